Context: an optimization exercise on an open-source flow, tuned for small area, a short achievable clock period and few clock cycles per item. The choices shown serve that exercise and are no tape-out recipe. Where RTL was checked, it was by simulation tests only, not by an equivalence proof against the original. Runs are listed by start time; runs that overlapped did not see each other's results, and the first one shown may already differ from the original design. Not every run is shown, and edits may drop behaviour that the tests do not exercise. Function not checked in runs 2 to 4 and 7: the RTL went through the layout flow alone. Power is estimated from default activity; no workload was simulated.

===== constraint.sdc =====
create_clock -name core_clock -period 4.0 [get_ports {CLK}]
set_input_delay 0.8000 -clock core_clock [delete_from_list [all_inputs] [get_ports {CLK}]]
set_output_delay 0.8000 -clock core_clock [all_outputs]
set_load 0.01 [all_outputs]

===== design.v =====
package data_mem_pkg;
  typedef enum logic [1:0] {S_IDLE, S_WAIT, S_DONE} state_t;
  localparam logic SZ_BYTE  = 1'b0;
  localparam logic SZ_WORD  = 1'b1;
  localparam logic RW_READ  = 1'b0;
  localparam logic RW_WRITE = 1'b1;
  localparam int   CNT_W    = 4;
endpackage
module dm_ram #(
  parameter int WORDS = 64,
  parameter int AW    = 6
) (
  input  logic          i_clk,
  input  logic [3:0]    i_we,
  input  logic          i_re,
  input  logic [AW-1:0] i_addr,
  input  logic [31:0]   i_wdata,
  output logic [31:0]   o_rdata
);
  logic [31:0] r_mem [WORDS];
  always_ff @(posedge i_clk) begin
    for (int b = 0; b < 4; b++)
      if (i_we[b]) r_mem[i_addr][8*b +: 8] <= i_wdata[8*b +: 8];
    if (i_re) o_rdata <= r_mem[i_addr];
  end
endmodule
module data_mem_ctrl #(
  parameter int DEPTH_BYTES = 256,
  parameter int WAIT_STATES = 1
) (
  input  logic        CLK,
  input  logic        CLR,
  input  logic        enable_i,
  input  logic        rw_i,
  input  logic        size_i,
  input  logic        load_i,
  input  logic [31:0] addr_i,
  input  logic [31:0] wdata_i,
  output logic [31:0] rdata_o,
  output logic        load_o,
  output logic        stall_o,
  output logic        done_o
  ,
  output logic        fault_o
);
  localparam int ADDR_W = $clog2(DEPTH_BYTES);
  localparam int WA_W   = (ADDR_W > 2) ? ADDR_W - 2 : 1;
  data_mem_pkg::state_t r_state, w_next;
  logic [ADDR_W-1:0] r_eff;
  logic [31:0] r_wdata, r_rdata, w_q, w_rd, w_wdata;
  logic [data_mem_pkg::CNT_W-1:0] r_cnt;
  logic r_rw, r_size, r_load, w_acc, w_fault, w_unused;
  logic [3:0] w_lanes;
  logic [WA_W-1:0] w_widx;
  assign w_unused = ^addr_i[31:ADDR_W];
  assign w_fault = r_size == data_mem_pkg::SZ_WORD && r_eff[1:0] != 2'b00;
  assign fault_o = r_state == data_mem_pkg::S_DONE && w_fault;
  assign w_acc   = r_state == data_mem_pkg::S_WAIT && r_cnt == '0;
  assign w_widx  = WA_W'(r_eff >> 2);
  assign w_lanes = r_size == data_mem_pkg::SZ_WORD ? 4'hF : 4'b1000 >> r_eff[1:0];
  assign w_wdata = r_size == data_mem_pkg::SZ_WORD ? r_wdata : {4{r_wdata[7:0]}};
  assign w_rd    = w_fault ? 32'h0 : r_size == data_mem_pkg::SZ_WORD ? w_q : {24'h0, 8'(w_q >> {~r_eff[1:0], 3'b000})};
  assign rdata_o = (r_state == data_mem_pkg::S_DONE && (r_rw == data_mem_pkg::RW_READ || w_fault)) ? w_rd : r_rdata;
  dm_ram #(.WORDS(DEPTH_BYTES / 4), .AW(WA_W)) u_ram (
    .i_clk  (CLK),
    .i_we   ((w_acc && r_rw == data_mem_pkg::RW_WRITE && !w_fault) ? w_lanes : 4'h0),
    .i_re   (w_acc && r_rw == data_mem_pkg::RW_READ),
    .i_addr (w_widx),
    .i_wdata(w_wdata),
    .o_rdata(w_q)
  );
  always_ff @(posedge CLK) begin
    if (CLR) begin
      r_state <= data_mem_pkg::S_IDLE;
      r_cnt   <= '0;
      r_rdata <= '0;
      r_eff   <= '0;
      r_wdata <= '0;
      r_rw    <= 1'b0;
      r_size  <= 1'b0;
      r_load  <= 1'b0;
    end else begin
      r_state <= w_next;
      r_rdata <= rdata_o;
      if (r_state == data_mem_pkg::S_IDLE && enable_i) begin
        r_eff   <= addr_i[ADDR_W-1:0];
        r_wdata <= wdata_i;
        r_rw    <= rw_i;
        r_size  <= size_i;
        r_load  <= load_i;
        r_cnt   <= data_mem_pkg::CNT_W'(WAIT_STATES);
      end else if (r_state == data_mem_pkg::S_WAIT && r_cnt != '0) begin
        r_cnt <= r_cnt - 1'b1;
      end
    end
  end
  always_comb begin
    w_next  = r_state == data_mem_pkg::S_IDLE ? (enable_i ? data_mem_pkg::S_WAIT : data_mem_pkg::S_IDLE) : r_state == data_mem_pkg::S_WAIT ? (r_cnt == '0 ? data_mem_pkg::S_DONE : data_mem_pkg::S_WAIT) : data_mem_pkg::S_IDLE;
    stall_o = r_state == data_mem_pkg::S_IDLE ? enable_i : r_state == data_mem_pkg::S_WAIT;
    done_o  = r_state == data_mem_pkg::S_DONE;
    load_o  = r_state == data_mem_pkg::S_DONE && r_load;
  end
endmodule

===== config.mk =====
export PLATFORM = sky130hd
export DESIGN_NAME = data_mem_ctrl
export DESIGN_NICKNAME = data_mem_ctrl
export VERILOG_FILES = /design/flow/design.v
export SDC_FILE = /design/flow/constraint.sdc
export NUM_CORES = 4
export LEC_CHECK = 0
export CAP_MARGIN = 20
export CORE_MARGIN = 2
export CORE_UTILIZATION = 40
export SLEW_MARGIN = 20

===== run.sh =====
#!/bin/bash
# synth_recipe.tcl (not shown) runs the flow's synth.tcl, then flattens the netlist and writes it again
# the make line also repeats each setting of config.mk as NAME=value (left out here)
make -C /OpenROAD-flow-scripts/flow DESIGN_CONFIG=/design/flow/config.mk WORK_HOME=/design/flow/orfs CLKGATE_MAP_FILE= SYNTH_SCRIPT=/design/flow/synth_recipe.tcl finish

==> qor.csv, run 1 <==
stage,metric,value,unit
sta,drv_slew,0,
setup_path,path_class,reg2out,
logic_synthesis,ys.flop_type,edfxtp_1,
logic_synthesis,yosysMostFrequentCell,edfxtp_1,
global_route,grt_usage,24.30,%
clock_tree,cts_tree,built,
place,portBuffers,81,
detailed_routing,drtIter0Drc,8315,
floorplan,fp.coreArea,0.2042,mm²
clock_tree,clockRootBuffer,clkbuf_16,
setup_path,reg2reg_from,r_eff[5],
min_path,worstHoldStart,r_load,
power,clockPowerShare,41.1,%
sta,hold_viol_final,0,
logic_synthesis,ys.warnings.count,2,
power,p_int,37290,µW
sta,skew,0.06415,ns
job,cap_violations,0,
final_layout,fin_area,0.09624,mm²
place,gp_congestion,0.8943,
setup_path,crit_fanout,9,
final_layout,area_growth,17.44,%
setup_path,r2r_cells,7,
logic_synthesis,synth-seq-cells,2161,
floorplan,dieArea,0.2085,mm²
power,p_seq_share,51.8,%
detailed_routing,ant_nets,0,
detailed_routing,drt-pass1-iter-count,8,
clock_tree,cts_buffers,208,
sta,finalSetupViolations,0,
floorplan,initial_utilization,40.14,%
setup_path,rr_endpoint,u_ram.o_rdata[10],
clock_tree,htreeDepth,4,
logic_synthesis,syn-num-nets,5072,
power,switchingPower,11350,µW
power,combPwrFrac,7.2,%
setup_path,startpoint_type,flop,
power,p_total,48650,µW
sta,fin_setup_tns,0,ns
logic_synthesis,synth-edff-count,2080,
place,dp_slack,0.5296,ns
floorplan,die_h,456.6,µm
sta,layout_min_cycle_time,3.803,ns
logic_synthesis,synthCells,5000,
detailed_routing,vias_per_cell,6.123,
floorplan,io_pins,106,
global_route,overflow,0,
run_status,status,timing/DRC/antenna clean,
sta,setup_ws,0.1974,ns
setup_path,worstPathArrival,3.00,ns
sta,slew-limit-headroom,20.59,%
logic_synthesis,synthArstFlopShare,0,%
logic_synthesis,syn_avg_cell_area,16.39,µm²
power,leakagePower,0.03143,µW
global_route,grt_pass1_vias,48781,
place,post_dp_cell_area,0.08923,mm²
power,peakVddDrop,529.8,µV
sta,worstMarginPinSlew,1.191,ns
power,swShare,23.34,%
logic_synthesis,synth_top_area_share,76.22,%
floorplan,die_x,456.6,µm
place,dp_hpwl,166700,µm
global_route,grt_pass1_wl,363300,µm
logic_synthesis,synthTopCellsByCount,"edfxtp_1, a22oi_1, nor2_1, a221oi_1, nand2_1",
clock_tree,cts_sinks,2161,
sta,rsz0062_at_grt,false,
sta,period_share,95.07,%
setup_path,crit_path_end,rdata_o[1],
sta,fmax,0.2630,GHz
logic_synthesis,synth.distinct_cells,58,
setup_path,cp.required,3.20,ns
logic_synthesis,synth_top_area_cell,edfxtp_1,
final_layout,layout-drive-gt1-share,18.52,%
global_route,antenna_found_initial,11,
detailed_routing,drcViolationCount,0,
setup_path,rrSetupSlack,0.37,ns
setup_path,end_kind,primary output,
min_path,hold_path.class,reg2reg,
setup_path,cp-startpoint,r_eff[1],
detailed_routing,totalWireLength,260600,µm
logic_synthesis,synth_area_leaders,"edfxtp_1, a221oi_1, a22oi_1",
clock_tree,clkTransAtPathRegs,0.06,ns
final_layout,nets,5531,
power,power_density,505.5,mW/mm²
detailed_routing,wl_per_cell,31.30,µm
logic_synthesis,synth_area,0.08194,mm²
floorplan,fp-row-count,166,
clock_tree,clk_latency,0.88,ns
global_route,grt_max_degree,69,
detailed_routing,vias,50981,
logic_synthesis,ys_seq_area_share,78.20,%
clock_tree,clk_path_buf_depth,3,
[cells in the final DEF (no fill, tap or decap), drive strengths merged, types with 6 or more instances in the layout]
master	n
o21ai	101
a2111oi	27
clkinv	92
inv	15
a221oi	381
nand4	31
a22o	15
or4	28
or3	13
clkdlybuf4s50	80
nor2b	41
mux4	21
a222oi	53
bufinv	23
and2	6
edfxtp	2080
o221ai	8
dfxtp	81
mux2i	77
clkinvlp	11
nand2	299
a22oi	414
nand3	37
a31oi	30
nor2	411
mux2	54
clkbuf	248
o22a	27
buf	561
diode	6
a21oi	102
o22ai	169
nor3	43
nand2b	15
[power by group through the flow]
stage	registers [µW]	clock network (µW)	logic (µW)
2_1_floorplan	25600	0	1750
3_3_place_gp	25700	0	3360
3_5_place_dp	25700	0	3410
4_1_cts	25200	20100	3420
5_1_grt	25200	21000	3630
6_report	25200	20000	3490
[metal layers]
metal  vias to the layer above  global-route usage [%]  share of wire [%]
met5                         -                       0              0.038
met4                        16                   10.39                4.8
met3                       501                   5.937                 11
met2                      3214                   37.13                 45
met1                     25894                   33.17                 39
li1                      21356                       -                  -
[area by class of cell]
cell class              count  area, µm²
clock buffers             248       5428
diodes                      6      15.01
flip-flops and latches   2161      64110
repair buffers            641       5360
multi-input cells        2441      16410
inverters                   6      26.28
clock inverters           135       1530
fillers                 17363     107900
well taps                2688       3363
[logic make-up (layout without fill, tap and decap cells)]
| logic type | count (synthesis) | after routing | synth area share (%) |
|---|---|---|---|
| DFF | 2161 | 2161 | 78.20 |
| AOI/OAI and AO/OA | 1343 | 1343 | 12.43 |
| and+or+nand+nor | 939 | 939 | 4.958 |
| buffers and inverters | 398 | 1030 | 2.070 |
| muxes | 152 | 152 | 2.260 |
| xor gates and xnor gates | 5 | 5 | 0.05344 |
| adders and majority gates | 2 | 2 | 0.03053 |
| other | 0 | 6 | 0 |
[how the worst min path moves through the flow]
stage | slack (ns) | to | depth (start not counted)
2_1_floorplan | 0.43 | r_load | 2
3_3_place_gp | 0.45 | r_load | 2
3_5_place_dp | 0.45 | r_load | 2
4_1_cts | 0.42 | r_wdata[8] | 3
5_1_grt | 0.45 | r_wdata[8] | 3
6_report | 0.45 | r_load | 2
[through the flow]
stage                     utilization [%]  hold WS (ns)  instances
after floorplan                         -        0.4317       5000
after global placement              43.71        0.4461       7936
after detailed placement            43.71        0.4484       7936
after CTS                           47.12        0.4178       8319
after global routing                47.13        0.4513       8321
final                               47.14        0.4533       8326
[critical path, stage by stage (launching register included)]
cell	delay (ns)
dfxtp_1	0.53
buf_4	0.28
mux2i_1	0.31
nor2_1	0.07
a21oi_1	0.14
o21ai_0	0.10
a22o_1	0.23
clkdlybuf4s50_1	0.48
[timing repair]
action	4_1_cts	5_1_grt
setup endpoints to repair	3	4
gates resized for setup	2	1
hold buffers	0	0
setup buffers	0	0
[state kept, by name, indices dropped and copies added (netlist names)]
register       count
r_eff              8
u_ram.r_mem     2048
r_rdata           32
r_wdata           32
r_size             1
r_state            2
r_load             1
r_cnt              4
u_ram.o_rdata     32
r_rw               1
Testbench counts, summed over its fixed seeds: cycles 19,200, items 4,800.
==> run 2: changes to the inputs <==
==> design.v (replaced) <==
package data_mem_pkg;
  localparam logic SZ_BYTE  = 1'b0;
  localparam logic SZ_WORD  = 1'b1;
  localparam logic RW_READ  = 1'b0;
  localparam logic RW_WRITE = 1'b1;
endpackage
module dm_rd_or8 (
  input  logic [7:0] d,
  input  logic [7:0] sel,
  output logic       y
);
  logic [3:0] w_l1;
  for (genvar i = 0; i < 4; i++) begin : g_l1
    assign w_l1[i] = ~((d[2*i] & sel[2*i]) | (d[2*i+1] & sel[2*i+1]));
  end
  assign y = ~&w_l1;
endmodule
module dm_rd_bit (
  input  logic [63:0] d,
  input  logic [7:0]  sel_lo,
  input  logic [7:0]  sel_hi,
  output logic        y
);
  logic [7:0] w_grp;
  for (genvar g = 0; g < 8; g++) begin : g_grp
    dm_rd_or8 u (.d(d[8*g +: 8]), .sel(sel_lo), .y(w_grp[g]));
  end
  dm_rd_or8 u_top (.d(w_grp), .sel(sel_hi), .y(y));
endmodule
module dm_out_word (
  input  logic v,
  input  logic load_w,
  input  logic q,
  input  logic hold,
  output logic d
);
  assign d = (v & load_w) | (q & hold);
endmodule
module dm_out_byte (
  input  logic [3:0] v,
  input  logic [3:0] load,
  input  logic       q,
  input  logic       hold,
  output logic       d
);
  assign d = |(v & load) | (q & hold);
endmodule
module data_mem_ctrl (
  input  logic        CLK,
  input  logic        CLR,
  input  logic        enable_i,
  input  logic        rw_i,
  input  logic        size_i,
  input  logic        load_i,
  input  logic [31:0] addr_i,
  input  logic [31:0] wdata_i,
  output logic [31:0] rdata_o,
  output logic        load_o,
  output logic        stall_o,
  output logic        done_o
  ,
  output logic        fault_o
);
  logic [31:0] r_mem [64];
  logic [7:0]  w_eff;
  logic [31:0] r_out, w_out_d, w_q, w_wdata;
  logic [7:0]  w_sel_lo, w_sel_hi;
  logic [3:0]  w_lanes, w_we, w_ld_byte;
  logic        r_ph, w_fault, w_rd_start, w_clr_out, w_ld_word, w_hold, w_unused;
  assign w_unused = ^addr_i[31:8];
  assign w_eff    = addr_i[7:0];
  assign w_fault = size_i == data_mem_pkg::SZ_WORD && w_eff[1:0] != 2'b00;
  assign fault_o = enable_i && w_fault;
  assign w_rd_start = enable_i && rw_i == data_mem_pkg::RW_READ && !w_fault && !r_ph;
  assign w_lanes = size_i == data_mem_pkg::SZ_WORD ? 4'hF : 4'b1000 >> w_eff[1:0];
  assign w_we    = (!CLR && enable_i && rw_i == data_mem_pkg::RW_WRITE && !w_fault) ? w_lanes : 4'h0;
  assign w_wdata = size_i == data_mem_pkg::SZ_WORD ? wdata_i : {4{wdata_i[7:0]}};
  always_ff @(posedge CLK) begin
    for (int b = 0; b < 4; b++)
      if (w_we[b]) r_mem[w_eff[7:2]][8*b +: 8] <= w_wdata[8*b +: 8];
  end
  always_comb
    for (int i = 0; i < 8; i++) begin
      w_sel_lo[i] = w_eff[4:2] == 3'(i);
      w_sel_hi[i] = w_eff[7:5] == 3'(i);
    end
  for (genvar j = 0; j < 32; j++) begin : g_rd
    logic [63:0] w_col;
    always_comb
      for (int i = 0; i < 64; i++) w_col[i] = r_mem[i][j];
    dm_rd_bit u_bit (.d(w_col), .sel_lo(w_sel_lo), .sel_hi(w_sel_hi), .y(w_q[j]));
  end
  assign w_clr_out = CLR || (enable_i && w_fault);
  assign w_hold    = !w_clr_out && !w_rd_start;
  assign w_ld_word = !w_clr_out && w_rd_start && size_i == data_mem_pkg::SZ_WORD;
  always_comb
    for (int k = 0; k < 4; k++)
      w_ld_byte[k] = !w_clr_out && w_rd_start &&
                     (size_i == data_mem_pkg::SZ_WORD ? k == 3 : w_eff[1:0] == 2'(k));
  for (genvar j = 8; j < 32; j++) begin : g_ow
    dm_out_word u (.v(w_q[j]), .load_w(w_ld_word), .q(r_out[j]), .hold(w_hold), .d(w_out_d[j]));
  end
  for (genvar j = 0; j < 8; j++) begin : g_ob
    dm_out_byte u (.v({w_q[j], w_q[8+j], w_q[16+j], w_q[24+j]}), .load(w_ld_byte), .q(r_out[j]),
                   .hold(w_hold), .d(w_out_d[j]));
  end
  assign rdata_o = (enable_i && w_fault) ? 32'h0 : r_out;
  assign done_o  = enable_i && (r_ph || rw_i == data_mem_pkg::RW_WRITE || w_fault);
  assign stall_o = enable_i && !done_o;
  assign load_o  = done_o && load_i;
  always_ff @(posedge CLK) begin
    r_ph  <= !CLR && w_rd_start;
    r_out <= w_out_d;
  end
endmodule
--- a/config.mk
+++ b/config.mk
@@ -8,4 +8,8 @@
 export CAP_MARGIN = 20
 export CORE_MARGIN = 2
-export CORE_UTILIZATION = 40
+export CORE_UTILIZATION = 55
+export CTS_CLUSTER_DIAMETER = 100
+export CTS_CLUSTER_SIZE = 30
+export SETUP_SLACK_MARGIN = 1.8
 export SLEW_MARGIN = 20
+export SYNTH_HIERARCHICAL = 1
==> run 2 against run 1 <==
  * Routed wire length decreased by 3.9%
  * Global-route usage increased by 10 points
  * Area after synthesis decreased by 7.4%
  * Combinational power decreased by 17%
  * First-iteration DRC count decreased by 14%
  * Sequential power decreased by 4%
  * Critical path depth increased by 1
  * Power decreased by 23%
  * Critical path type is now in2out
==> qor.csv, run 2 <==
stage,metric,value,unit
run_status,status,timing/DRC/antenna clean,
sta,rsz0062_at_grt,true,
setup_path,worstPathArrival,2.02,ns
logic_synthesis,synth.distinct_cells,39,
power,p_int,28940,µW
detailed_routing,vias,46565,
floorplan,die_h,375.4,µm
sta,fin_setup_tns,0,ns
final_layout,final_cell_mix,"edfxtp_1, a22oi_1, buf_4",
setup_path,startpoint_type,input pin,
logic_synthesis,syn-num-nets,4165,
detailed_routing,totalWireLength,250500,µm
place,gp_congestion,0.8757,
logic_synthesis,synth_area_leaders,"edfxtp_1, a22oi_1, nand4_1",
final_layout,area_growth,20.30,%
setup_path,cp-startpoint,addr_i[1],
power,clockPowerShare,27.6,%
place,post_dp_cell_area,0.08290,mm²
global_route,grt_pass1_wl,338300,µm
logic_synthesis,syn_avg_cell_area,18.53,µm²
floorplan,die_x,375.4,µm
logic_synthesis,synth-edff-count,2048,
logic_synthesis,ys_seq_area_share,81.92,%
clock_tree,clockRootBuffer,clkbuf_16,
final_layout,layout-drive-gt1-share,26.73,%
logic_synthesis,synth_top_area_share,81.04,%
clock_tree,clkTransAtPathRegs,0.11,ns
final_layout,seq_area,0.06216,mm²
final_layout,final_common_cell,edfxtp_1,
final_layout,multi_input_area,0.01560,mm²
floorplan,initial_utilization,55.33,%
setup_path,crit_path_end,rdata_o[23],
clock_tree,clk_latency,0.75,ns
logic_synthesis,ys.flop_type,edfxtp_1,
clock_tree,cts_tree,built,
floorplan,io_pins,106,
sta,period_share,70.54,%
setup_path,r2r_cells,7,
power,p_seq_share,64.6,%
logic_synthesis,synth_top_area_cell,edfxtp_1,
clock_tree,htreeDepth,3,
power,p_total,37280,µW
setup_path,rr_endpoint,r_out[1],
detailed_routing,drcViolationCount,0,
global_route,grt_pass1_vias,43285,
floorplan,fp-row-count,136,
detailed_routing,drt-pass1-iter-count,5,
sta,slew-limit-headroom,40.97,%
sta,fmax,0.3544,GHz
sta,worstMarginPinSlew,0.8855,ns
clock_tree,cts_buffers,79,
power,power_density,408.3,mW/mm²
clock_tree,cts_sinks,2081,
power,leakagePower,0.02804,µW
logic_synthesis,yosysMostFrequentCell,edfxtp_1,
logic_synthesis,ys.warnings.count,7,
floorplan,dieArea,0.1410,mm²
detailed_routing,vias_per_cell,6.924,
logic_synthesis,synthArstFlopShare,0,%
sta,skew,0.03162,ns
detailed_routing,wl_per_cell,37.24,µm
detailed_routing,ant_nets,0,
final_layout,largest_reg_flops,2048,
final_layout,fin_area,0.09129,mm²
final_layout,nets,4936,
detailed_routing,drtIter0Drc,7180,
logic_synthesis,synth-seq-cells,2081,
logic_synthesis,synth_area,0.07588,mm²
setup_path,rrSetupSlack,1.87,ns
place,dp_hpwl,134400,µm
setup_path,crit_fanout,7,
power,combPwrFrac,7.8,%
power,switchingPower,8340,µW
sta,finalSetupViolations,0,
clock_tree,clk_path_buf_depth,3,
power,swShare,22.37,%
logic_synthesis,synthCells,4095,
power,peakVddDrop,340.5,µV
global_route,grt_usage,34.68,%
sta,hold_viol_final,0,
job,cap_violations,0,
global_route,grt_max_degree,65,
global_route,antenna_found_initial,11,
setup_path,cp.required,3.20,ns
setup_path,path_class,in2out,
sta,layout_min_cycle_time,2.822,ns
floorplan,fp.coreArea,0.1372,mm²
place,portBuffers,81,
sta,drv_slew,0,
setup_path,reg2reg_from,r_ph,
setup_path,end_kind,primary output,
logic_synthesis,synthTopCellsByCount,"edfxtp_1, a22oi_1, nand4_1, nor2_1, nand2_1",
min_path,hold_path.class,in2reg,
global_route,overflow,0,
final_layout,n_fill_cell,9176,
==> run 2: worst min-delay path by stage <==
| stage | slack [ns] | end | start | cells after the start |
|---|---|---|---|---|
| 3_3_place_gp | 0.46 | r_out[12] | r_out[12] | 1 |
| 3_5_place_dp | 0.46 | r_out[12] | r_out[12] | 1 |
| 4_1_cts | 0.31 | r_mem[15][0] | wdata_i[0] | 1 |
| 6_report | 0.33 | r_mem[15][0] | wdata_i[0] | 1 |
| 2_1_floorplan | 0.43 | r_out[12] | r_out[12] | 1 |
| 5_1_grt | 0.33 | r_mem[15][0] | wdata_i[0] | 1 |
==> run 2: worst max-delay path, stage by stage <==
cell,delay (ns)
buf_8,0.10
o21ai_4,0.15
buf_12,0.17
or2_4,0.21
buf_12,0.17
buf_6,0.11
and2_4,0.16
buf_6,0.11
==> run 2: timing repair <==
item                                     CTS  global route
endpoints found under the setup margin  3652          2071
gates cloned                              62            11
hold buffers                               0             0
pin swaps                                290           106
gates resized for setup                  733           138
setup buffers                             94            26
==> run 2: power by group through the flow <==
stage / clock (µW) / sequential [µW] / combinational, µW
4_1_cts: 10300 / 24100 / 2740
3_5_place_dp: 0 / 24600 / 2220
3_3_place_gp: 0 / 24600 / 2190
6_report: 10300 / 24100 / 2910
5_1_grt: 11000 / 24100 / 3000
2_1_floorplan: 0 / 24600 / 1030
==> run 2: modules after synthesis (local to each module, per instance), a selection <==
| module | area [µm²] | cells | flops+latches |
|---|---|---|---|
| dm_out_word | 8.758 | 1 | 0 |
| dm_out_byte | 21.27 | 3 | 0 |
| data_mem_ctrl | 65050 | 2607 | 2081 |
| dm_rd_or8 | 36.28 | 5 | 0 |
==> run 2: cell type report <==
type / instances / area share (%)
multi-input combinational: 1963 / 17.09
tap: 1794 / 2.459
timing repair buffer: 737 / 9.822
inverter: 4 / 0.01919
clock inverter: 6 / 0.06579
sequential: 2081 / 68.09
antenna: 7 / 0.01919
clock buffer: 133 / 2.434
==> run 2: cell families after synthesis <==
logic type / after synthesis / synth area share (%)
AOI/OAI and AO/OA: 1196 / 11.89
xor gates and xnor gates: 2 / 0.02309
DFF: 2081 / 81.92
and+or+nand+nor: 761 / 5.717
buffers and inverters: 55 / 0.4567
==> run 2: metal layers <==
metal	GRT usage [%]	part of all wire, %	vias to the layer above
li1	-	-	19066
met1	50.59	39	24204
met2	49.84	44	2902
met3	10.07	13	377
met4	12.72	3.9	16
met5	1.921	0.31	-
==> run 2: per-stage QoR <==
stage | setup slack (ns) | std cells | hold slack (ns) | util (%)
floorplan | -2.566 | 4095 | 0.4339 | -
detailed placement | 0.02153 | 6386 | 0.4594 | 60.44
global route | 1.175 | 6719 | 0.3267 | 66.55
finish | 1.178 | 6725 | 0.3281 | 66.56
global placement | 0.03672 | 6386 | 0.4569 | 60.44
CTS | 1.211 | 6681 | 0.3138 | 65.77
==> run 3: changes to the inputs <==
--- a/design.v
+++ b/design.v
@@ -46,4 +46,33 @@
   assign d = |(v & load) | (q & hold);
 endmodule
+module dm_we (
+  input  logic sel_lo,
+  input  logic sel_hi,
+  input  logic lane,
+  output logic we
+);
+  assign we = sel_lo & sel_hi & lane;
+endmodule
+module dm_ctl (
+  input  logic       en,
+  input  logic       rw,
+  input  logic       size,
+  input  logic       ld,
+  input  logic [1:0] off,
+  input  logic       ph,
+  output logic       done,
+  output logic       stall,
+  output logic       load,
+  output logic       fault,
+  output logic       zero_n
+);
+  logic w_mis;
+  assign w_mis  = size && off != 2'b00;
+  assign done   = en && (ph || rw || w_mis);
+  assign stall  = en && !(ph || rw || w_mis);
+  assign load   = en && ld && (ph || rw || w_mis);
+  assign fault  = en && w_mis;
+  assign zero_n = !(en && w_mis);
+endmodule
 module data_mem_ctrl (
   input  logic        CLK,
@@ -66,18 +95,15 @@
   logic [31:0] r_out, w_out_d, w_q, w_wdata;
   logic [7:0]  w_sel_lo, w_sel_hi;
-  logic [3:0]  w_lanes, w_we, w_ld_byte;
-  logic        r_ph, w_fault, w_rd_start, w_clr_out, w_ld_word, w_hold, w_unused;
+  logic [3:0]  w_lanes, w_ld_byte;
+  logic        r_ph, w_fault, w_rd_start, w_clr_out, w_ld_word, w_hold, w_zero_n, w_fault_o;
+  logic        w_unused;
   assign w_unused = ^addr_i[31:8];
   assign w_eff    = addr_i[7:0];
   assign w_fault = size_i == data_mem_pkg::SZ_WORD && w_eff[1:0] != 2'b00;
-  assign fault_o = enable_i && w_fault;
+  assign fault_o = w_fault_o;
   assign w_rd_start = enable_i && rw_i == data_mem_pkg::RW_READ && !w_fault && !r_ph;
-  assign w_lanes = size_i == data_mem_pkg::SZ_WORD ? 4'hF : 4'b1000 >> w_eff[1:0];
-  assign w_we    = (!CLR && enable_i && rw_i == data_mem_pkg::RW_WRITE && !w_fault) ? w_lanes : 4'h0;
+  assign w_lanes = (!CLR && enable_i && rw_i == data_mem_pkg::RW_WRITE && !w_fault) ?
+                   (size_i == data_mem_pkg::SZ_WORD ? 4'hF : 4'b1000 >> w_eff[1:0]) : 4'h0;
   assign w_wdata = size_i == data_mem_pkg::SZ_WORD ? wdata_i : {4{wdata_i[7:0]}};
-  always_ff @(posedge CLK) begin
-    for (int b = 0; b < 4; b++)
-      if (w_we[b]) r_mem[w_eff[7:2]][8*b +: 8] <= w_wdata[8*b +: 8];
-  end
   always_comb
     for (int i = 0; i < 8; i++) begin
@@ -85,4 +111,12 @@
       w_sel_hi[i] = w_eff[7:5] == 3'(i);
     end
+  for (genvar i = 0; i < 64; i++) begin : g_word
+    for (genvar b = 0; b < 4; b++) begin : g_lane
+      logic w_we;
+      dm_we u_we (.sel_lo(w_sel_lo[i % 8]), .sel_hi(w_sel_hi[i / 8]), .lane(w_lanes[b]), .we(w_we));
+      always_ff @(posedge CLK)
+        if (w_we) r_mem[i][8*b +: 8] <= w_wdata[8*b +: 8];
+    end
+  end
   for (genvar j = 0; j < 32; j++) begin : g_rd
     logic [63:0] w_col;
@@ -105,8 +139,18 @@
                    .hold(w_hold), .d(w_out_d[j]));
   end
-  assign rdata_o = (enable_i && w_fault) ? 32'h0 : r_out;
-  assign done_o  = enable_i && (r_ph || rw_i == data_mem_pkg::RW_WRITE || w_fault);
-  assign stall_o = enable_i && !done_o;
-  assign load_o  = done_o && load_i;
+  dm_ctl u_ctl (
+    .en    (enable_i),
+    .rw    (rw_i),
+    .size  (size_i),
+    .ld    (load_i),
+    .off   (w_eff[1:0]),
+    .ph    (r_ph),
+    .done  (done_o),
+    .stall (stall_o),
+    .load  (load_o),
+    .fault (w_fault_o),
+    .zero_n(w_zero_n)
+  );
+  assign rdata_o = r_out & {32{w_zero_n}};
   always_ff @(posedge CLK) begin
     r_ph  <= !CLR && w_rd_start;
==> run 3 against run 2 <==
  * Still clean
  * Routed wire length down 16%
  * Fmax up 2.7%
  * Hold slack gained 0.065 ns
  * Highest routed layer unchanged
==> qor.csv, run 3 <==
stage,metric,value,unit
run_status,status,timing/DRC/antenna clean,
power,leakagePower,0.02724,µW
setup_path,crit_fanout,8,
final_layout,final_cell_mix,"edfxtp_1, a22oi_1, a22oi_2",
clock_tree,clockRootBuffer,clkbuf_16,
sta,skew,0.03043,ns
logic_synthesis,synth-edff-count,2048,
power,swShare,21.92,%
sta,worstMarginPinSlew,0.8633,ns
floorplan,die_h,374.2,µm
place,dp_hpwl,114800,µm
final_layout,layout-drive-gt1-share,28.72,%
logic_synthesis,synthArstFlopShare,0,%
logic_synthesis,syn_avg_cell_area,18.99,µm²
min_path,worstHoldStart,wdata_i[1],
global_route,grt_pass1_vias,41570,
power,p_int,28940,µW
logic_synthesis,ys.warnings.count,8,
setup_path,crit_family,buffers and inverters,
logic_synthesis,synthCells,3970,
clock_tree,cts_hold_buf,0,
logic_synthesis,ys.flop_type,edfxtp_1,
final_layout,seq_area,0.06216,mm²
sta,finalSetupViolations,0,
sta,drv_slew,0,
final_layout,area_growth,19.40,%
logic_synthesis,synth_area,0.07538,mm²
floorplan,io_pins,106,
setup_path,cp.required,3.20,ns
clock_tree,cts_sinks,2081,
floorplan,fp-row-count,135,
detailed_routing,drtIter0Drc,5539,
setup_path,worstPathArrival,1.95,ns
floorplan,dieArea,0.1400,mm²
final_layout,fin_cells,6371,
clock_tree,clk_latency,0.73,ns
clock_tree,cts_tree,built,
final_layout,nets,4622,
setup_path,crit_slowest_cell,or2_4,
final_layout,final_common_cell,edfxtp_1,
logic_synthesis,synth.distinct_cells,30,
setup_path,cp_num_buf_inv,4,
detailed_routing,totalWireLength,210300,µm
power,p_seq_share,64.9,%
detailed_routing,vias,43683,
sta,rsz0062_at_grt,true,
global_route,grt_usage,29.24,%
sta,fmax,0.3640,GHz
power,peakVddDrop,356.1,µV
floorplan,fp.coreArea,0.1358,mm²
sta,holdWs,0.3929,ns
clock_tree,clkTransAtPathRegs,0.11,ns
final_layout,n_fill_cell,9129,
global_route,overflow,0,
sta,period_share,68.69,%
floorplan,initial_utilization,55.51,%
place,dp_cells,6082,
setup_path,rrSetupSlack,1.58,ns
clock_tree,htreeDepth,3,
sta,hold_viol_final,0,
setup_path,cp-startpoint,addr_i[1],
place,gp_congestion,0.8080,
detailed_routing,drt-pass1-iter-count,6,
power,combPwrFrac,7.7,%
min_path,hold_path.class,in2reg,
final_layout,multi_input_area,0.01631,mm²
logic_synthesis,ys_seq_area_share,82.46,%
setup_path,end_kind,primary output,
setup_path,startpoint_type,input pin,
detailed_routing,vias_per_cell,6.857,
sta,layout_min_cycle_time,2.748,ns
power,p_total,37060,µW
logic_synthesis,synthTopCellsByCount,"edfxtp_1, a22oi_1, nand4_1, and3_1, nand2_1",
logic_synthesis,synth_area_leaders,"edfxtp_1, a22oi_1, nand4_1",
job,cap_violations,0,
final_layout,utilization,66.28,%
clock_tree,cts_buffers,79,
logic_synthesis,syn-num-nets,4040,
setup_path,cpPeakStageDelay,0.25,ns
global_route,grt_max_degree,82,
detailed_routing,ant_nets,0,
global_route,antenna_found_initial,2,
clock_tree,clk_path_buf_depth,3,
place,portBuffers,81,
setup_path,path_class,in2out,
setup_path,worstPathCellList,"buf_8, o21ai_4, or2_4, buf_12, buf_16, and2_4, buf_6",
logic_synthesis,synth_top_area_cell,edfxtp_1,
detailed_routing,wl_per_cell,33.01,µm
detailed_routing,drcViolationCount,0,
logic_synthesis,yosysMostFrequentCell,edfxtp_1,
sta,slew-limit-headroom,42.44,%
logic_synthesis,synth-seq-cells,2081,
setup_path,reg2reg_from,r_ph,
global_route,grt_pass1_wl,297500,µm
final_layout,largest_reg_flops,2048,
logic_synthesis,synth_top_area_share,81.58,%
power,clockPowerShare,27.4,%
power,power_density,411.7,mW/mm²
floorplan,die_x,374.2,µm
power,switchingPower,8124,µW
run 3: cell types whose count changed after synthesis, moves of 7 or more:
| cell | previous run | this run |
|---|---|---|
| nor2_1 | 200 | 7 |
| and3_1 | 2 | 259 |
| buf_2 | 19 | 2 |
| clkbuf_1 | 17 | 8 |
| nor2_4 | 59 | 0 |
| nand2_1 | 130 | 60 |
| nand2b_1 | 1 | 8 |
run 3: power groups by stage:
| stage | combinational [µW] | clock (µW) | sequential (µW) |
|---|---|---|---|
| after floorplan | 1020 | 0 | 24600 |
| after global placement | 2170 | 0 | 24600 |
| after detailed placement | 2200 | 0 | 24600 |
| after CTS | 2710 | 10200 | 24100 |
| after global routing | 2960 | 11000 | 24100 |
| final | 2840 | 10200 | 24100 |
run 3: final timing paths:
kind | endpoint | depth (start not counted)
max | rdata_o[18] | 7
max reg2reg | r_out[5] | 6
min | r_mem[12][1] | 1
min reg2reg | r_out[6] | 2
run 3: modules after synthesis, one instance, submodules excluded, a selection:
module | flip-flops and latches | area, µm² | copies in the design | cells
data_mem_ctrl | 2081 | 62900 | 1 | 2217
dm_ctl | 0 | 46.29 | 1 | 9
dm_rd_or8 | 0 | 36.28 | 288 | 5
dm_out_byte | 0 | 21.27 | 8 | 3
dm_out_word | 0 | 8.758 | 24 | 1
dm_we | 0 | 6.256 | 256 | 1
run 3: timing repair:
item,4_1_cts,5_1_grt
gates cloned,57,14
gates resized for setup,1052,157
setup endpoints to repair,2182,2307
setup buffers,84,15
pin swaps,292,158
run 3: through the flow:
stage | cell area, µm² | setup TNS, ns | worst slack [ns]
floorplan | 75470 | -4646.47 | -3.058
CTS | 88900 | 0 | 1.285
detailed placement | 81450 | 0 | 0.1810
finish | 90010 | 0 | 1.252
global route | 90000 | 0 | 1.269
global placement | 81450 | 0 | 0.1816
run 3: routing by layer:
metal / track usage (%) / routed length, µm / vias up / share of wire [%]
met4: 5.805 / 3563 / 2 / 1.7
li1: - / - / 18605 / -
met2: 46.14 / 100500 / 1958 / 48
met1: 43.80 / 88100 / 22940 / 42
met3: 4.675 / 18130 / 178 / 8.6
met5: 0 / 13 / - / 0.0062
run 3: logic make-up after synthesis:
logic type	Yosys count	share of synthesized area, %
compound gates	1200	12.00
simple gates	676	5.454
flops	2081	82.46
buf+inv	11	0.05809
xor+xnor	2	0.02324
run 3: final cells by class:
type,count,area share [%]
Antenna cell,1,0.002780
Clock buffer,113,2.433
Clock inverter,5,0.05561
Inverter,1,0.006951
Multi-Input combinational cell,1880,18.12
Sequential cell,2081,69.06
Tap cell,1781,2.476
Timing Repair Buffer,509,7.840
==> run 4: changes to the inputs <==
--- a/design.v
+++ b/design.v
@@ -64,6 +64,5 @@
   output logic       stall,
   output logic       load,
-  output logic       fault,
-  output logic       zero_n
+  output logic       fault
 );
   logic w_mis;
@@ -73,5 +72,19 @@
   assign load   = en && ld && (ph || rw || w_mis);
   assign fault  = en && w_mis;
-  assign zero_n = !(en && w_mis);
+endmodule
+module dm_rdata4 (
+  input  logic [3:0] r,
+  input  logic       en,
+  input  logic       size,
+  input  logic [1:0] off,
+  output logic [3:0] y
+);
+  assign y = (en && size && off != 2'b00) ? 4'h0 : r;
+endmodule
+module dm_dec8 (
+  input  logic [2:0] a,
+  output logic [7:0] y
+);
+  assign y = 8'b1 << a;
 endmodule
 module data_mem_ctrl (
@@ -95,6 +108,8 @@
   logic [31:0] r_out, w_out_d, w_q, w_wdata;
   logic [7:0]  w_sel_lo, w_sel_hi;
+  logic [7:0]  w_rsel_lo [4];
+  logic [7:0]  w_rsel_hi [2];
   logic [3:0]  w_lanes, w_ld_byte;
-  logic        r_ph, w_fault, w_rd_start, w_clr_out, w_ld_word, w_hold, w_zero_n, w_fault_o;
+  logic        r_ph, w_fault, w_rd_start, w_clr_out, w_ld_word, w_hold, w_fault_o;
   logic        w_unused;
   assign w_unused = ^addr_i[31:8];
@@ -106,9 +121,12 @@
                    (size_i == data_mem_pkg::SZ_WORD ? 4'hF : 4'b1000 >> w_eff[1:0]) : 4'h0;
   assign w_wdata = size_i == data_mem_pkg::SZ_WORD ? wdata_i : {4{wdata_i[7:0]}};
-  always_comb
-    for (int i = 0; i < 8; i++) begin
-      w_sel_lo[i] = w_eff[4:2] == 3'(i);
-      w_sel_hi[i] = w_eff[7:5] == 3'(i);
-    end
+  dm_dec8 u_dec_wlo (.a(w_eff[4:2]), .y(w_sel_lo));
+  dm_dec8 u_dec_whi (.a(w_eff[7:5]), .y(w_sel_hi));
+  for (genvar c = 0; c < 4; c++) begin : g_dec_lo
+    dm_dec8 u (.a(w_eff[4:2]), .y(w_rsel_lo[c]));
+  end
+  for (genvar c = 0; c < 2; c++) begin : g_dec_hi
+    dm_dec8 u (.a(w_eff[7:5]), .y(w_rsel_hi[c]));
+  end
   for (genvar i = 0; i < 64; i++) begin : g_word
     for (genvar b = 0; b < 4; b++) begin : g_lane
@@ -123,5 +141,5 @@
     always_comb
       for (int i = 0; i < 64; i++) w_col[i] = r_mem[i][j];
-    dm_rd_bit u_bit (.d(w_col), .sel_lo(w_sel_lo), .sel_hi(w_sel_hi), .y(w_q[j]));
+    dm_rd_bit u_bit (.d(w_col), .sel_lo(w_rsel_lo[j / 8]), .sel_hi(w_rsel_hi[j / 16]), .y(w_q[j]));
   end
   assign w_clr_out = CLR || (enable_i && w_fault);
@@ -149,8 +167,10 @@
     .stall (stall_o),
     .load  (load_o),
-    .fault (w_fault_o),
-    .zero_n(w_zero_n)
+    .fault (w_fault_o)
   );
-  assign rdata_o = r_out & {32{w_zero_n}};
+  for (genvar j = 0; j < 8; j++) begin : g_rdo
+    dm_rdata4 u (.r(r_out[4*j +: 4]), .en(enable_i), .size(size_i), .off(w_eff[1:0]),
+                 .y(rdata_o[4*j +: 4]));
+  end
   always_ff @(posedge CLK) begin
     r_ph  <= !CLR && w_rd_start;
--- a/config.mk
+++ b/config.mk
@@ -8,8 +8,8 @@
 export CAP_MARGIN = 20
 export CORE_MARGIN = 2
-export CORE_UTILIZATION = 55
+export CORE_UTILIZATION = 65
 export CTS_CLUSTER_DIAMETER = 100
-export CTS_CLUSTER_SIZE = 30
-export SETUP_SLACK_MARGIN = 1.8
+export CTS_CLUSTER_SIZE = 24
+export SETUP_SLACK_MARGIN = 2.0
 export SLEW_MARGIN = 20
 export SYNTH_HIERARCHICAL = 1
==> run 4 against run 3 <==
  * Clock-buffer cell count rose by 4
  * Clock power up 5%
  * Synthesized cell count grew 1.2%
  * Critical path depth rose by 5
  * Area after synthesis increased by 0.65%
  * Combinational power is 7.7% higher
  * Power grew 2.0%
  * Worst setup slack better by 0.14 ns
  * Non-clock buffer count increased by 29
  * Die area shrank 15%
  * Sequential power about the same
  * Via count up 6.1%
  * Largest cell class unchanged
==> qor.csv, run 4 <==
stage,metric,value,unit
run_status,status,timing/DRC/antenna clean,
final_layout,n_fill_cell,6168,
sta,fin_setup_tns,0,ns
min_path,min_to,r_out[10],
power,p_seq_share,63.7,%
global_route,grt_pass1_vias,43788,
sta,drv_slew,0,
final_layout,final_cell_mix,"edfxtp_1, a22oi_1, nand4_1",
logic_synthesis,synthTopCellsByCount,"edfxtp_1, a22oi_1, nand4_1, and3_1, nand2_1",
setup_path,r2r_cells,4,
job,cap_violations,0,
clock_tree,clkTransAtPathRegs,0.09,ns
final_layout,final_common_cell,edfxtp_1,
logic_synthesis,synth_top_area_cell,edfxtp_1,
sta,rsz0062_at_grt,true,
logic_synthesis,synth_comb_area_leader,compound AO/OA/AOI/OAI gates,
logic_synthesis,ys.flop_type,edfxtp_1,
floorplan,die_x,345.6,µm
final_layout,seq_area,0.06216,mm²
sta,finalSetupViolations,0,
floorplan,dieArea,0.1195,mm²
logic_synthesis,synthCells,4019,
setup_path,rrSetupSlack,1.83,ns
sta,period_share,65.30,%
logic_synthesis,synth.distinct_cells,31,
power,clockPowerShare,28.2,%
logic_synthesis,syn_avg_cell_area,18.88,µm²
setup_path,crit_slowest_cell,a222oi_1,
min_path,worstHoldStart,r_out[10],
power,leakagePower,0.02762,µW
setup_path,end_kind,flop,
floorplan,fp.coreArea,0.1160,mm²
sta,skew,0.02712,ns
floorplan,die_h,345.6,µm
sta,hold_viol_final,0,
power,peakVddDrop,502.8,µV
logic_synthesis,synth-compound-area-share,12.06,%
clock_tree,clockRootBuffer,clkbuf_16,
place,gp_congestion,0.8607,
sta,fmax,0.3829,GHz
clock_tree,cts_tree,built,
setup_path,reg2reg_from,r_ph,
final_layout,multi_input_area,0.01726,mm²
power,combPwrFrac,8.1,%
power,p_int,29470,µW
min_path,hold_path.class,reg2reg,
clock_tree,clk_path_buf_depth,3,
min_path,min_path_cells,1,
place,portBuffers,81,
detailed_routing,vias,46355,
detailed_routing,vias_per_cell,7.465,
clock_tree,cts_sinks,2081,
global_route,grt_pass1_wl,311000,µm
logic_synthesis,synth_xor_area_share,0.02309,%
clock_tree,clk_latency,0.73,ns
logic_synthesis,ys_seq_area_share,81.93,%
setup_path,path_class,in2reg,
detailed_routing,ant_nets,0,
place,post_dp_cell_area,0.08117,mm²
logic_synthesis,yosysMostFrequentCell,edfxtp_1,
final_layout,nets,4729,
setup_path,worstPathCellList,"buf_16, buf_12, buf_6, and3b_4, buf_12, buf_16, a22oi_2, nand4_1, a22oi_2, nand4_1, a222oi_1, nand2_1",
sta,slew-limit-headroom,41.68,%
detailed_routing,drcViolationCount,0,
logic_synthesis,synth_area,0.07587,mm²
sta,layout_min_cycle_time,2.612,ns
setup_path,crit_fanout,8,
floorplan,io_pins,106,
final_layout,area_growth,20.21,%
sta,holdWs,0.4826,ns
logic_synthesis,synth_simple_gate_area_share,5.944,%
logic_synthesis,synth_top_area_share,81.06,%
final_layout,layout-drive-gt1-share,27.61,%
detailed_routing,wl_per_cell,36.77,µm
logic_synthesis,synthMuxAreaShare,0,%
clock_tree,cts_buffers,96,
logic_synthesis,synth-seq-cells,2081,
sta,worstMarginPinSlew,0.8719,ns
final_layout,largest_reg_flops,2048,
clock_tree,htreeDepth,3,
logic_synthesis,synthAdderAreaFrac,0,%
global_route,grt_max_degree,65,
logic_synthesis,synth_area_leaders,"edfxtp_1, a22oi_1, nand4_1",
power,swShare,22.03,%
final_layout,utilization,78.59,%
power,switchingPower,8325,µW
setup_path,startpoint_type,input pin,
detailed_routing,drtIter0Drc,7587,
global_route,grt_usage,36.47,%
setup_path,cpPeakStageDelay,0.42,ns
final_layout,fin_area,0.09120,mm²
floorplan,fp-row-count,125,
setup_path,cp.required,4.61,ns
global_route,antenna_found_initial,16,
floorplan,initial_utilization,65.38,%
logic_synthesis,syn-num-nets,4089,
detailed_routing,drt-pass1-iter-count,8,
power,p_total,37790,µW
global_route,overflow,0,
setup_path,worstPathArrival,3.22,ns
place,dp_hpwl,118500,µm
clock_tree,cts_hold_buf,0,
logic_synthesis,ys.warnings.count,11,
power,power_density,414.4,mW/mm²
setup_path,rr_endpoint,r_out[0],
logic_synthesis,synthArstFlopShare,0,%
logic_synthesis,synth-edff-count,2048,
detailed_routing,totalWireLength,228400,µm
## run 4: kinds of logic after synthesis
| group | Yosys count |
|---|---|
| AND/OR/NAND/NOR | 720 |
| flip-flops | 2081 |
| XOR/XNOR | 2 |
| buffers and inverters | 8 |
| AO/OA/AOI/OAI | 1208 |
## run 4: Yosys stat by module, one instance, submodules excluded, a selection
| module | flops+latches | times used | cell area [µm²] | cells |
|---|---|---|---|---|
| data_mem_ctrl | 2081 | 1 | 62580 | 2163 |
| dm_ctl | 0 | 1 | 40.04 | 8 |
| dm_we | 0 | 256 | 6.256 | 1 |
| dm_rdata4 | 0 | 8 | 37.54 | 5 |
| dm_out_word | 0 | 24 | 8.758 | 1 |
| dm_rd_or8 | 0 | 288 | 36.28 | 5 |
| dm_out_byte | 0 | 8 | 21.27 | 3 |
| dm_dec8 | 0 | 8 | 65.06 | 8 |
## run 4: power by group through the flow
stage / Combinational (µW) / Clock [µW] / Sequential (µW)
after floorplan: 959 / 0 / 24600
after global placement: 2200 / 0 / 24600
after detailed placement: 2240 / 0 / 24600
after CTS: 2760 / 10700 / 24100
after global routing: 3120 / 11400 / 24100
final: 3060 / 10700 / 24100
## run 4: how the worst max path moves through the flow
stage,startpoint,to,cells past startpoint
finish,addr_i[2],r_out[6],12
global route,addr_i[2],r_out[3],11
CTS,r_ph,stall_o,3
detailed placement,addr_i[3],r_out[6],10
global placement,addr_i[3],r_out[4],10
floorplan,addr_i[3],r_out[0],7
## run 4: final cells by class
cell class / count / area share [%]
Tap cell: 1524 / 2.091
Timing Repair Buffer: 538 / 8.046
Multi-Input combinational cell: 1941 / 18.92
Clock buffer: 117 / 2.744
Antenna cell: 7 / 0.01921
Clock inverter: 1 / 0.009604
Sequential cell: 2081 / 68.16
Inverter: 1 / 0.004116
## run 4: timing repair
action / CTS / global route
gates resized for setup: 1025 / 213
setup buffers: 146 / 29
hold endpoints to repair: 0 / 0
pin swaps: 225 / 189
endpoints found under the setup margin: 3588 / 2674
cloned: 54 / 32
## run 4: per-layer routing
metal,up-vias,GRT usage (%),part of all wire [%]
met5,-,0,0.020
met4,6,11.83,4.0
met3,511,8.536,14
met2,3336,55.36,46
met1,23568,53.42,37
li1,18934,-,-
## run 4: metrics by stage
step | setup slack, ns | cells
after floorplan | 1.076 | 4019
after global placement | 0.2679 | 5824
after detailed placement | 0.2306 | 5824
after CTS | 1.502 | 6142
after global routing | 1.402 | 6203
final | 1.388 | 6210
## run 4: critical path: cells and delay by family
kind / cells / cell delay [ns]
and+or+nand+nor: 4 / 0.86
AOI/OAI and AO/OA: 3 / 0.90
buffers and inverters: 5 / 0.63
==> run 5: changes to the inputs <==
--- a/design.v
+++ b/design.v
@@ -82,10 +82,4 @@
   assign y = (en && size && off != 2'b00) ? 4'h0 : r;
 endmodule
-module dm_dec8 (
-  input  logic [2:0] a,
-  output logic [7:0] y
-);
-  assign y = 8'b1 << a;
-endmodule
 module data_mem_ctrl (
   input  logic        CLK,
@@ -108,6 +102,4 @@
   logic [31:0] r_out, w_out_d, w_q, w_wdata;
   logic [7:0]  w_sel_lo, w_sel_hi;
-  logic [7:0]  w_rsel_lo [4];
-  logic [7:0]  w_rsel_hi [2];
   logic [3:0]  w_lanes, w_ld_byte;
   logic        r_ph, w_fault, w_rd_start, w_clr_out, w_ld_word, w_hold, w_fault_o;
@@ -121,12 +113,9 @@
                    (size_i == data_mem_pkg::SZ_WORD ? 4'hF : 4'b1000 >> w_eff[1:0]) : 4'h0;
   assign w_wdata = size_i == data_mem_pkg::SZ_WORD ? wdata_i : {4{wdata_i[7:0]}};
-  dm_dec8 u_dec_wlo (.a(w_eff[4:2]), .y(w_sel_lo));
-  dm_dec8 u_dec_whi (.a(w_eff[7:5]), .y(w_sel_hi));
-  for (genvar c = 0; c < 4; c++) begin : g_dec_lo
-    dm_dec8 u (.a(w_eff[4:2]), .y(w_rsel_lo[c]));
-  end
-  for (genvar c = 0; c < 2; c++) begin : g_dec_hi
-    dm_dec8 u (.a(w_eff[7:5]), .y(w_rsel_hi[c]));
-  end
+  always_comb
+    for (int i = 0; i < 8; i++) begin
+      w_sel_lo[i] = w_eff[4:2] == 3'(i);
+      w_sel_hi[i] = w_eff[7:5] == 3'(i);
+    end
   for (genvar i = 0; i < 64; i++) begin : g_word
     for (genvar b = 0; b < 4; b++) begin : g_lane
@@ -141,5 +130,5 @@
     always_comb
       for (int i = 0; i < 64; i++) w_col[i] = r_mem[i][j];
-    dm_rd_bit u_bit (.d(w_col), .sel_lo(w_rsel_lo[j / 8]), .sel_hi(w_rsel_hi[j / 16]), .y(w_q[j]));
+    dm_rd_bit u_bit (.d(w_col), .sel_lo(w_sel_lo), .sel_hi(w_sel_hi), .y(w_q[j]));
   end
   assign w_clr_out = CLR || (enable_i && w_fault);
==> run 5 against run 4 <==
  * Still clean on timing, DRC and antenna
  * Non-clock buffer count up 38
  * Register-to-register slack about the same
  * Sequential share of layout area down 0.088 points
  * Sequential cell count unchanged
  * Sequential power about the same
  * First-iteration DRC count down 12%
  * Power up 0.44%
  * Global-route usage down 1.5 points
  * Clock skew up 0.00064 ns
  * Combinational power down 6.9%
  * Die area down 0.53%
  * Largest power group unchanged
==> qor.csv, run 5 <==
stage,metric,value,unit
run_status,status,timing/DRC/antenna clean,
place,portBuffers,81,
logic_synthesis,synth_top_area_share,81.49,%
clock_tree,cts_tree,built,
place,gp_congestion,0.8392,
floorplan,io_pins,106,
clock_tree,clkTransAtPathRegs,0.09,ns
sta,period_share,64.24,%
global_route,grt.met1_usage,52.29,%
detailed_routing,drcViolationCount,0,
detailed_routing,vias,45122,
sta,rsz0062_at_grt,true,
sta,holdWs,0.4859,ns
logic_synthesis,synth_comb_area_leader,compound AO/OA/AOI/OAI gates,
place,dp_hpwl,116500,µm
clock_tree,cts_buffers,96,
clock_tree,clk_path_buf_depth,3,
power,power_density,415.7,mW/mm²
final_layout,final_cell_mix,"edfxtp_1, a22oi_1, a22oi_2",
logic_synthesis,synthCells,3974,
global_route,grt_pass1_vias,42841,
final_layout,final_common_cell,edfxtp_1,
logic_synthesis,synthTopCellsByCount,"edfxtp_1, a22oi_1, nand4_1, and3_1, nand2_1",
global_route,top_usage_layer,met2,
setup_path,crit_fanout,7,
logic_synthesis,ys.warnings.count,8,
min_path,hold_path.class,reg2reg,
setup_path,startpoint_type,input pin,
setup_path,crit_path_end,r_out[1],
floorplan,die_h,344.7,µm
logic_synthesis,synthMuxAreaShare,0,%
final_layout,largest_reg_flops,2048,
global_route,met3_usage,7.327,%
final_layout,utilization,78.90,%
sta,finalSetupViolations,0,
logic_synthesis,ys.flop_type,edfxtp_1,
global_route,grt_usage,35.00,%
setup_path,rr_endpoint,r_out[4],
sta,slew-limit-headroom,46.36,%
global_route,met2_usage,53.44,%
detailed_routing,drt-pass1-iter-count,8,
setup_path,cp-startpoint,addr_i[3],
logic_synthesis,synth_xor_area_share,0.02321,%
power,peakVddDrop,467.7,µV
logic_synthesis,synth_area,0.07546,mm²
power,leakagePower,0.02769,µW
logic_synthesis,syn_avg_cell_area,18.99,µm²
detailed_routing,totalWireLength,212200,µm
final_layout,fin_cells,6213,
logic_synthesis,syn-num-nets,4044,
logic_synthesis,synth_top_area_cell,edfxtp_1,
final_layout,layout-drive-gt1-share,28.20,%
global_route,overflow,0,
setup_path,end_kind,flop,
clock_tree,cts_sinks,2081,
job,cap_violations,0,
clock_tree,cts_hold_buf,0,
floorplan,die_x,344.7,µm
final_layout,nets,4712,
global_route,grt_pass1_wl,297700,µm
floorplan,fp-row-count,125,
sta,hold_viol_final,0,
logic_synthesis,synth_area_leaders,"edfxtp_1, a22oi_1, nand4_1",
logic_synthesis,synthAdderAreaFrac,0,%
floorplan,initial_utilization,65.20,%
logic_synthesis,synth-edff-count,2048,
sta,drv_slew,0,
logic_synthesis,synth_simple_gate_area_share,5.440,%
detailed_routing,drtIter0Drc,6675,
logic_synthesis,synth.distinct_cells,30,
setup_path,path_class,in2reg,
setup_path,reg2reg_from,r_ph,
final_layout,area_growth,21.00,%
clock_tree,clk_latency,0.72,ns
sta,fmax,0.3892,GHz
floorplan,dieArea,0.1188,mm²
logic_synthesis,synthArstFlopShare,0,%
setup_path,cp.required,4.61,ns
sta,worstMarginPinSlew,0.8046,ns
logic_synthesis,yosysMostFrequentCell,edfxtp_1,
sta,skew,0.02776,ns
place,dp_cells,5898,
global_route,grt_max_degree,65,
logic_synthesis,synth-compound-area-share,12.12,%
setup_path,worstPathArrival,3.18,ns
setup_path,rrSetupSlack,1.84,ns
clock_tree,clockRootBuffer,clkbuf_16,
setup_path,r2r_cells,5,
detailed_routing,ant_nets,0,
final_layout,n_fill_cell,6092,
logic_synthesis,synth-seq-cells,2081,
floorplan,fp.coreArea,0.1157,mm²
clock_tree,htreeDepth,3,
logic_synthesis,ys_seq_area_share,82.37,%
detailed_routing,wl_per_cell,34.16,µm
detailed_routing,vias_per_cell,7.263,
global_route,antenna_found_initial,9,
sta,layout_min_cycle_time,2.570,ns
==> run 5: cell count changes in the layout (fill, tap and decap cells not counted), moves of 6 or more <==
cell	delta
nand2_8	-8
buf_6	-49
and3b_2	-8
nor3b_4	-14
and3b_4	-19
a22oi_1	-40
clkbuf_16	+6
clkbuf_1	+17
buf_12	+13
a22oi_2	+40
nand2_4	+6
buf_16	+10
buf_4	+65
==> run 5: layout make-up <==
type                    count  area (µm²)  area share [%]
diodes                      4       10.01         0.01096
clock buffers             139        2691           2.947
clock inverters             2       25.02         0.02740
inverters                   1       3.754        0.004111
multi-input cells        1886       16630           18.21
flip-flops and latches   2081       62160           68.07
well taps                1524        1907           2.088
repair buffers            576        7890           8.641
==> run 5: per-stage QoR <==
| stage | total power, µW | TNS (ns) | area (µm²) | worst slack, ns |
|---|---|---|---|---|
| final | 37960 | 0 | 91310 | 1.430 |
| after global placement | 26730 | 0 | 81660 | 0.09114 |
| after CTS | 37780 | 0 | 89510 | 1.479 |
| after detailed placement | 26780 | 0 | 81660 | 0.04568 |
| after global routing | 38820 | 0 | 91310 | 1.420 |
| after floorplan | 25600 | -4646.47 | 75550 | -3.058 |
==> run 5: layer usage <==
metal | wire length (µm) | vias up
met4 | 6009 | 10
met3 | 24630 | 318
li1 | - | 18845
met2 | 98970 | 2785
met5 | 192 | -
met1 | 82450 | 23164
==> run 5: worst min-delay path by stage <==
stage	from	to	slack, ns	cells after the start
5_1_grt	r_out[2]	r_out[2]	0.51	2
3_3_place_gp	r_out[24]	r_out[24]	0.45	1
6_report	r_out[1]	r_out[1]	0.49	2
3_5_place_dp	r_out[30]	r_out[30]	0.45	1
2_1_floorplan	r_out[0]	r_out[0]	0.43	2
4_1_cts	r_out[29]	r_out[29]	0.49	1
==> run 5: worst max-delay path, stage by stage <==
cell     delay [ns]
buf_12         0.10
and3b_4        0.32
buf_12         0.21
buf_16         0.19
buf_8          0.14
a22oi_2        0.14
nand4_1        0.18
a22oi_2        0.29
nand4_1        0.28
a22oi_2        0.22
buf_4          0.19
nand2_1        0.06
==> run 5: timing repair <==
| action | in CTS | in global routing |
|---|---|---|
| setup endpoints to repair | 2604 | 2153 |
| gates resized for setup | 1052 | 252 |
| cloned | 55 | 22 |
| setup buffers | 74 | 19 |
| pin swaps | 280 | 233 |
==> run 5: per-module statistics from Yosys (local to each module, per instance), excerpt <==
module         cells  copies in the design  flip-flops and latches  cell area (µm²)
data_mem_ctrl   2182                     1                    2081            62690
dm_ctl             8                     1                       0            40.04
dm_out_byte        3                     8                       0            21.27
dm_out_word        1                    24                       0            8.758
dm_rd_or8          5                   288                       0            36.28
dm_rdata4          5                     8                       0            37.54
dm_we              1                   256                       0            6.256
==> run 5: power by group <==
part           internal [µW]  switching [µW]  total, µW
Clock                   4690            6360      11000
Combinational            989            1860       2850
Sequential             24100            8.72      24100
Total                  29700            8230      38000
==> run 5: kinds of logic after synthesis <==
kind of cell    Yosys count
flops                  2081
compound gates         1208
simple gates            675
buf+inv                   8
xor+xnor                  2
Testbench counts for the RTL of run 5, summed over its fixed seeds: cycles 7,338, items 4,800.
==> run 6: changes to the inputs <==
--- a/design.v
+++ b/design.v
@@ -54,22 +54,42 @@
   assign we = sel_lo & sel_hi & lane;
 endmodule
-module dm_ctl (
+module dm_done (
   input  logic       en,
   input  logic       rw,
   input  logic       size,
-  input  logic       ld,
   input  logic [1:0] off,
   input  logic       ph,
-  output logic       done,
-  output logic       stall,
-  output logic       load,
+  output logic       done
+);
+  assign done = en && (ph || rw || (size && off != 2'b00));
+endmodule
+module dm_stall (
+  input  logic       en,
+  input  logic       rw,
+  input  logic       size,
+  input  logic [1:0] off,
+  input  logic       ph,
+  output logic       stall
+);
+  assign stall = en && !(ph || rw || (size && off != 2'b00));
+endmodule
+module dm_load (
+  input  logic       en,
+  input  logic       rw,
+  input  logic       size,
+  input  logic [1:0] off,
+  input  logic       ph,
+  input  logic       ld,
+  output logic       load
+);
+  assign load = en && ld && (ph || rw || (size && off != 2'b00));
+endmodule
+module dm_fault (
+  input  logic       en,
+  input  logic       size,
+  input  logic [1:0] off,
   output logic       fault
 );
-  logic w_mis;
-  assign w_mis  = size && off != 2'b00;
-  assign done   = en && (ph || rw || w_mis);
-  assign stall  = en && !(ph || rw || w_mis);
-  assign load   = en && ld && (ph || rw || w_mis);
-  assign fault  = en && w_mis;
+  assign fault = en && size && off != 2'b00;
 endmodule
 module dm_rdata4 (
@@ -81,4 +101,10 @@
 );
   assign y = (en && size && off != 2'b00) ? 4'h0 : r;
+endmodule
+module dm_dec8 (
+  input  logic [2:0] a,
+  output logic [7:0] y
+);
+  assign y = 8'b1 << a;
 endmodule
 module data_mem_ctrl (
@@ -102,4 +128,6 @@
   logic [31:0] r_out, w_out_d, w_q, w_wdata;
   logic [7:0]  w_sel_lo, w_sel_hi;
+  logic [7:0]  w_rsel_lo [4];
+  logic [7:0]  w_rsel_hi [2];
   logic [3:0]  w_lanes, w_ld_byte;
   logic        r_ph, w_fault, w_rd_start, w_clr_out, w_ld_word, w_hold, w_fault_o;
@@ -113,9 +141,12 @@
                    (size_i == data_mem_pkg::SZ_WORD ? 4'hF : 4'b1000 >> w_eff[1:0]) : 4'h0;
   assign w_wdata = size_i == data_mem_pkg::SZ_WORD ? wdata_i : {4{wdata_i[7:0]}};
-  always_comb
-    for (int i = 0; i < 8; i++) begin
-      w_sel_lo[i] = w_eff[4:2] == 3'(i);
-      w_sel_hi[i] = w_eff[7:5] == 3'(i);
-    end
+  dm_dec8 u_dec_wlo (.a(w_eff[4:2]), .y(w_sel_lo));
+  dm_dec8 u_dec_whi (.a(w_eff[7:5]), .y(w_sel_hi));
+  for (genvar c = 0; c < 4; c++) begin : g_dec_lo
+    dm_dec8 u (.a(w_eff[4:2]), .y(w_rsel_lo[c]));
+  end
+  for (genvar c = 0; c < 2; c++) begin : g_dec_hi
+    dm_dec8 u (.a(w_eff[7:5]), .y(w_rsel_hi[c]));
+  end
   for (genvar i = 0; i < 64; i++) begin : g_word
     for (genvar b = 0; b < 4; b++) begin : g_lane
@@ -130,5 +161,5 @@
     always_comb
       for (int i = 0; i < 64; i++) w_col[i] = r_mem[i][j];
-    dm_rd_bit u_bit (.d(w_col), .sel_lo(w_sel_lo), .sel_hi(w_sel_hi), .y(w_q[j]));
+    dm_rd_bit u_bit (.d(w_col), .sel_lo(w_rsel_lo[j / 8]), .sel_hi(w_rsel_hi[j / 16]), .y(w_q[j]));
   end
   assign w_clr_out = CLR || (enable_i && w_fault);
@@ -146,16 +177,11 @@
                    .hold(w_hold), .d(w_out_d[j]));
   end
-  dm_ctl u_ctl (
-    .en    (enable_i),
-    .rw    (rw_i),
-    .size  (size_i),
-    .ld    (load_i),
-    .off   (w_eff[1:0]),
-    .ph    (r_ph),
-    .done  (done_o),
-    .stall (stall_o),
-    .load  (load_o),
-    .fault (w_fault_o)
-  );
+  dm_done  u_done  (.en(enable_i), .rw(rw_i), .size(size_i), .off(w_eff[1:0]), .ph(r_ph),
+                    .done(done_o));
+  dm_stall u_stall (.en(enable_i), .rw(rw_i), .size(size_i), .off(w_eff[1:0]), .ph(r_ph),
+                    .stall(stall_o));
+  dm_load  u_load  (.en(enable_i), .rw(rw_i), .size(size_i), .off(w_eff[1:0]), .ph(r_ph),
+                    .ld(load_i), .load(load_o));
+  dm_fault u_fault (.en(enable_i), .size(size_i), .off(w_eff[1:0]), .fault(w_fault_o));
   for (genvar j = 0; j < 8; j++) begin : g_rdo
     dm_rdata4 u (.r(r_out[4*j +: 4]), .en(enable_i), .size(size_i), .off(w_eff[1:0]),
==> flow/run.sh (new file) <==
#!/bin/bash
set -euo pipefail
bash standard.sh MATCH_CELL_FOOTPRINT=0 "BUFFER_PORTS_ARGS=-buffer_cell sky130_fd_sc_hd__buf_4" finish > standard.log 2>&1
==> standard.sh (new file) <==
#!/bin/bash
# synth_recipe.tcl (not shown) runs the flow's synth.tcl, then flattens the netlist and writes it again
# the make line also repeats each setting of config.mk as NAME=value (left out here)
make -C /OpenROAD-flow-scripts/flow DESIGN_CONFIG=/design/flow/config.mk WORK_HOME=/design/flow/orfs CLKGATE_MAP_FILE= SYNTH_SCRIPT=/design/flow/synth_recipe.tcl "${@:-finish}"
removed: run.sh
==> run 6 against run 5 <==
  * Utilization shrank 3.7 points
  * Design area down 4.5%
  * Clock skew fell by 0.0061 ns
  * Clock power hardly changed
  * Fmax up 3.1%
  * Worst setup slack better by 0.078 ns
  * Synthesized cell count is 1.2% higher
  * Die area up 0.55%
  * Combinational power down 4%
  * Largest cell class unchanged
==> qor.csv, run 6 <==
stage,metric,value,unit
run_status,status,timing/DRC/antenna clean,
clock_tree,cts_hold_buf,0,
floorplan,die_h,345.7,µm
clock_tree,clkTransAtPathRegs,0.09,ns
setup_path,worstPathArrival,3.10,ns
global_route,overflow,0,
min_path,hold_path.class,in2reg,
global_route,grt_pass1_wl,295500,µm
global_route,grt_usage,34.57,%
logic_synthesis,synth-edff-count,2048,
detailed_routing,totalWireLength,209500,µm
setup_path,rrSetupSlack,1.82,ns
logic_synthesis,synth_area_leaders,"edfxtp_1, a22oi_1, nand4_1",
logic_synthesis,syn-num-nets,4092,
logic_synthesis,synth_area,0.07589,mm²
floorplan,fp.coreArea,0.1160,mm²
min_path,min_path_cells,3,
sta,drv_slew,0,
min_path,worstHoldStart,addr_i[1],
global_route,grt_pass1_vias,42084,
clock_tree,clk_path_buf_depth,3,
final_layout,seq_area,0.06216,mm²
global_route,grt_max_degree,65,
sta,slew-limit-headroom,24.79,%
sta,fmax,0.4014,GHz
place,gp_congestion,0.8476,
place,portBuffers,81,
logic_synthesis,ys_seq_area_share,81.91,%
floorplan,initial_utilization,65.39,%
clock_tree,clk_latency,0.74,ns
power,peakVddDrop,519.4,µV
setup_path,r2r_cells,5,
final_layout,largest_reg_flops,2048,
final_layout,final_common_cell,edfxtp_1,
final_layout,final_cell_mix,"edfxtp_1, a22oi_1, nand4_1",
clock_tree,htreeDepth,3,
setup_path,reg2reg_from,r_ph,
setup_path,path_class,in2reg,
logic_synthesis,synth.distinct_cells,32,
logic_synthesis,synth-seq-cells,2081,
final_layout,multi_input_area,0.01607,mm²
logic_synthesis,ys.flop_type,edfxtp_1,
floorplan,io_pins,106,
final_layout,layout-drive-gt1-share,24.82,%
final_layout,n_fill_cell,6680,
floorplan,fp-row-count,125,
floorplan,die_x,345.7,µm
power,leakagePower,0.02667,µW
logic_synthesis,synth_top_area_share,81.04,%
setup_path,end_kind,flop,
logic_synthesis,synthArstFlopShare,0,%
clock_tree,cts_buffers,96,
final_layout,nets,4579,
sta,period_share,62.28,%
floorplan,dieArea,0.1195,mm²
job,cap_violations,0,
detailed_routing,drtIter0Drc,6888,
detailed_routing,vias,44340,
setup_path,crit_fanout,6,
global_route,antenna_found_initial,15,
clock_tree,clockRootBuffer,clkbuf_16,
logic_synthesis,synth_top_area_cell,edfxtp_1,
logic_synthesis,yosysMostFrequentCell,edfxtp_1,
final_layout,utilization,75.15,%
logic_synthesis,synthCells,4022,
clock_tree,cts_tree,built,
detailed_routing,vias_per_cell,7.323,
detailed_routing,drt-pass1-iter-count,6,
power,power_density,429.9,mW/mm²
sta,skew,0.02163,ns
logic_synthesis,ys.warnings.count,11,
logic_synthesis,synthTopCellsByCount,"edfxtp_1, a22oi_1, nand4_1, and3_1, nand2_1",
sta,finalSetupViolations,0,
detailed_routing,drcViolationCount,0,
sta,hold_viol_final,0,
sta,rsz0062_at_grt,true,
sta,fin_setup_tns,0,ns
setup_path,cp-startpoint,addr_i[2],
detailed_routing,ant_nets,0,
sta,layout_min_cycle_time,2.491,ns
setup_path,cp.required,4.61,ns
sta,worstMarginPinSlew,1.128,ns
final_layout,area_growth,14.93,%
place,dp_hpwl,117700,µm
clock_tree,cts_sinks,2081,
logic_synthesis,syn_avg_cell_area,18.87,µm²
setup_path,startpoint_type,input pin,
detailed_routing,wl_per_cell,34.59,µm
## run 6: cell type report
class / count / area share, %
flip-flops and latches: 2081 / 71.28
repair buffers: 387 / 5.232
diodes: 2 / 0.005739
clock buffers: 117 / 2.869
clock inverters: 1 / 0.01004
well taps: 1524 / 2.186
multi-input cells: 1943 / 18.42
## run 6: metal layers
layer	track usage, %	share of wire (%)	wire [µm]	up-vias
met5	0.1601	0.073	153	-
met4	10.03	2.7	5620	12
met3	6.465	12	24490	324
met2	52.52	47	97660	2787
met1	52.25	39	81540	22631
li1	-	-	-	18586
## run 6: critical path: stages
cell	delay (ns)
buf_16	0.13
buf_8	0.13
nor3b_4	0.15
buf_6	0.14
buf_12	0.15
buf_12	0.14
a22oi_2	0.16
nand4_1	0.26
a22oi_2	0.32
nand4_1	0.13
buf_4	0.18
a222oi_1	0.30
nand2_1	0.09
## run 6: timing repair
| action | CTS | global route |
|---|---|---|
| endpoints found under the hold margin | 0 | 0 |
| pin swaps | 186 | 144 |
| endpoints found under the setup margin | 3105 | 1238 |
| gates cloned | 38 | 5 |
| resized for setup | 444 | 169 |
| setup buffers | 76 | 11 |
## run 6: report_power, final
| part | switching (µW) | internal (µW) |
|---|---|---|
| clock | 6270 | 4410 |
| combinational | 1920 | 837 |
| sequential | 9.72 | 24100 |
## run 6: per-module statistics from Yosys (local to each module, per instance), excerpt
| module | flip-flops and latches | area, µm² |
|---|---|---|
| dm_out_word | 0 | 8.758 |
| dm_we | 0 | 6.256 |
| dm_rdata4 | 0 | 37.54 |
| dm_stall | 0 | 15.01 |
| dm_load | 0 | 17.52 |
| dm_rd_or8 | 0 | 36.28 |
| dm_fault | 0 | 10.01 |
| dm_dec8 | 0 | 65.06 |
| data_mem_ctrl | 2081 | 62580 |
## run 6: cell families (layout without fill, tap and decap cells)
family	Yosys count	after routing	synth area share, %
flip-flops	2081	2081	81.91
AO/OA/AOI/OAI	1211	1211	12.08
AND/OR/NAND/NOR	721	730	5.947
buffers and inverters	7	505	0.03793
XOR/XNOR	2	2	0.02309
other	0	2	0
## run 6: per-stage QoR
stage,total power [µW],instances,area (µm²),setup WS [ns],hold WS (ns)
after floorplan,25540,4022,76370,1.076,0.4333
after global placement,26760,5804,80810,0.2569,0.4490
after detailed placement,26810,5804,80810,0.1656,0.4542
after CTS,37350,6036,86410,1.627,0.4154
after global routing,38350,6055,87210,1.503,0.4599
final,37500,6055,87210,1.509,0.4481
## run 6: path summary, 6_finish.rpt
check	end
setup / recovery	r_out[0]
hold / removal	r_ph
setup reg to reg	r_out[2]
hold reg to reg	r_out[8]
Testbench counts for the RTL of run 6, summed over its fixed seeds: cycles 7,338, items 4,800.
==> run 7: changes to the inputs <==
--- a/design.v
+++ b/design.v
@@ -128,6 +128,6 @@
   logic [31:0] r_out, w_out_d, w_q, w_wdata;
   logic [7:0]  w_sel_lo, w_sel_hi;
-  logic [7:0]  w_rsel_lo [4];
-  logic [7:0]  w_rsel_hi [2];
+  logic [7:0]  w_rsel_lo [8];
+  logic [7:0]  w_rsel_hi [4];
   logic [3:0]  w_lanes, w_ld_byte;
   logic        r_ph, w_fault, w_rd_start, w_clr_out, w_ld_word, w_hold, w_fault_o;
@@ -143,8 +143,8 @@
   dm_dec8 u_dec_wlo (.a(w_eff[4:2]), .y(w_sel_lo));
   dm_dec8 u_dec_whi (.a(w_eff[7:5]), .y(w_sel_hi));
-  for (genvar c = 0; c < 4; c++) begin : g_dec_lo
+  for (genvar c = 0; c < 8; c++) begin : g_dec_lo
     dm_dec8 u (.a(w_eff[4:2]), .y(w_rsel_lo[c]));
   end
-  for (genvar c = 0; c < 2; c++) begin : g_dec_hi
+  for (genvar c = 0; c < 4; c++) begin : g_dec_hi
     dm_dec8 u (.a(w_eff[7:5]), .y(w_rsel_hi[c]));
   end
@@ -161,5 +161,5 @@
     always_comb
       for (int i = 0; i < 64; i++) w_col[i] = r_mem[i][j];
-    dm_rd_bit u_bit (.d(w_col), .sel_lo(w_rsel_lo[j / 8]), .sel_hi(w_rsel_hi[j / 16]), .y(w_q[j]));
+    dm_rd_bit u_bit (.d(w_col), .sel_lo(w_rsel_lo[j / 4]), .sel_hi(w_rsel_hi[j / 8]), .y(w_q[j]));
   end
   assign w_clr_out = CLR || (enable_i && w_fault);
==> run 7 against run 6 <==
  * Still clean
  * Sequential power hardly changed
  * Power is 1.5% higher
  * Clock power hardly changed
  * First-iteration DRC count is 0.84% lower
  * Non-clock buffer count is 86 higher
  * Register-to-register slack worse by 0.17 ns
  * Critical endpoint is now r_out[7]
  * Largest cell class unchanged
  * Largest power group unchanged
==> qor.csv, run 7 <==
stage,metric,value,unit
run_status,status,timing/DRC/antenna clean,
sta,finalSetupViolations,0,
min_path,hold_path.class,in2reg,
final_layout,area_growth,17.86,%
logic_synthesis,ys.flop_type,edfxtp_1,
logic_synthesis,syn_avg_cell_area,18.74,µm²
floorplan,die_x,346.6,µm
global_route,grt_usage,37.69,%
final_layout,largest_reg_flops,2048,
global_route,grt_pass1_wl,320600,µm
clock_tree,clkTransAtPathRegs,0.11,ns
logic_synthesis,synthCells,4070,
min_path,min_to,r_mem[6][7],
floorplan,io_pins,106,
final_layout,layout-drive-gt1-share,28.35,%
sta,fmax,0.4057,GHz
clock_tree,cts_tree,built,
setup_path,crit_slowest_cell,a222oi_1,
setup_path,rrSetupSlack,1.65,ns
floorplan,fp.coreArea,0.1164,mm²
setup_path,path_class,in2reg,
setup_path,startpoint_type,input pin,
clock_tree,cts_buffers,96,
min_path,worstHoldStart,wdata_i[7],
power,p_seq_share,63.3,%
power,leakagePower,0.02761,µW
final_layout,n_fill_cell,6508,
setup_path,worstPathArrival,3.09,ns
clock_tree,cts_sinks,2081,
setup_path,worstPathCellList,"buf_16, buf_12, buf_12, buf_12, buf_12, and3b_4, buf_6, a22oi_2, nand4_1, a22oi_2, nand4_1, a222oi_1, nand2_1",
global_route,grt_max_degree,65,
clock_tree,clk_latency,0.73,ns
final_layout,final_cell_mix,"edfxtp_1, a22oi_1, a22oi_2",
logic_synthesis,ys_seq_area_share,81.49,%
setup_path,r2r_cells,6,
global_route,overflow,0,
final_layout,fin_area,0.08990,mm²
sta,skew,0.03042,ns
sta,period_share,61.62,%
clock_tree,clk_path_buf_depth,3,
setup_path,path_common_cell,buf_12,
power,p_int,29640,µW
place,dp_hpwl,124700,µm
power,clockPowerShare,29.0,%
detailed_routing,vias_per_cell,7.544,
final_layout,multi_input_area,0.01753,mm²
logic_synthesis,synth_area_leaders,"edfxtp_1, a22oi_1, nand4_1",
logic_synthesis,synthTopCellsByCount,"edfxtp_1, a22oi_1, nand4_1, and3_1, nand2_1",
logic_synthesis,synth_top_area_cell,edfxtp_1,
detailed_routing,drt-pass1-iter-count,6,
floorplan,fp-row-count,125,
detailed_routing,totalWireLength,230300,µm
sta,holdWs,0.3924,ns
logic_synthesis,synthArstFlopShare,0,%
place,post_dp_cell_area,0.08111,mm²
logic_synthesis,synth.distinct_cells,32,
sta,fin_setup_tns,0,ns
power,swShare,22.08,%
global_route,grt_pass1_vias,44873,
final_layout,nets,4736,
setup_path,reg2reg_from,r_ph,
setup_path,cp.required,4.62,ns
floorplan,initial_utilization,65.55,%
logic_synthesis,synth_area,0.07628,mm²
floorplan,dieArea,0.1201,mm²
detailed_routing,wl_per_cell,36.92,µm
detailed_routing,ant_nets,0,
logic_synthesis,synth_top_area_share,80.63,%
min_path,min_path_cells,1,
logic_synthesis,ys.warnings.count,11,
power,switchingPower,8401,µW
power,power_density,423.2,mW/mm²
logic_synthesis,synth-edff-count,2048,
logic_synthesis,yosysMostFrequentCell,edfxtp_1,
sta,worstMarginPinSlew,1.123,ns
job,cap_violations,0,
power,combPwrFrac,7.8,%
final_layout,fin_cells,6239,
power,peakVddDrop,474.0,µV
setup_path,end_kind,flop,
setup_path,crit_fanout,8,
sta,rsz0062_at_grt,true,
global_route,antenna_found_initial,10,
sta,drv_slew,0,
place,gp_congestion,0.9009,
detailed_routing,drtIter0Drc,6830,
clock_tree,htreeDepth,3,
sta,hold_viol_final,0,
place,dp_cells,5849,
final_layout,seq_area,0.06216,mm²
sta,layout_min_cycle_time,2.465,ns
logic_synthesis,syn-num-nets,4140,
place,portBuffers,81,
floorplan,die_h,346.6,µm
setup_path,rr_endpoint,r_out[5],
logic_synthesis,synth-seq-cells,2081,
detailed_routing,drcViolationCount,0,
clock_tree,cts_hold_buf,0,
detailed_routing,vias,47064,
setup_path,cpPeakStageDelay,0.40,ns
clock_tree,clockRootBuffer,clkbuf_16,
final_layout,final_common_cell,edfxtp_1,
sta,slew-limit-headroom,25.00,%
==> run 7: changes by cell type after synthesis, sizes merged <==
cell,delta
nor3,+6
and3,+6
nor3b,+18
and3b,+18
==> run 7: cell families after synthesis <==
| kind of cell | synth area share, % |
|---|---|
| flops | 81.49 |
| buf+inv | 0.03773 |
| compound gates | 12.02 |
| simple gates | 6.428 |
| xor+xnor | 0.02297 |
==> run 7: worst max path at each step <==
| stage | startpoint | to | slack (ns) | cells past startpoint |
|---|---|---|---|---|
| after floorplan | CLR | r_mem[25][10] | 1.18 | 3 |
| after global placement | addr_i[3] | r_out[6] | 0.13 | 10 |
| after detailed placement | addr_i[3] | r_out[6] | 0.16 | 10 |
| after CTS | addr_i[4] | r_out[6] | 1.66 | 9 |
| after global routing | addr_i[2] | r_out[4] | 1.53 | 12 |
| final | addr_i[2] | r_out[7] | 1.54 | 13 |
==> run 7: metrics by stage <==
step / worst slack [ns] / power, µW / utilization, %
global placement: 0.1325 / 26730 / 69.68
detailed placement: 0.1552 / 26780 / 69.70
floorplan: 1.185 / 25540 / -
CTS: 1.663 / 37830 / 76.18
global route: 1.530 / 38840 / 77.25
finish: 1.535 / 38040 / 77.26
==> run 7: metal layers <==
layer	GRT usage, %	vias up	part of all wire, %
met4	15.06	4	4.3
met2	58.59	3316	47
met5	0	-	0.0082
met1	51.67	24074	36
met3	9.975	596	13
li1	-	19074	-
==> run 7: final cells by class <==
cell class                 instances  share of cell area [%]
sequential                      2081                   69.15
multi-input combinational       2014                   19.50
timing repair buffer             473                   6.227
clock buffer                     138                   2.966
tap                             1524                   2.121
clock inverter                     3                 0.02923
antenna                            6                 0.01670
==> run 7: timing repair <==
action                                 4_1_cts  5_1_grt
endpoints found under the hold margin        0        0
cloned                                      67       10
pin swaps                                  251      148
resized for setup                          626      244
setup endpoints to repair                 2212     2212
setup buffers                              145       21
==> run 7: power groups by stage <==
stage | Clock (µW) | Sequential, µW | Combinational (µW)
global route | 11800 | 24100 | 3010
global placement | 0 | 24600 | 2170
floorplan | 0 | 24600 | 963
detailed placement | 0 | 24600 | 2210
finish | 11000 | 24100 | 2950
CTS | 11000 | 24100 | 2750
==> run 7: critical path, delay by kind of cell <==
family / cells / cell delay (ns)
buffers and inverters: 6 / 0.76
and+or+nand+nor: 4 / 0.73
AOI/OAI and AO/OA: 3 / 0.78
==> run 7: per-module statistics from Yosys (local to each module, per instance), a selection <==
module / cells / area (µm²) / copies in the design / flops+latches
data_mem_ctrl: 2163 / 62580 / 1 / 2081
dm_dec8: 8 / 65.06 / 14 / 0
dm_rdata4: 5 / 37.54 / 8 / 0
dm_rd_or8: 5 / 36.28 / 288 / 0
dm_out_byte: 3 / 21.27 / 8 / 0
dm_load: 4 / 17.52 / 1 / 0
dm_done: 3 / 16.27 / 1 / 0
dm_stall: 3 / 15.01 / 1 / 0
dm_fault: 1 / 10.01 / 1 / 0
dm_out_word: 1 / 8.758 / 24 / 0
dm_we: 1 / 6.256 / 256 / 0
==> run 8: changes to the inputs <==
--- a/design.v
+++ b/design.v
@@ -128,6 +128,6 @@
   logic [31:0] r_out, w_out_d, w_q, w_wdata;
   logic [7:0]  w_sel_lo, w_sel_hi;
-  logic [7:0]  w_rsel_lo [8];
-  logic [7:0]  w_rsel_hi [4];
+  logic [7:0]  w_rsel_lo [4];
+  logic [7:0]  w_rsel_hi [2];
   logic [3:0]  w_lanes, w_ld_byte;
   logic        r_ph, w_fault, w_rd_start, w_clr_out, w_ld_word, w_hold, w_fault_o;
@@ -143,8 +143,8 @@
   dm_dec8 u_dec_wlo (.a(w_eff[4:2]), .y(w_sel_lo));
   dm_dec8 u_dec_whi (.a(w_eff[7:5]), .y(w_sel_hi));
-  for (genvar c = 0; c < 8; c++) begin : g_dec_lo
+  for (genvar c = 0; c < 4; c++) begin : g_dec_lo
     dm_dec8 u (.a(w_eff[4:2]), .y(w_rsel_lo[c]));
   end
-  for (genvar c = 0; c < 4; c++) begin : g_dec_hi
+  for (genvar c = 0; c < 2; c++) begin : g_dec_hi
     dm_dec8 u (.a(w_eff[7:5]), .y(w_rsel_hi[c]));
   end
@@ -161,5 +161,5 @@
     always_comb
       for (int i = 0; i < 64; i++) w_col[i] = r_mem[i][j];
-    dm_rd_bit u_bit (.d(w_col), .sel_lo(w_rsel_lo[j / 4]), .sel_hi(w_rsel_hi[j / 8]), .y(w_q[j]));
+    dm_rd_bit u_bit (.d(w_col), .sel_lo(w_rsel_lo[j / 8]), .sel_hi(w_rsel_hi[j / 16]), .y(w_q[j]));
   end
   assign w_clr_out = CLR || (enable_i && w_fault);
--- a/config.mk
+++ b/config.mk
@@ -6,5 +6,5 @@
 export NUM_CORES = 4
 export LEC_CHECK = 0
-export CAP_MARGIN = 20
+export CAP_MARGIN = 10
 export CORE_MARGIN = 2
 export CORE_UTILIZATION = 65
@@ -12,4 +12,4 @@
 export CTS_CLUSTER_SIZE = 24
 export SETUP_SLACK_MARGIN = 2.0
-export SLEW_MARGIN = 20
+export SLEW_MARGIN = 10
 export SYNTH_HIERARCHICAL = 1
==> run 8 against run 7 <==
  * Clock skew fell by 0.0097 ns
  * Final cell count fell by 2.9%
  * Sequential share of layout area rose by 2.1 points
  * Critical path depth did not move
  * Routed wire length fell by 9.2%
  * First-iteration DRC count fell by 0.41%
  * Non-clock buffer count fell by 87
  * Worst setup slack got worse by 0.018 ns
  * Clock power barely moved
  * Area after synthesis fell by 0.51%
  * Critical endpoint is now r_out[0]
==> qor.csv, run 8 <==
stage,metric,value,unit
place,gp_congestion,0.8476,
final_layout,area_growth,14.90,%
logic_synthesis,ys.warnings.count,11,
clock_tree,cts_tree,built,
logic_synthesis,synth_xor_area_share,0.02308,%
logic_synthesis,synthAdderAreaFrac,0,%
logic_synthesis,synth-compound-area-share,12.08,%
global_route,grt_usage,34.57,%
setup_path,end_kind,flop,
logic_synthesis,synth_top_area_share,81.04,%
logic_synthesis,synthCells,4022,
detailed_routing,drcViolationCount,0,
sta,fin_setup_tns,0,ns
power,peakVddDrop,518.8,µV
sta,period_share,62.07,%
run_status,status,timing/DRC/antenna clean,
logic_synthesis,synth_simple_gate_area_share,5.947,%
power,power_density,429.7,mW/mm²
logic_synthesis,ys_seq_area_share,81.91,%
setup_path,worstPathArrival,3.09,ns
setup_path,crit_family,buffers and inverters,
detailed_routing,totalWireLength,209200,µm
clock_tree,cts_sinks,2081,
logic_synthesis,synth.distinct_cells,32,
floorplan,die_h,345.7,µm
clock_tree,clockRootBuffer,clkbuf_16,
setup_path,rrSetupSlack,1.81,ns
power,p_total,37470,µW
setup_path,cpPeakStageDelay,0.32,ns
clock_tree,clk_latency,0.74,ns
logic_synthesis,synth_comb_area_leader,compound AO/OA/AOI/OAI gates,
detailed_routing,vias,44238,
min_path,hold_path.class,in2reg,
logic_synthesis,syn_avg_cell_area,18.87,µm²
setup_path,worstPathCellList,"buf_16, buf_8, nor3b_4, buf_6, buf_12, buf_12, a22oi_2, nand4_1, a22oi_2, nand4_1, buf_4, a222oi_1, nand2_1",
detailed_routing,ant_nets,0,
logic_synthesis,synthTopCellsByCount,"edfxtp_1, a22oi_1, nand4_1, and3_1, nand2_1",
sta,layout_min_cycle_time,2.483,ns
job,cap_violations,0,
global_route,overflow,0,
final_layout,n_fill_cell,6682,
sta,worstMarginPinSlew,1.169,ns
logic_synthesis,synth_area_leaders,"edfxtp_1, a22oi_1, nand4_1",
final_layout,nets,4578,
detailed_routing,drtIter0Drc,6802,
sta,slew-limit-headroom,21.78,%
logic_synthesis,syn-num-nets,4092,
logic_synthesis,ys.flop_type,edfxtp_1,
logic_synthesis,synth-seq-cells,2081,
global_route,grt_pass1_vias,42084,
setup_path,cp.required,4.61,ns
logic_synthesis,yosysMostFrequentCell,edfxtp_1,
detailed_routing,drt-pass1-iter-count,6,
logic_synthesis,synth_top_area_cell,edfxtp_1,
setup_path,startpoint_type,input pin,
clock_tree,clkTransAtPathRegs,0.09,ns
setup_path,rr_endpoint,r_out[2],
logic_synthesis,synthArstFlopShare,0,%
detailed_routing,wl_per_cell,34.54,µm
logic_synthesis,synth_area,0.07589,mm²
floorplan,io_pins,106,
clock_tree,cts_buffers,96,
sta,hold_viol_final,0,
floorplan,initial_utilization,65.39,%
clock_tree,htreeDepth,3,
logic_synthesis,synth-edff-count,2048,
place,dp_hpwl,117700,µm
clock_tree,cts_hold_buf,0,
floorplan,fp.coreArea,0.1160,mm²
setup_path,cp_num_cells,13,
final_layout,largest_reg_flops,2048,
place,portBuffers,81,
sta,fmax,0.4028,GHz
global_route,grt_pass1_wl,295500,µm
setup_path,cp-startpoint,addr_i[2],
setup_path,crit_path_end,r_out[0],
setup_path,crit_slowest_cell,a22oi_2,
final_layout,layout-drive-gt1-share,24.85,%
detailed_routing,vias_per_cell,7.305,
setup_path,cp_num_buf_inv,6,
sta,drv_slew,0,
floorplan,fp-row-count,125,
floorplan,dieArea,0.1195,mm²
sta,skew,0.02069,ns
global_route,grt_max_degree,65,
sta,finalSetupViolations,0,
setup_path,path_class,in2reg,
setup_path,r2r_cells,5,
global_route,antenna_found_initial,14,
final_layout,final_common_cell,edfxtp_1,
setup_path,reg2reg_from,r_ph,
final_layout,final_cell_mix,"edfxtp_1, a22oi_1, nand4_1",
logic_synthesis,synthMuxAreaShare,0,%
floorplan,die_x,345.7,µm
power,leakagePower,0.02666,µW
clock_tree,clk_path_buf_depth,3,
setup_path,crit_fanout,6,
sta,rsz0062_at_grt,true,
==> run 8: changes by cell type after synthesis <==
cell	change
and3_2	-6
and3b_2	-18
nor3_1	-6
nor3b_1	-18
==> run 8: kinds of logic after synthesis <==
family / count (synthesis)
compound gates: 1211
xor+xnor: 2
buf+inv: 7
flops: 2081
simple gates: 721
==> run 8: modules after synthesis, one instance, submodules excluded, a selection <==
module | flops+latches | times used | area, µm² | cells
data_mem_ctrl | 2081 | 1 | 62580 | 2163
dm_dec8 | 0 | 8 | 65.06 | 8
dm_rdata4 | 0 | 8 | 37.54 | 5
dm_rd_or8 | 0 | 288 | 36.28 | 5
dm_out_byte | 0 | 8 | 21.27 | 3
dm_load | 0 | 1 | 17.52 | 4
dm_done | 0 | 1 | 16.27 | 3
dm_stall | 0 | 1 | 15.01 | 3
dm_fault | 0 | 1 | 10.01 | 1
dm_out_word | 0 | 24 | 8.758 | 1
dm_we | 0 | 256 | 6.256 | 1
==> run 8: repair_timing <==
action                                  4_1_cts  5_1_grt
gates resized for setup                     444      171
gates cloned                                 38        5
setup buffers                                76       11
pin swaps                                   186      144
endpoints found under the setup margin     3105     1246
==> run 8: worst register-to-register path, delay by kind of cell, from the launching register on <==
family	cells	cell delay, ns
compound gates	1	0.24
flops	1	0.35
simple gates	3	1.41
buf+inv	1	0.13
==> run 8: layout make-up <==
| cell class | instances | area (µm²) | area share (%) |
|---|---|---|---|
| tap | 1524 | 1907 | 2.187 |
| clock inverter | 1 | 8.758 | 0.01005 |
| antenna | 4 | 10.01 | 0.01148 |
| timing repair buffer | 386 | 4536 | 5.202 |
| multi-input combinational | 1943 | 16070 | 18.43 |
| clock buffer | 117 | 2502 | 2.870 |
| sequential | 2081 | 62160 | 71.29 |
==> run 8: through the flow <==
step / setup slack, ns / std cells / hold WS (ns) / utilization [%] / instance area, µm²
after global placement: 0.2569 / 5804 / 0.4490 / 69.63 / 80810
after floorplan: 1.076 / 4022 / 0.4333 / - / 76370
final: 1.517 / 6056 / 0.4468 / 75.13 / 87190
after CTS: 1.627 / 6036 / 0.4154 / 74.46 / 86410
after global routing: 1.503 / 6054 / 0.4599 / 75.13 / 87190
after detailed placement: 0.1656 / 5804 / 0.4542 / 69.63 / 80810
==> run 8: routing by layer <==
metal / global-route usage (%) / share of wire (%)
met1: 52.25 / 39
met2: 52.52 / 46
met3: 6.465 / 12
met4: 10.03 / 2.8
met5: 0.1601 / 0.073
==> run 8: how the worst min path moves through the flow <==
stage,startpoint,end,slack (ns),depth (start not counted)
4_1_cts,addr_i[1],r_ph,0.42,3
2_1_floorplan,r_out[0],r_out[0],0.43,2
6_report,addr_i[1],r_ph,0.45,3
3_5_place_dp,r_out[15],r_out[15],0.45,1
5_1_grt,addr_i[1],r_ph,0.46,3
3_3_place_gp,r_out[9],r_out[9],0.45,1
==> run 8: report_power, final <==
part | internal [µW] | leakage, µW | total [µW] | switching, µW
clock network | 4410 | 0.00122 | 10700 | 6250
logic | 833 | 0.00723 | 2740 | 1910
registers | 24100 | 0.0182 | 24100 | 9.82
total | 29300 | 0.0267 | 37500 | 8170
Testbench counts for the RTL of run 8, summed over its fixed seeds: cycles 7,338, items 4,800.
==> run 9: changes to the inputs <==
--- a/config.mk
+++ b/config.mk
@@ -6,10 +6,10 @@
 export NUM_CORES = 4
 export LEC_CHECK = 0
-export CAP_MARGIN = 10
+export CAP_MARGIN = 20
 export CORE_MARGIN = 2
-export CORE_UTILIZATION = 65
+export CORE_UTILIZATION = 70
 export CTS_CLUSTER_DIAMETER = 100
 export CTS_CLUSTER_SIZE = 24
 export SETUP_SLACK_MARGIN = 2.0
-export SLEW_MARGIN = 10
+export SLEW_MARGIN = 20
 export SYNTH_HIERARCHICAL = 1
==> run 9 against run 8 <==
  * Still clean
  * Via count grew 4.2%
  * Die area shrank 7.1%
  * Design area grew 1.2%
  * Routed wire length grew 4.0%
  * Power grew 0.81%
  * Clock skew shrank 0.0037 ns
  * First-iteration DRC count grew 16%
  * Critical endpoint is now r_out[3]
  * Highest routed layer unchanged
==> qor.csv, run 9 <==
stage,metric,value,unit
place,portBuffers,81,
sta,setup_ws,1.351,ns
setup_path,end_kind,flop,
final_layout,seq_area,0.06216,mm²
detailed_routing,drtIter0Drc,7858,
clock_tree,cts_sinks,2081,
floorplan,dieArea,0.1111,mm²
min_path,min_path_cells,1,
logic_synthesis,yosysMostFrequentCell,edfxtp_1,
setup_path,cpPeakStageDelay,0.48,ns
final_layout,final_common_cell,edfxtp_1,
clock_tree,clkTransAtPathRegs,0.09,ns
global_route,grt_pass1_vias,42858,
logic_synthesis,synth.distinct_cells,32,
sta,skew,0.01701,ns
place,dp_hpwl,114500,µm
detailed_routing,totalWireLength,217500,µm
logic_synthesis,ys_seq_area_share,81.91,%
sta,layout_min_cycle_time,2.649,ns
power,leakagePower,0.02696,µW
global_route,antenna_found_initial,10,
detailed_routing,drcViolationCount,0,
setup_path,r2r_cells,5,
final_layout,layout-drive-gt1-share,25.32,%
setup_path,startpoint_type,input pin,
setup_path,worstPathArrival,3.25,ns
sta,holdWs,0.4099,ns
final_layout,nets,4614,
floorplan,die_x,333.3,µm
sta,finalSetupViolations,0,
sta,drv_slew,0,
logic_synthesis,synthTopCellsByCount,"edfxtp_1, a22oi_1, nand4_1, and3_1, nand2_1",
final_layout,area_growth,16.31,%
clock_tree,cts_buffers,96,
detailed_routing,wl_per_cell,36.29,µm
power,power_density,428.0,mW/mm²
logic_synthesis,synthCells,4022,
logic_synthesis,ys.flop_type,edfxtp_1,
global_route,grt_max_degree,66,
detailed_routing,top_layer,met5,
clock_tree,cts_tree,built,
detailed_routing,drt-pass1-iter-count,8,
sta,slew-limit-headroom,42.46,%
clock_tree,clk_latency,0.73,ns
global_route,overflow,0,
sta,fin_setup_tns,0,ns
sta,rsz0062_at_grt,true,
setup_path,reg2reg_from,r_ph,
setup_path,cp-startpoint,addr_i[4],
sta,fmax,0.3775,GHz
run_status,status,timing/DRC/antenna clean,
global_route,grt_pass1_wl,300600,µm
final_layout,final_cell_mix,"edfxtp_1, a22oi_1, nand4_1",
logic_synthesis,synth_area_leaders,"edfxtp_1, a22oi_1, nand4_1",
setup_path,worstPathCellList,"buf_16, buf_12, and3b_4, buf_16, a22oi_2, nand4_1, a22oi_2, nand4_1, a222oi_1, nand2_1",
final_layout,multi_input_area,0.01635,mm²
clock_tree,htreeDepth,3,
place,dp_slack,0.2730,ns
final_layout,fin_cells,5993,
min_path,hold_path.class,in2reg,
floorplan,fp-row-count,120,
setup_path,cp.required,4.61,ns
final_layout,n_fill_cell,5091,
setup_path,path_class,in2reg,
detailed_routing,met1_length,76360,µm
clock_tree,clk_path_buf_depth,3,
logic_synthesis,ys.warnings.count,11,
logic_synthesis,synthArstFlopShare,0,%
logic_synthesis,synth_top_area_share,81.04,%
setup_path,crit_slowest_cell,a222oi_1,
place,dp_cells,5673,
logic_synthesis,synth_area,0.07589,mm²
detailed_routing,vias_per_cell,7.689,
logic_synthesis,synth_top_area_cell,edfxtp_1,
job,cap_violations,0,
detailed_routing,vias,46080,
floorplan,die_h,333.3,µm
sta,hold_viol_final,0,
setup_path,crit_fanout,8,
place,gp_congestion,0.8785,
floorplan,initial_utilization,70.69,%
clock_tree,clockRootBuffer,clkbuf_16,
sta,period_share,66.22,%
power,peakVddDrop,503.9,µV
sta,worstMarginPinSlew,0.8560,ns
logic_synthesis,synth-edff-count,2048,
setup_path,rr_endpoint,r_out[3],
setup_path,crit_path_end,r_out[3],
setup_path,rrSetupSlack,1.65,ns
floorplan,io_pins,106,
logic_synthesis,synth-seq-cells,2081,
logic_synthesis,syn_avg_cell_area,18.87,µm²
detailed_routing,ant_nets,0,
detailed_routing,met3_length,32640,µm
global_route,grt_usage,38.19,%
logic_synthesis,syn-num-nets,4092,
final_layout,largest_reg_flops,2048,
detailed_routing,wl_met2,99830,µm
floorplan,fp.coreArea,0.1074,mm²
[run 9: cell counts after synthesis]
No cell type changed its count.
[run 9: kinds of logic after synthesis]
group / Yosys count / share of synthesized area, %
and+or+nand+nor: 721 / 5.947
xor gates and xnor gates: 2 / 0.02309
DFF: 2081 / 81.91
buffers and inverters: 7 / 0.03793
AOI/OAI and AO/OA: 1211 / 12.08
[run 9: Yosys stat by module (local to each module, per instance), excerpt]
| module | times used | cells | flops+latches |
|---|---|---|---|
| dm_we | 256 | 1 | 0 |
| dm_rdata4 | 8 | 5 | 0 |
| dm_load | 1 | 4 | 0 |
| data_mem_ctrl | 1 | 2163 | 2081 |
| dm_out_byte | 8 | 3 | 0 |
| dm_dec8 | 8 | 8 | 0 |
| dm_done | 1 | 3 | 0 |
| dm_out_word | 24 | 1 | 0 |
| dm_rd_or8 | 288 | 5 | 0 |
| dm_stall | 1 | 3 | 0 |
| dm_fault | 1 | 1 | 0 |
[run 9: how the worst min path moves through the flow]
stage | startpoint | to | slack, ns
2_1_floorplan | r_out[0] | r_out[0] | 0.43
3_3_place_gp | r_out[8] | r_out[8] | 0.45
3_5_place_dp | r_out[0] | r_out[0] | 0.45
4_1_cts | wdata_i[7] | r_mem[37][7] | 0.37
5_1_grt | wdata_i[7] | r_mem[37][7] | 0.36
6_report | wdata_i[7] | r_mem[32][7] | 0.41
[run 9: layout make-up]
type / count / share of cell area (%)
sequential: 2081 / 70.43
multi-input combinational: 1941 / 18.53
timing repair buffer: 424 / 5.989
clock buffer: 140 / 3.029
tap: 1403 / 1.989
clock inverter: 3 / 0.02977
antenna: 1 / 0.002835
[run 9: per-layer routing]
metal / vias up / global-route usage, %
li1: 18697 / -
met1: 23210 / 55.11
met2: 3614 / 57.38
met3: 547 / 10.47
met4: 12 / 13.54
met5: - / 0
[run 9: timing repair]
action / in CTS / in global routing
setup buffers: 77 / 26
setup endpoints to repair: 2623 / 1574
pin swaps: 167 / 102
hold buffers: 0 / 0
gates resized for setup: 544 / 184
cloned: 60 / 13
[run 9: power breakdown]
group	internal, µW	total (µW)	leakage, µW	switching, µW
clock network	4650	10900	0.00130	6240
logic	874	2820	0.00745	1940
registers	24100	24100	0.0182	11.3
total	29600	37800	0.0270	8190
[run 9: critical path, delay by kind of cell]
family / cells / cell delay (ns)
buffers and inverters: 3 / 0.46
AND/OR/NAND/NOR: 4 / 0.98
AO/OA/AOI/OAI: 3 / 0.98
[run 9: metrics by stage]
step / power, µW / utilization (%) / cell area, µm²
2_1_floorplan: 25540 / - / 76370
3_3_place_gp: 26700 / 75.12 / 80640
3_5_place_dp: 26750 / 75.12 / 80640
4_1_cts: 37540 / 81.14 / 87110
5_1_grt: 38510 / 82.21 / 88260
6_report: 37770 / 82.22 / 88260

==> separate check: timing with driven ports <==
No port has a modelled driver above. Below, the same layouts with a new extraction and two added sets of constraints.
Step 1 sets driving cells, clkbuf_16 on the clock port and buf_2 on the other inputs (assumed; they add their load-dependent delay and slew).
Step 2 adds t to the input delays and takes it off the output delays; t is the mean of the earliest and latest rising clock arrival at the registers after step 1. Input paths then give back, and output paths get back, about the clock's delay inside the block.
Slacks: no drivers / after step 1 / after step 2; pairs: no drivers / after step 1.
run | t (ns) | setup WS [ns] | hold slack, ns | worst slew at a driven data input, ns
run 1 | 0.941 | 0.197 / 0.109 / 0.370 | 0.453 / 0.416 / 0.453 | 0.05
run 2 | 0.811 | 1.178 / 1.125 / 0.579 | 0.328 / 0.277 / 0.490 | 0.11
run 3 | 0.800 | 1.252 / 1.214 / 0.511 | 0.393 / 0.417 / 0.493 | 0.13
run 4 | 0.799 | 1.388 / 1.225 / 0.426 | 0.483 / 0.483 / 0.483 | 0.27
run 5 | 0.790 | 1.430 / 1.400 / 0.661 | 0.486 / 0.486 / 0.486 | 0.15
run 6 | 0.806 | 1.509 / 1.347 / 0.541 | 0.448 / 0.479 / 0.479 | 0.43
run 7 | 0.799 | 1.535 / 1.258 / 0.458 | 0.392 / 0.339 / 0.487 | 0.48
run 8 | 0.806 | 1.517 / 1.339 / 0.533 | 0.447 / 0.479 / 0.479 | 0.43
run 9 | 0.796 | 1.351 / 1.154 / 0.358 | 0.410 / 0.355 / 0.495 | 0.31
After both steps every run listed still meets setup and hold. For run 7, which loses most, drivers alone change the setup slack by -0.277 ns; drivers and shift together by -1.077 ns.
